Source: an optimization exercise on an open RTL-to-GDS flow (aim: small area). Production flows keep margins and buffers that such runs may drop.
Function was checked by simulation only, so behaviour that the tests miss may differ from the original.
Order is by start time. A run may have started before the one above it ended, and the first run may already hold edits.
Some runs may be left out. An edit can pass the tests and still lose a function that they never use.
Power and IR drop assume default switching activity.

==> flow/design.v <==
module rx_ppram #(
    parameter int unsigned BUF_NUM = 2,
    parameter int unsigned ADDR_W  = 8
) (
    input  logic              clk,
    input  logic              reset,
    input  logic [7:0]        wr_byte,
    input  logic [ADDR_W-1:0] wr_addr,
    input  logic              wr_clk,
    input  logic [7:0]        wr_flags,
    input  logic              switch,
    input  logic              clr,
    input  logic [ADDR_W-1:0] rd_addr,
    output logic [7:0]        rd_byte,
    output logic [7:0]        rd_flags,
    output logic              rd_valid,
    input  logic              rd_done,
    output logic              rx_lost,
    output logic [7:0]        lost_cnt,
    output logic [3:0]        buf_free
);
    localparam int unsigned IDX_W    = (BUF_NUM > 1) ? $clog2(BUF_NUM) : 1;
    localparam int unsigned DEPTH    = 2 ** ADDR_W;
    localparam logic [IDX_W-1:0] LAST_IDX = IDX_W'(BUF_NUM - 1);
    logic [7:0] mem       [0:BUF_NUM*DEPTH-1];
    logic [7:0] flags_mem [0:BUF_NUM-1];
    logic [IDX_W-1:0] wr_idx_q, wr_idx_d;
    logic [IDX_W-1:0] rd_idx_q, rd_idx_d;
    logic [IDX_W-1:0] ready_cnt_q, ready_cnt_d;
    logic [IDX_W-1:0] cnt_rel;
    logic [7:0]       rd_byte_q;
    logic [7:0]       rd_flags_q, rd_flags_d;
    logic             rd_valid_q;
    logic             rx_lost_q;
    logic             rel_act;
    logic             commit_ok;
    logic             commit_lost;
    function automatic logic [IDX_W-1:0] idx_inc(input logic [IDX_W-1:0] idx);
        if (idx == LAST_IDX) idx_inc = {IDX_W{1'b0}};
        else                 idx_inc = idx + 1'b1;
    endfunction
    always_comb begin
        rel_act     = rd_done & rd_valid_q & ~clr;
        cnt_rel     = ready_cnt_q - IDX_W'(rel_act);
        commit_ok   = switch & ~clr & (cnt_rel < LAST_IDX);
        commit_lost = switch & ~clr & ~(cnt_rel < LAST_IDX);
        wr_idx_d    = wr_idx_q;
        rd_idx_d    = rd_idx_q;
        ready_cnt_d = ready_cnt_q;
        if (clr) begin
            wr_idx_d    = '0;
            rd_idx_d    = '0;
            ready_cnt_d = '0;
        end else begin
            if (commit_ok) wr_idx_d = idx_inc(wr_idx_q);
            if (rel_act)   rd_idx_d = idx_inc(rd_idx_q);
            unique case ({commit_ok, rel_act})
                2'b10:   ready_cnt_d = ready_cnt_q + 1'b1;
                2'b01:   ready_cnt_d = ready_cnt_q - 1'b1;
                default: ready_cnt_d = ready_cnt_q;
            endcase
        end
        rd_flags_d = flags_mem[rd_idx_d];
        if (clr) begin
            rd_flags_d = 8'h00;
        end else if (commit_ok && (rd_idx_d == wr_idx_q)) begin
            rd_flags_d = wr_flags;
        end
    end
    always_ff @(posedge clk or posedge reset) begin
        if (reset) begin
            wr_idx_q    <= '0;
            rd_idx_q    <= '0;
            ready_cnt_q <= '0;
            rd_flags_q  <= 8'h00;
            rd_valid_q  <= 1'b0;
            rx_lost_q   <= 1'b0;
        end else begin
            wr_idx_q    <= wr_idx_d;
            rd_idx_q    <= rd_idx_d;
            ready_cnt_q <= ready_cnt_d;
            rd_flags_q  <= rd_flags_d;
            rd_valid_q  <= (ready_cnt_d != '0);
            rx_lost_q   <= commit_lost;
        end
    end
    always_ff @(posedge clk) begin
        if (wr_clk)    mem[{wr_idx_q, wr_addr}] <= wr_byte;
        if (commit_ok) flags_mem[wr_idx_q]    <= wr_flags;
    end
    always_ff @(posedge clk or posedge reset) begin
        if (reset) begin
            rd_byte_q <= 8'h00;
        end else begin
            rd_byte_q <= mem[{rd_idx_q, rd_addr}];
        end
    end
    logic [7:0] lost_cnt_q;
    always_ff @(posedge clk or posedge reset) begin
        if (reset) begin
            lost_cnt_q <= 8'h00;
        end else if (clr) begin
            lost_cnt_q <= 8'h00;
        end else if (commit_lost && (lost_cnt_q != 8'hff)) begin
            lost_cnt_q <= lost_cnt_q + 8'd1;
        end
    end
    assign lost_cnt = lost_cnt_q;
    assign rd_byte  = rd_byte_q;
    assign rd_flags = rd_flags_q;
    assign rd_valid = rd_valid_q;
    assign rx_lost  = rx_lost_q;
    assign buf_free = 4'(BUF_NUM - 1) - 4'(ready_cnt_q);
endmodule
==> flow/run.sh <==
#!/bin/bash
# synth_recipe.tcl (not shown) runs the flow's synth.tcl, then flattens the netlist and writes it again
# the make line also repeats each setting of config.mk as NAME=value (left out here)
make -C /OpenROAD-flow-scripts/flow DESIGN_CONFIG=/design/flow/config.mk WORK_HOME=/design/flow/orfs CLKGATE_MAP_FILE= SYNTH_SCRIPT=/design/flow/synth_recipe.tcl finish
==> flow/config.mk <==
export PLATFORM = sky130hd
export DESIGN_NAME = rx_ppram
export DESIGN_NICKNAME = rx_ppram
export VERILOG_FILES = /design/flow/design.v
export SDC_FILE = /design/flow/constraint.sdc
export NUM_CORES = 4
export LEC_CHECK = 0
export CAP_MARGIN = 20
export CORE_MARGIN = 2
export CORE_UTILIZATION = 40
export SLEW_MARGIN = 20
==> flow/constraint.sdc <==
create_clock -name core_clock -period 8.0 [get_ports {clk}]
set_input_delay 1.6000 -clock core_clock [delete_from_list [all_inputs] [get_ports {clk}]]
set_output_delay 1.6000 -clock core_clock [all_outputs]
set_load 0.01 [all_outputs]
==> results.json, run 1 <==
{
  "status": "finished clean",
  "grt_overflow": 0,
  "vias": 81620,
  "reg2reg_slack_ns": 3.81,
  "synthAdderAreaFrac_pct": 0.00775,
  "critPathKind": "in2reg",
  "port_buffers": 64,
  "fin_skew_ns": 0.0576,
  "synth_top_area_cell": "edfxtp_1",
  "grt_pass1_vias": 81335,
  "fmax_mhz": 178,
  "synth.mux.area_fraction_pct": 14.1,
  "wl_per_cell_um": 30.3,
  "holdPathStages": 2,
  "yosys.area_share.simple_pct": 2.56,
  "setup_viol": 0,
  "synth_area_sq_um": 162000,
  "hp-class": "reg2reg",
  "seq_area_frac_synth_pct": 76.9,
  "synth_comb_area_leader": "multiplexers",
  "hp-start": "lost_cnt_q[5]",
  "antenna_found_initial": 23,
  "ys.flop_type": "edfxtp_1",
  "cts_resized": 0,
  "yosys-top-cells-area": "edfxtp_1 (76%), mux4_2 (9.1%), mux2i_1 (5.0%)",
  "syn_inst": 8115,
  "io_pins": 68,
  "cts-hold-fix-buffers": 0,
  "wl_mm": 420,
  "synthTopCellsByCount": "edfxtp_1 (4112), mux2i_1 (808), mux4_2 (654)",
  "start_util_pct": 40.2,
  "yosys.area_share.xor_xnor_pct": 0.0434,
  "yosys_register_bits": 4140,
  "grt_pass1_wl_mm": 597,
  "hpwl_mm": 252,
  "ys_types": 56,
  "syn_to_final_growth_pct": 11.9,
  "cts_made_buffers": 412,
  "die_width_um": 639,
  "cts_setup_buffers": 0,
  "min_period_over_period_pct": 70.3,
  "slew_violations": 0,
  "initialDrtViolationCount": 10268,
  "drcViolationCount": 0,
  "ir_drop_mv": 0.194,
  "fillers": 33619,
  "cts_root_buf": "clkbuf_16",
  "synth_compound_area_share_pct": 4.42,
  "fin_nets": 8252,
  "p_leak_nw": 56.5,
  "seq_area_sq_um": 124000,
  "ant_nets": 0,
  "ys_async_sr_fraction_pct": 0.676,
  "min_period_ns": 5.62,
  "slew_headroom_pct": 12.0,
  "cts.path.max_buffers": 4,
  "via_per_inst": 5.90,
  "clk_latency_ns": 0.97,
  "rr_startpoint": "wr_idx_q",
  "yosysWarningCount": 1,
  "cp.required_ns": 8.89,
  "r2r_cells": 4,
  "syn_avg_cell_area_sq_um": 19.9,
  "rows": 233,
  "start_kind": "input pin",
  "p_per_area_nw_per_um2": 250,
  "cts.sinks": 4140,
  "rsz0062_at_grt": "false",
  "layout-drive-gt1-share_pct": 16.8,
  "synth_enable_flop_cells": 4112,
  "hold_end": "lost_cnt_q[5]",
  "gp_congestion": 0.916,
  "cts_tree": "done",
  "finalSetupTns_ns": 0,
  "multi_input_area_sq_um": 34400,
  "clk_pin_slew_ns": 0.06,
  "die-area_sq_um": 409000,
  "total_power_mw": 45.2,
  "core-area_sq_um": 402000,
  "hold_viol_final": 0,
  "synth_top_area_share_pct": 76.4,
  "die_h_um": 639,
  "grt.total_usage_pct": 20.1,
  "cap_violations": 0,
  "cts.htree.levels": 5,
  "end_kind": "flip-flop",
  "firstDrtPassIters": 7,
  "cp.arrival_ns": 6.51,
  "yosysMostFrequentCell": "edfxtp_1",
  "grt_max_degree": 183,
  "max_slew.worst_pin.slew_ns": 1.31,
  "path_max_fanout": 20,
  "timing.rr.end": "mem[391][2]"
}
==> critical path, cell delays in order <==
cell,delay [ns]
clkdlybuf4s50_1,1.08
or3b_1,0.91
nor3_2,0.32
a2111oi_1,1.00
o22ai_1,0.40
a2111oi_0,0.87
and3_1,0.28
==> where the power goes <==
group	internal, mW	total, mW	switching (mW)
Combinational	0.687	2.24	1.55
Clock	11.0	19.1	8.14
Sequential	23.9	23.9	0.0216
==> per-layer routing <==
metal	GRT usage, %	part of all wire (%)
met1	27.7	40
met4	5.82	3.1
met5	0	0.017
met3	3.63	8.2
met2	32.6	48
==> metrics by stage <==
stage	setup slack [ns]	instances	instance area, sq um	hold slack [ns]	utilization (%)
global placement	1.26	13082	167000	0.559	41.6
detailed placement	1.73	13085	167000	0.577	41.6
finish	2.38	13845	181000	0.587	44.9
global route	2.48	13839	181000	0.637	44.9
floorplan	4.45	8117	162000	0.575	-
CTS	2.77	13836	181000	0.589	44.9
==> state kept, by name, indices dropped and copies added, names as in the netlist <==
| name | cells |
|---|---|
| wr_idx_q | 1 |
| rd_flags_q | 8 |
| rd_idx_q | 1 |
| rd_byte_q | 8 |
| mem | 4096 |
| rd_valid_q | 1 |
| flags_mem | 16 |
| lost_cnt_q | 8 |
| rx_lost_q | 1 |
==> kinds of logic after synthesis <==
family,Yosys count
adder cells (fa/ha/maj),1
multiplexers,1463
flip-flops,4140
XOR/XNOR,8
buffers and inverters,530
AO/OA/AOI/OAI,1015
other,1
AND/OR/NAND/NOR,957
==> layout by cell type, fill, tap and decap left out, types with 11 or more instances in the layout <==
cell / synthesis / layout
a211oi_1: 20 / 20
o22ai_1: 198 / 198
edfxtp_1: 4112 / 4112
o21ai_0: 141 / 141
nor2b_1: 17 / 14
dfrtp_1: 28 / 28
nor2_1: 622 / 622
clkinv_1: 0 / 104
nand4_1: 38 / 38
and3_1: 13 / 12
nor4_1: 15 / 15
nand2_1: 84 / 72
clkinv_2: 0 / 74
buf_4: 58 / 100
a222oi_1: 15 / 15
clkbuf_16: 0 / 420
a21oi_1: 200 / 200
nand2_4: 0 / 12
buf_12: 7 / 39
clkdlybuf4s50_1: 0 / 51
mux2i_1: 808 / 808
buf_8: 7 / 11
a22oi_1: 32 / 32
mux4_2: 654 / 654
clkbuf_1: 252 / 75
o221ai_1: 355 / 355
bufinv_16: 0 / 41
nor3_1: 76 / 71
clkinvlp_4: 0 / 12
nand3_1: 33 / 29
o221ai_2: 12 / 12
==> layout make-up <==
cell class,instances,area share (%)
well taps,5287,3.66
flip-flops and latches,4140,68.7
multi-input cells,3447,19.0
diodes,8,0.0111
clock inverters,252,1.32
clock buffers,499,6.00
repair buffers,207,1.26
inverters,5,0.0145
==> worst max-delay path by stage <==
| stage | start | to | slack, ns | cells past startpoint |
|---|---|---|---|---|
| 6_report | rd_addr[6] | rd_byte_q[5] | 2.38 | 7 |
| 5_1_grt | rd_addr[6] | rd_byte_q[5] | 2.48 | 7 |
| 4_1_cts | rd_addr[6] | rd_byte_q[5] | 2.77 | 7 |
| 3_5_place_dp | rd_addr[6] | rd_byte_q[5] | 1.73 | 7 |
| 3_3_place_gp | rd_addr[6] | rd_byte_q[3] | 1.26 | 7 |
| 2_1_floorplan | rd_addr[0] | rd_byte_q[3] | 4.45 | 8 |
==> inputs of run 2 (changes only) <==
--- a/flow/design.v
+++ b/flow/design.v
@@ -85,14 +85,31 @@
         end
     end
     always_ff @(posedge clk) begin
-        if (wr_clk)    mem[{wr_idx_q, wr_addr}] <= wr_byte;
+        if (wr_clk)    mem[{wr_idx_q, wr_addr}] <= ~wr_byte;
         if (commit_ok) flags_mem[wr_idx_q]    <= wr_flags;
+    end
+    logic [BUF_NUM*DEPTH-1:0] rd_sel_n;
+    logic [7:0]               rd_byte_d;
+    logic [63:0]              grp_n [0:7];
+    always_comb begin
+        for (int i = 0; i < BUF_NUM*DEPTH; i++)
+            rd_sel_n[i] = ({rd_idx_q, rd_addr} != (IDX_W+ADDR_W)'(i));
+    end
+    for (genvar b = 0; b < 8; b++) begin : g_bit
+        for (genvar g = 0; g < 64; g++) begin : g_grp
+            logic [7:0] dn;
+            for (genvar r = 0; r < 8; r++) begin : g_row
+                assign dn[r] = mem[g*8+r][b];
+            end
+            rxp_grp8 u_grp (.d_n(dn), .s_n(rd_sel_n[g*8 +: 8]), .hit_n(grp_n[b][g]));
+        end
+        assign rd_byte_d[b] = ~&grp_n[b];
     end
     always_ff @(posedge clk or posedge reset) begin
         if (reset) begin
             rd_byte_q <= 8'h00;
         end else begin
-            rd_byte_q <= mem[{rd_idx_q, rd_addr}];
+            rd_byte_q <= rd_byte_d;
         end
     end
     logic [7:0] lost_cnt_q;
@@ -112,3 +129,10 @@
     assign rx_lost  = rx_lost_q;
     assign buf_free = 4'(BUF_NUM - 1) - 4'(ready_cnt_q);
 endmodule
+module rxp_grp8 (
+    input  logic [7:0] d_n,
+    input  logic [7:0] s_n,
+    output logic       hit_n
+);
+    assign hit_n = &(d_n | s_n);
+endmodule
--- a/flow/config.mk
+++ b/flow/config.mk
@@ -7,5 +7,8 @@
 export LEC_CHECK = 0
 export CAP_MARGIN = 20
 export CORE_MARGIN = 2
-export CORE_UTILIZATION = 40
+export CORE_UTILIZATION = 70
+export CTS_BUF_LIST = sky130_fd_sc_hd__clkbuf_2 sky130_fd_sc_hd__clkbuf_4 sky130_fd_sc_hd__clkbuf_8
+export PLACE_DENSITY = 0.8
 export SLEW_MARGIN = 20
+export SYNTH_HIERARCHICAL = 1
==> run 2 against run 1 <==
Power is 8.6% lower. Critical path depth increased by 4. Still clean on timing, DRC and antenna. Synthesized area down 7.0%. Via count increased by 10%.
==> results.json, run 2 <==
{
  "crit_path_end": "rd_byte_q[1]",
  "final_cell_mix": "edfxtp_1 (4112), o22ai_1 (2048), clkbuf_8 (655), nand2_1 (551), nor2_1 (547)",
  "dp.cells": 11149,
  "yosys.area_share.simple_pct": 8.06,
  "initialDrtViolationCount": 15947,
  "ys.flop_type": "edfxtp_1",
  "grt_max_degree": 173,
  "cts-hold-fix-buffers": 0,
  "synth_comb_area_leader": "compound AO/OA/AOI/OAI gates",
  "synth_top_area_share_pct": 82.2,
  "hpwl_mm": 248,
  "wl_mm": 412,
  "rsz0062_at_grt": "false",
  "r2r_cells": 8,
  "grt.total_usage_pct": 37.5,
  "synth_enable_flop_cells": 4112,
  "yosysMostFrequentCell": "edfxtp_1",
  "largest_reg_flops": 4096,
  "via_per_inst": 7.34,
  "reg2reg_slack_ns": 3.48,
  "wl_per_cell_um": 33.6,
  "antenna_found_initial": 21,
  "min_period_ns": 5.44,
  "synth_top_area_cell": "edfxtp_1",
  "core-area_sq_um": 214000,
  "timing.rr.end": "rd_byte_q[2]",
  "clk_pin_slew_ns": 0.06,
  "die-area_sq_um": 218000,
  "critPathKind": "in2reg",
  "syn_inst": 8292,
  "fin_skew_ns": 0.0761,
  "synthTopCellsByCount": "edfxtp_1 (4112), o22ai_1 (2048), nand2_1 (563)",
  "rr_startpoint": "rd_idx_q",
  "slew_violations": 0,
  "fmax_mhz": 184,
  "status": "finished clean",
  "setup_viol": 0,
  "mostFrequentLayoutCell": "edfxtp_1",
  "final_area_sq_um": 167000,
  "cts.htree.levels": 6,
  "cts_root_buf": "clkbuf_8",
  "cap_violations": 0,
  "largest-register": "mem",
  "path_max_fanout": 16,
  "slew_headroom_pct": 8.36,
  "cts.path.max_buffers": 4,
  "grt_pass1_wl_mm": 585,
  "cts_setup_buffers": 0,
  "cp.required_ns": 8.96,
  "ys_async_sr_fraction_pct": 0.676,
  "cts.sinks": 4140,
  "gp_congestion": 0.955,
  "synthAdderAreaFrac_pct": 0.00833,
  "die_width_um": 467,
  "max_slew.worst_pin.slew_ns": 1.37,
  "ys_types": 48,
  "min_period_over_period_pct": 68.0,
  "port_buffers": 64,
  "io_pins": 68,
  "ant_nets": 0,
  "hp-class": "reg2reg",
  "synth_area_sq_um": 150000,
  "clk_latency_ns": 1.14,
  "rows": 170,
  "postPlaceCellArea_sq_um": 155000,
  "firstDrtPassIters": 6,
  "p_leak_nw": 51.4,
  "layout-drive-gt1-share_pct": 17.5,
  "yosysWarningCount": 8,
  "grt_pass1_vias": 86564,
  "end_kind": "flip-flop",
  "cts_tree": "done",
  "ir_drop_mv": 0.221,
  "total_power_mw": 41.3,
  "seq_area_frac_synth_pct": 82.6,
  "synth_compound_area_share_pct": 8.67,
  "syn_avg_cell_area_sq_um": 18.1,
  "grt_overflow": 0,
  "fin_nets": 8983,
  "finalSetupTns_ns": 0,
  "fillers": 10810,
  "drcViolationCount": 0,
  "cp.arrival_ns": 6.40,
  "yosys-top-cells-area": "edfxtp_1 (82%), o22ai_1 (8.5%), nor4_2 (4.3%)",
  "die_h_um": 467,
  "start_util_pct": 70.2,
  "cts_made_buffers": 631,
  "cts_resized": 0,
  "setup.worst_path.start": "rd_addr[0]",
  "syn_to_final_growth_pct": 11.3,
  "stdcell_count": 12264,
  "yosys.area_share.xor_xnor_pct": 0.0466,
  "vias": 90035,
  "hold_viol_final": 0,
  "synth.mux.area_fraction_pct": 0.0600,
  "start_kind": "input pin",
  "p_per_area_nw_per_um2": 247,
  "largestRegisters": "mem x4096, flags_mem x16",
  "yosys_register_bits": 4140
}
## run 2: worst min-delay path by stage
| stage | startpoint | to | slack (ns) | depth (start not counted) |
|---|---|---|---|---|
| after floorplan | flags_mem[1][0] | rd_flags_q[0] | 0.57 | 2 |
| after global routing | lost_cnt_q[7] | lost_cnt_q[7] | 0.63 | 2 |
| after global placement | lost_cnt_q[7] | lost_cnt_q[7] | 0.55 | 2 |
| after CTS | lost_cnt_q[7] | lost_cnt_q[7] | 0.57 | 2 |
| final | lost_cnt_q[7] | lost_cnt_q[7] | 0.57 | 2 |
| after detailed placement | lost_cnt_q[7] | lost_cnt_q[7] | 0.55 | 2 |
## run 2: area by class of cell
type / instances / area, sq um / area share, %
Sequential cell: 4140 / 124000 / 74.2
Multi-Input combinational cell: 3965 / 25800 / 15.5
Clock buffer: 824 / 10300 / 6.15
Tap cell: 2838 / 3550 / 2.12
Timing Repair Buffer: 194 / 1840 / 1.10
Clock inverter: 267 / 1430 / 0.855
Inverter: 12 / 75.1 / 0.0449
Antenna cell: 24 / 60.1 / 0.0359
## run 2: layer usage
metal | track usage (%) | routed length (um) | up-vias
met3 | 9.51 | 59200 | 1363
li1 | - | - | 36507
met2 | 56.8 | 190000 | 7857
met4 | 21.6 | 26600 | 12
met1 | 50.6 | 136000 | 44296
met5 | 0 | 95 | -
## run 2: power by group
group	leakage [nW]	switching [mW]	total [mW]	internal, mW
Clock	6.16	7.83	16.5	8.68
Combinational	7.93	0.767	0.918	0.151
Sequential	37.3	0.0334	23.9	23.9
Total	51.4	8.63	41.3	32.7
## run 2: cell families (layout without fill, tap and decap cells)
group	after synthesis	count (layout)
AOI/OAI and AO/OA	2074	2074
xor gates and xnor gates	8	8
adders and majority gates	1	1
buffers and inverters	189	1297
DFF	4140	4140
muxes	9	9
other	1	27
and+or+nand+nor	1870	1870
## run 2: per-stage QoR
stage	hold WS (ns)	utilization (%)	setup WS, ns
after floorplan	0.574	-	1.95
after global placement	0.551	72.6	0.926
after detailed placement	0.553	72.7	1.67
after CTS	0.571	78.1	2.87
after global routing	0.630	78.2	2.64
final	0.573	78.2	2.56
## run 2: Yosys stat by module (local to each module, per instance)
module	cell area (sq um)	flops+latches
rx_ppram	131000	4140
rxp_grp8	37.5	0
## run 2: worst max-delay path: stages
cell	delay [ns]
clkdlybuf4s50_1	0.72
nand2b_1	0.40
nor3_2	0.16
buf_4	0.35
buf_4	0.42
nand2_1	0.32
o22ai_1	0.15
nor4_2	0.46
nand4_1	0.43
nor4_2	1.09
nand4_1	0.18
==> inputs of run 3 (changes only) <==
--- a/flow/design.v
+++ b/flow/design.v
@@ -85,25 +85,29 @@
         end
     end
     always_ff @(posedge clk) begin
-        if (wr_clk)    mem[{wr_idx_q, wr_addr}] <= ~wr_byte;
+        if (wr_clk)    mem[{wr_idx_q, wr_addr}] <= wr_byte;
         if (commit_ok) flags_mem[wr_idx_q]    <= wr_flags;
     end
-    logic [BUF_NUM*DEPTH-1:0] rd_sel_n;
-    logic [7:0]               rd_byte_d;
-    logic [63:0]              grp_n [0:7];
+    localparam int unsigned ROWS = BUF_NUM * DEPTH;
+    localparam int unsigned NGRP = (ROWS + 2) / 3;
+    logic [ROWS-1:0] rd_sel;
+    logic [7:0]      rd_byte_d;
     always_comb begin
-        for (int i = 0; i < BUF_NUM*DEPTH; i++)
-            rd_sel_n[i] = ({rd_idx_q, rd_addr} != (IDX_W+ADDR_W)'(i));
+        for (int i = 0; i < ROWS; i++)
+            rd_sel[i] = ({rd_idx_q, rd_addr} == (IDX_W+ADDR_W)'(i));
     end
     for (genvar b = 0; b < 8; b++) begin : g_bit
-        for (genvar g = 0; g < 64; g++) begin : g_grp
-            logic [7:0] dn;
-            for (genvar r = 0; r < 8; r++) begin : g_row
-                assign dn[r] = mem[g*8+r][b];
+        logic [NGRP-1:0] grp_n;
+        for (genvar g = 0; g < NGRP; g++) begin : g_grp
+            if (3*g + 3 <= ROWS) begin : g_full
+                rxp_aoi3 u_aoi (.d({mem[3*g+2][b], mem[3*g+1][b], mem[3*g][b]}),
+                                .s(rd_sel[3*g +: 3]), .y_n(grp_n[g]));
+            end else begin : g_tail
+                rxp_aoi2 u_aoi (.d({mem[3*g+1][b], mem[3*g][b]}), .s(rd_sel[3*g +: 2]),
+                                .y_n(grp_n[g]));
             end
-            rxp_grp8 u_grp (.d_n(dn), .s_n(rd_sel_n[g*8 +: 8]), .hit_n(grp_n[b][g]));
         end
-        assign rd_byte_d[b] = ~&grp_n[b];
+        assign rd_byte_d[b] = ~&grp_n;
     end
     always_ff @(posedge clk or posedge reset) begin
         if (reset) begin
@@ -129,10 +133,17 @@
     assign rx_lost  = rx_lost_q;
     assign buf_free = 4'(BUF_NUM - 1) - 4'(ready_cnt_q);
 endmodule
-module rxp_grp8 (
-    input  logic [7:0] d_n,
-    input  logic [7:0] s_n,
-    output logic       hit_n
+module rxp_aoi3 (
+    input  logic [2:0] d,
+    input  logic [2:0] s,
+    output logic       y_n
 );
-    assign hit_n = &(d_n | s_n);
+    assign y_n = ~|(d & s);
 endmodule
+module rxp_aoi2 (
+    input  logic [1:0] d,
+    input  logic [1:0] s,
+    output logic       y_n
+);
+    assign y_n = ~|(d & s);
+endmodule
==> flow/flow/run.sh (new file) <==
#!/bin/bash
# Own layout flow: the standard synthesis, then area recovery on the synthesized netlist
# (downsize.tcl), then the standard layout with a clock tree built from mid-size buffers in
# larger clusters and without dummy loads. Each tool's output goes to a log file here.
set -euo pipefail
bash standard.sh synth > synth.log 2>&1
DS_DB=orfs/results/${FLOW_PLATFORM}/rx_ppram/base/1_synth.odb \
  openroad -no_init -exit -no_splash flow/downsize.tcl > downsize.log 2>&1
export CTS_ARGS="-sink_clustering_enable -repair_clock_nets -dont_use_dummy_load -sink_clustering_size 16 -sink_clustering_max_diameter 60 -buf_list sky130_fd_sc_hd__clkbuf_8"
bash standard.sh > layout.log 2>&1
==> flow/flow/downsize.tcl (new file) <==
# Area recovery after synthesis: give every combinational cell the smallest-area variant of
# its own function (same name apart from the drive-strength suffix, same pins). Registers are
# left as synthesis made them. Placement and the later repair steps re-buffer and upsize where
# slew, capacitance or timing need it.
set db_file $::env(DS_DB)
read_db $db_file
set db [ord::get_db]
set lib_masters {}
foreach lib [$db getLibs] {
  foreach m [$lib getMasters] { lappend lib_masters $m }
}
array set best {}
foreach m $lib_masters {
  set n [$m getName]
  if {![regexp {^(sky130_fd_sc_hd__[a-z0-9]+)_([0-9]+)$} $n -> base sz]} continue
  set a [expr {[$m getWidth] * [$m getHeight]}]
  if {![info exists best($base)] || $a < [lindex $best($base) 1]} {
    set best($base) [list $m $a]
  }
}
set skip {^sky130_fd_sc_hd__(df|edf|sdf|sedf|dl|sdl|conb|tap|fill|decap|diode|lpflow|probe|clk)}
set n_swapped 0
set block [[$db getChip] getBlock]
foreach inst [$block getInsts] {
  set m [$inst getMaster]
  set n [$m getName]
  if {[regexp $skip $n]} continue
  if {![regexp {^(sky130_fd_sc_hd__[a-z0-9]+)_([0-9]+)$} $n -> base sz]} continue
  if {![info exists best($base)]} continue
  set bm [lindex $best($base) 0]
  if {[$bm getName] eq $n} continue
  if {[expr {[$bm getWidth] * [$bm getHeight]}] >= [expr {[$m getWidth] * [$m getHeight]}]} continue
  if {[$inst swapMaster $bm]} { incr n_swapped }
}
puts "downsize: swapped $n_swapped instances"
write_db $db_file
==> flow/standard.sh (new file) <==
#!/bin/bash
# synth_recipe.tcl (not shown) runs the flow's synth.tcl, then flattens the netlist and writes it again
# the make line also repeats each setting of config.mk as NAME=value (left out here)
make -C /OpenROAD-flow-scripts/flow DESIGN_CONFIG=/design/flow/config.mk WORK_HOME=/design/flow/orfs CLKGATE_MAP_FILE= SYNTH_SCRIPT=/design/flow/synth_recipe.tcl "${@:-finish}"
--- a/flow/config.mk
+++ b/flow/config.mk
@@ -8,7 +8,6 @@
 export CAP_MARGIN = 20
 export CORE_MARGIN = 2
 export CORE_UTILIZATION = 70
-export CTS_BUF_LIST = sky130_fd_sc_hd__clkbuf_2 sky130_fd_sc_hd__clkbuf_4 sky130_fd_sc_hd__clkbuf_8
 export PLACE_DENSITY = 0.8
 export SLEW_MARGIN = 20
 export SYNTH_HIERARCHICAL = 1
removed: flow/run.sh
==> run 3 against run 2 <==
Now fails the layout checks on max-slew violations. Final area fell by 6.8%. Highest routed layer unchanged. Setup slack worse by 0.72 ns. Routed wire length shrank 2.7%. Synthesized cell count is 11% lower. Synthesized area shrank 2.5%. Core utilization down 3.1 points. Hold slack better by 0.038 ns.
==> results.json, run 3 <==
{
  "synthTopCellsByCount": "edfxtp_1 (4112), a222oi_1 (1360), nor2_1 (1041)",
  "seq_area_frac_synth_pct": 84.6,
  "yosys_register_bits": 4140,
  "hold_viol_final": 0,
  "status": "finished with violations",
  "cts-hold-fix-buffers": 0,
  "synth_top_area_cell": "edfxtp_1",
  "timing.rr.end": "rd_byte_q[7]",
  "via_per_inst": 8.11,
  "cts.sinks": 4140,
  "synth_top_area_share_pct": 84.2,
  "holdPathStages": 2,
  "initialDrtViolationCount": 23915,
  "largestRegisters": "mem x4096, flags_mem x16",
  "ys.flop_type": "edfxtp_1",
  "rows": 167,
  "failed_checks": "max-slew violations",
  "grt_pass1_wl_mm": 567,
  "fin_nets": 7761,
  "yosysChipArea_sq_um": 147000,
  "final_cell_mix": "edfxtp_1 (4112), a222oi_1 (1360), nor2_1 (1041), nand4_1 (355), clkbuf_8 (312)",
  "syn_avg_cell_area_sq_um": 19.8,
  "start_util_pct": 70.6,
  "yosysMostFrequentCell": "edfxtp_1",
  "min_period_over_period_pct": 77.0,
  "rsz0062_at_grt": "false",
  "grt_pass1_vias": 81036,
  "finalSetupTns_ns": 0,
  "fin_skew_ns": 0.102,
  "cts.path.max_buffers": 4,
  "start_kind": "input pin",
  "yosysWarningCount": 7,
  "final_area_sq_um": 156000,
  "mostFrequentLayoutCell": "edfxtp_1",
  "clk_latency_ns": 1.09,
  "hp-start": "lost_cnt_q[6]",
  "min_period_ns": 6.16,
  "total_power_mw": 34.4,
  "clk_pin_slew_ns": 0.09,
  "antenna_found_initial": 32,
  "gp_congestion": 0.960,
  "cts.htree.levels": 5,
  "io_pins": 68,
  "vias": 85500,
  "ys_async_sr_fraction_pct": 0.676,
  "core-area_sq_um": 207000,
  "fmax_mhz": 162,
  "die-area_sq_um": 213000,
  "setup_viol": 0,
  "p_leak_nw": 45.9,
  "wl_mm": 401,
  "cts_setup_buffers": 0,
  "die_width_um": 462,
  "layout-drive-gt1-share_pct": 6.31,
  "r2r_cells": 9,
  "synth_enable_flop_cells": 4112,
  "cts_made_buffers": 312,
  "path_max_fanout": 24,
  "ir_drop_mv": 0.213,
  "postPlaceCellArea_sq_um": 151000,
  "wl_per_cell_um": 38.1,
  "hp-class": "reg2reg",
  "grt_max_degree": 208,
  "die_h_um": 462,
  "ant_nets": 0,
  "largest-register": "mem",
  "fillers": 10794,
  "ys_types": 44,
  "end_kind": "flip-flop",
  "slew_headroom_pct": -3.00,
  "slew_violations": 50,
  "syn_to_final_growth_pct": 6.37,
  "port_buffers": 64,
  "cp.required_ns": 8.97,
  "largest_reg_flops": 4096,
  "p_per_area_nw_per_um2": 221,
  "cts_resized": 0,
  "drcViolationCount": 0,
  "hpwl_mm": 242,
  "cts_root_buf": "clkbuf_8",
  "fin_hold_ws_ns": 0.610,
  "synth_area_sq_um": 147000,
  "grt_overflow": 0,
  "cp.arrival_ns": 7.12,
  "firstDrtPassIters": 17,
  "syn_inst": 7406,
  "reg2reg_slack_ns": 2.76,
  "rr_startpoint": "rd_idx_q",
  "grt.total_usage_pct": 37.5,
  "critPathKind": "in2reg",
  "cap_violations": 0,
  "yosys-top-cells-area": "edfxtp_1 (84%), a222oi_1 (9.3%), nor2_1 (2.7%)",
  "cts_tree": "done",
  "hold_end": "lost_cnt_q[6]",
  "max_slew.worst_pin.slew_ns": 1.55
}
==> run 3: kinds of logic (layout without fill, tap and decap cells) <==
family          count (synthesis)  count (layout)  synth area share [%]
buf+inv                       182             494                 0.528
flops                        4140            4140                  84.6
xor+xnor                        3               3                0.0179
compound gates               1389            1389                  9.47
fa+ha+maj                       1               1               0.00853
simple gates                 1672            1672                  5.21
other cells                     1              41               0.00256
mux                            18              18                 0.131
==> run 3: worst max path at each step <==
stage / startpoint / to / slack, ns / depth (start not counted)
finish: rd_addr[3] / rd_byte_q[7] / 1.84 / 12
global route: rd_addr[0] / rd_byte_q[7] / 2.12 / 11
CTS: rd_addr[2] / rd_byte_q[6] / 2.33 / 12
detailed placement: rd_addr[2] / rd_byte_q[6] / 1.18 / 12
global placement: rd_addr[1] / rd_byte_q[4] / 0.78 / 11
floorplan: rd_addr[4] / rd_byte_q[0] / 4.22 / 10
==> run 3: per-module statistics from Yosys (local to each module, per instance) <==
module / cells inside / cell area [sq um] / flip-flops and latches / copies in the design
rx_ppram: 6038 / 133000 / 4140 / 1
rxp_aoi2: 1 / 12.5 / 0 / 8
rxp_aoi3: 1 / 10.0 / 0 / 1360
==> run 3: layout make-up <==
cell class	count	area, sq um	area share (%)
multi-input cells	3086	22100	14.2
inverters	3	11.3	0.00723
well taps	2788	3490	2.24
repair buffers	179	1730	1.11
diodes	38	95.1	0.0610
flip-flops and latches	4140	124000	79.7
clock buffers	312	4290	2.76
==> run 3: where the power goes <==
group | internal (mW) | switching (mW) | leakage (nW)
Combinational | 0.135 | 0.755 | 6.39
Clock | 3.51 | 6.14 | 2.24
Sequential | 23.8 | 0.0272 | 37.3
==> run 3: layer usage <==
layer	part of all wire, %	vias to the layer above	track usage (%)
li1	-	33500	-
met1	32	41674	51.7
met2	45	9016	55.3
met3	16	1292	9.87
met4	6.3	18	21.8
met5	0.030	-	0
==> run 3: through the flow <==
| stage | std cells | setup WS, ns | util [%] |
|---|---|---|---|
| 4_1_cts | 10508 | 2.33 | 75.1 |
| 6_report | 10546 | 1.84 | 75.1 |
| 2_1_floorplan | 7408 | 4.22 | - |
| 3_3_place_gp | 10192 | 0.784 | 72.9 |
| 3_5_place_dp | 10196 | 1.18 | 73.0 |
| 5_1_grt | 10518 | 2.12 | 75.1 |
==> run 3: worst max-delay path, stage by stage <==
cell             delay [ns]
clkdlybuf4s50_1        0.78
nor2_1                 0.32
nand3_4                0.77
buf_4                  0.36
buf_4                  0.20
nor2_1                 0.15
a222oi_1               0.51
nand4_1                0.33
nor4_1                 0.86
nand4_1                0.60
buf_4                  0.31
or3_1                  0.29
==> inputs of run 4 (changes only) <==
--- a/flow/design.v
+++ b/flow/design.v
@@ -85,29 +85,25 @@
         end
     end
     always_ff @(posedge clk) begin
-        if (wr_clk)    mem[{wr_idx_q, wr_addr}] <= wr_byte;
+        if (wr_clk)    mem[{wr_idx_q, wr_addr}] <= ~wr_byte;
         if (commit_ok) flags_mem[wr_idx_q]    <= wr_flags;
     end
-    localparam int unsigned ROWS = BUF_NUM * DEPTH;
-    localparam int unsigned NGRP = (ROWS + 2) / 3;
-    logic [ROWS-1:0] rd_sel;
-    logic [7:0]      rd_byte_d;
+    logic [BUF_NUM*DEPTH-1:0] rd_sel_n;
+    logic [7:0]               rd_byte_d;
+    logic [63:0]              grp_n [0:7];
     always_comb begin
-        for (int i = 0; i < ROWS; i++)
-            rd_sel[i] = ({rd_idx_q, rd_addr} == (IDX_W+ADDR_W)'(i));
+        for (int i = 0; i < BUF_NUM*DEPTH; i++)
+            rd_sel_n[i] = ({rd_idx_q, rd_addr} != (IDX_W+ADDR_W)'(i));
     end
     for (genvar b = 0; b < 8; b++) begin : g_bit
-        logic [NGRP-1:0] grp_n;
-        for (genvar g = 0; g < NGRP; g++) begin : g_grp
-            if (3*g + 3 <= ROWS) begin : g_full
-                rxp_aoi3 u_aoi (.d({mem[3*g+2][b], mem[3*g+1][b], mem[3*g][b]}),
-                                .s(rd_sel[3*g +: 3]), .y_n(grp_n[g]));
-            end else begin : g_tail
-                rxp_aoi2 u_aoi (.d({mem[3*g+1][b], mem[3*g][b]}), .s(rd_sel[3*g +: 2]),
-                                .y_n(grp_n[g]));
+        for (genvar g = 0; g < 64; g++) begin : g_grp
+            logic [7:0] dn;
+            for (genvar r = 0; r < 8; r++) begin : g_row
+                assign dn[r] = mem[g*8+r][b];
             end
+            rxp_grp8 u_grp (.d_n(dn), .s_n(rd_sel_n[g*8 +: 8]), .hit_n(grp_n[b][g]));
         end
-        assign rd_byte_d[b] = ~&grp_n;
+        assign rd_byte_d[b] = ~&grp_n[b];
     end
     always_ff @(posedge clk or posedge reset) begin
         if (reset) begin
@@ -133,17 +129,10 @@
     assign rx_lost  = rx_lost_q;
     assign buf_free = 4'(BUF_NUM - 1) - 4'(ready_cnt_q);
 endmodule
-module rxp_aoi3 (
-    input  logic [2:0] d,
-    input  logic [2:0] s,
-    output logic       y_n
+module rxp_grp8 (
+    input  logic [7:0] d_n,
+    input  logic [7:0] s_n,
+    output logic       hit_n
 );
-    assign y_n = ~|(d & s);
+    assign hit_n = &(d_n | s_n);
 endmodule
-module rxp_aoi2 (
-    input  logic [1:0] d,
-    input  logic [1:0] s,
-    output logic       y_n
-);
-    assign y_n = ~|(d & s);
-endmodule
==> run 4 against run 3 <==
The run now finishes clean. Register-to-register slack better by 0.64 ns. Via count up 2.4%. Clock power about the same. Largest power group unchanged. Sequential power about the same. Largest cell class unchanged. Highest routed layer unchanged.
==> results.json, run 4 <==
{
  "p_per_area_nw_per_um2": 220,
  "path_max_fanout": 18,
  "cts_resized": 0,
  "rr_startpoint": "rd_idx_q",
  "syn_avg_cell_area_sq_um": 17.7,
  "yosysWarningCount": 8,
  "cts_made_buffers": 312,
  "firstDrtPassIters": 9,
  "die-area_sq_um": 214000,
  "cts_setup_buffers": 0,
  "ant_nets": 0,
  "synth_area_sq_um": 147000,
  "finalSetupTns_ns": 0,
  "via_per_inst": 7.64,
  "sw_frac_of_total_pct": 20.3,
  "status": "finished clean",
  "fmax_mhz": 174,
  "cp.arrival_ns": 6.72,
  "combPwrFrac_pct": 2.7,
  "largest_reg_flops": 4096,
  "initialDrtViolationCount": 16159,
  "holdPathStages": 2,
  "grt.total_usage_pct": 37.6,
  "grt_max_degree": 197,
  "cts.htree.levels": 5,
  "cpPeakStageDelay_ns": 0.95,
  "critPathMostFrequentCell": "buf_4",
  "fin_nets": 8683,
  "wl_mm": 403,
  "start_util_pct": 70.3,
  "slew_violations": 0,
  "vias": 87590,
  "start_kind": "input pin",
  "hold_end": "lost_cnt_q[7]",
  "cts_tree": "done",
  "p_leak_nw": 46.7,
  "min_period_over_period_pct": 72.0,
  "r2r_cells": 10,
  "worstPathCellList": "clkdlybuf4s50_1, nand2_1, nor3_2, buf_4, buf_4, nand2_1, o22ai_1, nor4_1, nand4_1, nor4_1, buf_4, nand4_1",
  "timing.rr.end": "rd_byte_q[5]",
  "p_clk_share_pct": 28.1,
  "core-area_sq_um": 209000,
  "critPathSlowestCell": "nor4_1",
  "gp_congestion": 0.951,
  "power_switching_mw": 7.00,
  "cts_root_buf": "clkbuf_8",
  "layout-drive-gt1-share_pct": 6.12,
  "path_buf_inv": 4,
  "io_pins": 68,
  "rsz0062_at_grt": "false",
  "syn_inst": 8292,
  "final_core_utilization_pct": 74.8,
  "final_area_sq_um": 157000,
  "largestRegisters": "mem x4096, flags_mem x16",
  "hold_viol_final": 0,
  "setup_viol": 0,
  "max_slew.worst_pin.slew_ns": 1.26,
  "die_width_um": 462,
  "die_h_um": 462,
  "hp-class": "reg2reg",
  "postPlaceCellArea_sq_um": 152000,
  "cap_violations": 0,
  "hpwl_mm": 246,
  "sequentialPowerShare_pct": 69.3,
  "critPathTopFamily": "simple AND/OR/NAND/NOR gates",
  "cts.sinks": 4140,
  "grt_overflow": 0,
  "ir_drop_mv": 0.233,
  "cts.path.max_buffers": 4,
  "syn_to_final_growth_pct": 6.49,
  "hp-start": "lost_cnt_q[7]",
  "grt_pass1_wl_mm": 568,
  "cts-hold-fix-buffers": 0,
  "min_period_ns": 5.76,
  "clk_latency_ns": 1.10,
  "largest-register": "mem",
  "mostFrequentLayoutCell": "edfxtp_1",
  "total_power_mw": 34.5,
  "grt_pass1_vias": 82279,
  "reg2reg_slack_ns": 3.40,
  "port_buffers": 64,
  "fin_skew_ns": 0.0991,
  "critPathKind": "in2reg",
  "slew_headroom_pct": 16.3,
  "end_kind": "flip-flop",
  "cp.required_ns": 8.96,
  "final_cell_mix": "edfxtp_1 (4112), o22ai_1 (2048), nor2_1 (554), nand2_1 (551), nor4_1 (530)",
  "wl_per_cell_um": 35.1,
  "intPower_mw": 27.5,
  "antenna_found_initial": 23,
  "rows": 168,
  "drcViolationCount": 0,
  "clk_pin_slew_ns": 0.09
}
-- run 4: power groups by stage --
stage          registers (mW)  logic [mW]  clock network (mW)
5_1_grt                  23.9       0.927                10.3
3_5_place_dp             24.4       0.884                   0
6_report                 23.9       0.917                9.68
3_3_place_gp             24.4       0.853                   0
2_1_floorplan            24.5       0.309                   0
4_1_cts                  23.9       0.883                9.63
-- run 4: worst max-delay path by stage --
stage / startpoint / end / slack, ns / cells after the start
floorplan: wr_byte[0] / mem[0][0] / 1.95 / 1
global placement: rd_addr[0] / rd_byte_q[7] / 0.44 / 11
detailed placement: rd_addr[1] / rd_byte_q[5] / 1.58 / 12
CTS: rd_addr[3] / rd_byte_q[2] / 2.77 / 11
global route: rd_addr[1] / rd_byte_q[5] / 2.39 / 12
finish: rd_addr[2] / rd_byte_q[5] / 2.24 / 12
-- run 4: worst register-to-register path: cells and delay by family (launching register included) --
family	cells	cell delay (ns)
AO/OA/AOI/OAI	1	0.22
AND/OR/NAND/NOR	7	3.13
flip-flops	1	0.63
buffers and inverters	2	0.51
-- run 4: final cells by class --
cell class / count / area [sq um]
clock buffer: 312 / 4290
inverter: 12 / 75.1
antenna: 22 / 55.1
sequential: 4140 / 124000
timing repair buffer: 213 / 1950
fill: 11414 / 52600
multi-input combinational: 3965 / 22500
tap: 2805 / 3510
-- run 4: per-layer routing --
layer	vias to the layer above	share of wire [%]	track usage, %
met5	-	0.031	0
met4	20	6.7	21.8
met3	1422	15	9.71
met2	7957	45	55.6
met1	42777	33	51.8
li1	35414	-	-
-- run 4: through the flow --
stage | setup WS, ns | std cells | hold WS (ns)
5_1_grt | 2.39 | 11456 | 0.631
2_1_floorplan | 1.95 | 8294 | 0.581
4_1_cts | 2.77 | 11447 | 0.592
3_5_place_dp | 1.58 | 11135 | 0.570
3_3_place_gp | 0.445 | 11129 | 0.563
6_report | 2.24 | 11469 | 0.595
==> inputs of run 5 (changes only) <==
--- a/flow/design.v
+++ b/flow/design.v
@@ -85,25 +85,29 @@
         end
     end
     always_ff @(posedge clk) begin
-        if (wr_clk)    mem[{wr_idx_q, wr_addr}] <= ~wr_byte;
+        if (wr_clk)    mem[{wr_idx_q, wr_addr}] <= wr_byte;
         if (commit_ok) flags_mem[wr_idx_q]    <= wr_flags;
     end
-    logic [BUF_NUM*DEPTH-1:0] rd_sel_n;
-    logic [7:0]               rd_byte_d;
-    logic [63:0]              grp_n [0:7];
+    localparam int unsigned ROWS = BUF_NUM * DEPTH;
+    localparam int unsigned NGRP = (ROWS + 2) / 3;
+    logic [ROWS-1:0] rd_sel;
+    logic [7:0]      rd_byte_d;
     always_comb begin
-        for (int i = 0; i < BUF_NUM*DEPTH; i++)
-            rd_sel_n[i] = ({rd_idx_q, rd_addr} != (IDX_W+ADDR_W)'(i));
+        for (int i = 0; i < ROWS; i++)
+            rd_sel[i] = ({rd_idx_q, rd_addr} == (IDX_W+ADDR_W)'(i));
     end
     for (genvar b = 0; b < 8; b++) begin : g_bit
-        for (genvar g = 0; g < 64; g++) begin : g_grp
-            logic [7:0] dn;
-            for (genvar r = 0; r < 8; r++) begin : g_row
-                assign dn[r] = mem[g*8+r][b];
+        logic [NGRP-1:0] grp_n;
+        for (genvar g = 0; g < NGRP; g++) begin : g_grp
+            if (3*g + 3 <= ROWS) begin : g_full
+                rxp_aoi3 u_aoi (.d({mem[3*g+2][b], mem[3*g+1][b], mem[3*g][b]}),
+                                .s(rd_sel[3*g +: 3]), .y_n(grp_n[g]));
+            end else begin : g_tail
+                rxp_aoi2 u_aoi (.d({mem[3*g+1][b], mem[3*g][b]}), .s(rd_sel[3*g +: 2]),
+                                .y_n(grp_n[g]));
             end
-            rxp_grp8 u_grp (.d_n(dn), .s_n(rd_sel_n[g*8 +: 8]), .hit_n(grp_n[b][g]));
         end
-        assign rd_byte_d[b] = ~&grp_n[b];
+        assign rd_byte_d[b] = ~&grp_n;
     end
     always_ff @(posedge clk or posedge reset) begin
         if (reset) begin
@@ -129,10 +133,17 @@
     assign rx_lost  = rx_lost_q;
     assign buf_free = 4'(BUF_NUM - 1) - 4'(ready_cnt_q);
 endmodule
-module rxp_grp8 (
-    input  logic [7:0] d_n,
-    input  logic [7:0] s_n,
-    output logic       hit_n
+module rxp_aoi3 (
+    input  logic [2:0] d,
+    input  logic [2:0] s,
+    output logic       y_n
 );
-    assign hit_n = &(d_n | s_n);
+    assign y_n = ~|(d & s);
 endmodule
+module rxp_aoi2 (
+    input  logic [1:0] d,
+    input  logic [1:0] s,
+    output logic       y_n
+);
+    assign y_n = ~|(d & s);
+endmodule
==> flow/flow/run.sh (replaced) <==
#!/bin/bash
# Own layout flow: the standard synthesis, then area recovery on the synthesized netlist
# (downsize.tcl), then the standard layout with a clock tree built from mid-size buffers in
# larger clusters and without dummy loads, and the smallest buffer on each port.
# Each tool's output goes to a log file here.
set -euo pipefail
bash standard.sh synth > synth.log 2>&1
DS_DB=orfs/results/${FLOW_PLATFORM}/rx_ppram/base/1_synth.odb \
  openroad -no_init -exit -no_splash flow/downsize.tcl > downsize.log 2>&1
export CTS_ARGS="-sink_clustering_enable -repair_clock_nets -dont_use_dummy_load -sink_clustering_size 16 -sink_clustering_max_diameter 60 -buf_list sky130_fd_sc_hd__clkbuf_8"
export BUFFER_PORTS_ARGS="-buffer_cell sky130_fd_sc_hd__buf_1"
bash standard.sh > layout.log 2>&1
--- a/flow/config.mk
+++ b/flow/config.mk
@@ -9,5 +9,5 @@
 export CORE_MARGIN = 2
 export CORE_UTILIZATION = 70
 export PLACE_DENSITY = 0.8
-export SLEW_MARGIN = 20
+export SLEW_MARGIN = 40
 export SYNTH_HIERARCHICAL = 1
==> run 5 against run 4 <==
Final area decreased by 0.24%. Highest routed layer unchanged. Largest cell class unchanged. Clock power about the same. Core utilization increased by 0.42 points. Sequential share of layout area increased by 0.19 points.
==> results.json, run 5 <==
{
  "clk_pin_slew_ns": 0.09,
  "fin_skew_ns": 0.108,
  "ys_async_sr_fraction_pct": 0.676,
  "path_max_fanout": 25,
  "cts-hold-fix-buffers": 0,
  "die-area_sq_um": 213000,
  "cts.htree.levels": 5,
  "firstDrtPassIters": 15,
  "grt_pass1_wl_mm": 569,
  "grt_overflow": 0,
  "io_pins": 68,
  "syn_inst": 7406,
  "cts_tree": "done",
  "path_buf_inv": 2,
  "end_kind": "flip-flop",
  "synthTopCellsByCount": "edfxtp_1 (4112), a222oi_1 (1360), nor2_1 (1041)",
  "yosysMostFrequentCell": "edfxtp_1",
  "cts_made_buffers": 311,
  "final_cell_mix": "edfxtp_1 (4112), a222oi_1 (1360), nor2_1 (1024), nand4_1 (355), clkbuf_8 (312)",
  "die_width_um": 462,
  "start_kind": "input pin",
  "gp_congestion": 0.953,
  "ys_types": 44,
  "synth_enable_flop_cells": 4112,
  "fmax_mhz": 174,
  "min_period_ns": 5.73,
  "cpPeakStageDelay_ns": 0.88,
  "hpwl_mm": 243,
  "mostFrequentLayoutCell": "edfxtp_1",
  "layout-drive-gt1-share_pct": 7.43,
  "rsz0062_at_grt": "false",
  "dp.cells": 10192,
  "worstPathCellList": "buf_1, nor2b_1, nand2_4, buf_4, nor2_1, a222oi_1, nand4_1, nor4_2, nand4_1, or3_1",
  "cp.required_ns": 8.99,
  "synth_top_area_share_pct": 84.2,
  "port_buffers": 64,
  "cp.arrival_ns": 6.73,
  "wl_per_cell_um": 38.4,
  "critPathKind": "in2reg",
  "ant_nets": 0,
  "core-area_sq_um": 207000,
  "antenna_found_initial": 22,
  "setup_viol": 0,
  "yosys_register_bits": 4140,
  "critPathTopFamily": "simple AND/OR/NAND/NOR gates",
  "min_period_over_period_pct": 71.7,
  "vias": 86209,
  "yosysWarningCount": 7,
  "cts.path.max_buffers": 4,
  "syn_avg_cell_area_sq_um": 19.8,
  "stdcell_count": 10535,
  "p_per_area_nw_per_um2": 221,
  "start_util_pct": 70.6,
  "fin_nets": 7767,
  "total_power_mw": 34.4,
  "slew_violations": 0,
  "clk_latency_ns": 1.11,
  "cap_violations": 0,
  "critPathMostFrequentCell": "nand4_1",
  "fin_hold_ws_ns": 0.392,
  "synth_area_sq_um": 147000,
  "drcViolationCount": 0,
  "cts_resized": 0,
  "critPathSlowestCell": "nor4_2",
  "p_leak_nw": 46.0,
  "largest_reg_flops": 4096,
  "grt_max_degree": 199,
  "hp-class": "in2async",
  "syn_to_final_growth_pct": 6.56,
  "grt.total_usage_pct": 37.8,
  "cts.sinks": 4140,
  "cts_setup_buffers": 0,
  "grt_pass1_vias": 80806,
  "ys.flop_type": "edfxtp_1",
  "rows": 167,
  "wl_mm": 405,
  "largestRegisters": "mem x4096, flags_mem x16",
  "status": "finished clean",
  "slew_headroom_pct": 28.0,
  "cts_root_buf": "clkbuf_8",
  "hold_viol_final": 0,
  "max_slew.worst_pin.slew_ns": 1.08,
  "seq_area_frac_synth_pct": 84.6,
  "synth_top_area_cell": "edfxtp_1",
  "initialDrtViolationCount": 24480,
  "die_h_um": 462,
  "yosys-top-cells-area": "edfxtp_1 (84%), a222oi_1 (9.3%), nor2_1 (2.7%)",
  "yosysChipArea_sq_um": 147000,
  "finalSetupTns_ns": 0,
  "largest-register": "mem",
  "ir_drop_mv": 0.211,
  "via_per_inst": 8.18
}
## run 5: worst paths after layout
kind	startpoint	endpoint	slack, ns	cells past startpoint
setup / recovery	rd_addr[0]	rd_byte_q[2]	2.27	10
hold / removal	reset	lost_cnt_q[7]	0.39	2
setup reg to reg	rd_idx_q	rd_byte_q[3]	2.90	8
hold reg to reg	lost_cnt_q[5]	lost_cnt_q[5]	0.60	2
max in group asynchronous	reset	rd_byte_q[3]	6.82	3
min in group core_clock	lost_cnt_q[5]	lost_cnt_q[5]	0.60	2
## run 5: cells by family after synthesis
logic type	Yosys count	share of synthesized area (%)
AOI/OAI and AO/OA	1389	9.47
xor gates and xnor gates	3	0.0179
adders and majority gates	1	0.00853
buffers and inverters	182	0.528
DFF	4140	84.6
muxes	18	0.131
other	1	0.00256
and+or+nand+nor	1672	5.21
## run 5: cell type report
type                    count  area (sq um)
multi-input cells        3086         22400
clock buffers             311          4280
repair buffers            186          1710
diodes                     21          52.6
fillers                 10779         51400
flip-flops and latches   4140        124000
well taps                2788          3490
inverters                   3          11.3
## run 5: worst register-to-register path: cells and delay by family, from the launching register on
kind | cells | cell delay, ns
and+or+nand+nor | 7 | 3.65
DFF | 1 | 0.59
AOI/OAI and AO/OA | 1 | 0.76
## run 5: power by group
| part | leakage, nW | switching [mW] | total, mW | internal [mW] |
|---|---|---|---|---|
| combinational | 6.43 | 0.762 | 0.885 | 0.124 |
| clock | 2.24 | 6.17 | 9.67 | 3.50 |
| sequential | 37.3 | 0.0339 | 23.9 | 23.8 |
## run 5: metrics by stage
stage	util, %	worst slack [ns]	area, sq um
after floorplan	-	4.22	147000
after global placement	72.7	0.582	151000
after detailed placement	73.0	1.34	151000
after CTS	75.0	2.52	156000
after global routing	75.2	2.50	156000
final	75.2	2.27	156000
## run 5: Yosys stat by module, one instance, submodules excluded
module    cells  flip-flops and latches
rx_ppram   6038                    4140
rxp_aoi3      1                       0
rxp_aoi2      1                       0
## run 5: layer usage
layer	GRT usage, %	share of wire [%]	up-vias	wire, um
li1	-	-	33509	-
met1	52.5	32	41824	129000
met4	21.9	6.5	12	26300
met3	9.65	17	1424	67200
met5	0	0.019	-	76
met2	55.3	45	9440	182000
==> inputs of run 6 (changes only) <==
--- a/flow/design.v
+++ b/flow/design.v
@@ -88,26 +88,35 @@
         if (wr_clk)    mem[{wr_idx_q, wr_addr}] <= wr_byte;
         if (commit_ok) flags_mem[wr_idx_q]    <= wr_flags;
     end
-    localparam int unsigned ROWS = BUF_NUM * DEPTH;
-    localparam int unsigned NGRP = (ROWS + 2) / 3;
-    logic [ROWS-1:0] rd_sel;
+    localparam int unsigned LO_W  = 3;
+    localparam int unsigned NLO   = 2 ** LO_W;
+    localparam int unsigned NHI   = BUF_NUM * DEPTH / NLO;
+    localparam int unsigned NGRP  = (NHI + 2) / 3;
+    logic [NHI-1:0]  rd_sel;
     logic [7:0]      rd_byte_d;
     always_comb begin
-        for (int i = 0; i < ROWS; i++)
-            rd_sel[i] = ({rd_idx_q, rd_addr} == (IDX_W+ADDR_W)'(i));
+        for (int h = 0; h < NHI; h++)
+            rd_sel[h] = ({rd_idx_q, rd_addr[ADDR_W-1:LO_W]} == (IDX_W+ADDR_W-LO_W)'(h));
     end
     for (genvar b = 0; b < 8; b++) begin : g_bit
-        logic [NGRP-1:0] grp_n;
-        for (genvar g = 0; g < NGRP; g++) begin : g_grp
-            if (3*g + 3 <= ROWS) begin : g_full
-                rxp_aoi3 u_aoi (.d({mem[3*g+2][b], mem[3*g+1][b], mem[3*g][b]}),
-                                .s(rd_sel[3*g +: 3]), .y_n(grp_n[g]));
-            end else begin : g_tail
-                rxp_aoi2 u_aoi (.d({mem[3*g+1][b], mem[3*g][b]}), .s(rd_sel[3*g +: 2]),
-                                .y_n(grp_n[g]));
+        logic [NLO-1:0] lo_val;
+        for (genvar j = 0; j < NLO; j++) begin : g_lo
+            logic [NGRP-1:0] grp_n;
+            for (genvar g = 0; g < NGRP; g++) begin : g_grp
+                if (3*g + 3 <= NHI) begin : g_full
+                    rxp_aoi3 u_aoi (.d({mem[(3*g+2)*NLO+j][b], mem[(3*g+1)*NLO+j][b],
+                                        mem[(3*g)*NLO+j][b]}),
+                                    .s(rd_sel[3*g +: 3]), .y_n(grp_n[g]));
+                end else if (3*g + 2 == NHI) begin : g_pair
+                    rxp_aoi2 u_aoi (.d({mem[(3*g+1)*NLO+j][b], mem[(3*g)*NLO+j][b]}),
+                                    .s(rd_sel[3*g +: 2]), .y_n(grp_n[g]));
+                end else begin : g_one
+                    assign grp_n[g] = ~(mem[(3*g)*NLO+j][b] & rd_sel[3*g]);
+                end
             end
+            assign lo_val[j] = ~&grp_n;
         end
-        assign rd_byte_d[b] = ~&grp_n;
+        assign rd_byte_d[b] = lo_val[rd_addr[LO_W-1:0]];
     end
     always_ff @(posedge clk or posedge reset) begin
         if (reset) begin
==> run 6 against run 5 <==
Still clean. Via count shrank 4.9%. Critical path depth is 1 higher. Clock power about the same. Sequential power is essentially flat. Hold slack improved by 0.18 ns. Sequential share of layout area grew 0.067 points. Largest cell class unchanged.
==> results.json, run 6 <==
{
  "cts.path.max_buffers": 4,
  "syn_inst": 6891,
  "gp_congestion": 0.941,
  "largest_reg_flops": 4096,
  "rows": 166,
  "ir_drop_mv": 0.240,
  "die_width_um": 459,
  "layout-drive-gt1-share_pct": 9.89,
  "hpwl_mm": 244,
  "die-area_sq_um": 210000,
  "finalSetupTns_ns": 0,
  "critPathKind": "in2reg",
  "worstPathCellList": "buf_1, nand2b_2, nor2_4, buf_4, a222oi_1, nand4_1, nor4_4, nand4_1, o221ai_1, o22ai_1, or3_1",
  "start_util_pct": 70.6,
  "ys_types": 41,
  "yosys_register_bits": 4140,
  "core-area_sq_um": 205000,
  "port_buffers": 64,
  "die_h_um": 459,
  "max_slew.worst_pin.slew_ns": 1.07,
  "syn_avg_cell_area_sq_um": 21.0,
  "ys.flop_type": "edfxtp_1",
  "via_per_inst": 8.14,
  "cp.required_ns": 8.95,
  "grt_pass1_vias": 78517,
  "cts_root_buf": "clkbuf_8",
  "min_period_ns": 5.49,
  "cpPeakStageDelay_ns": 0.79,
  "vias": 82014,
  "slew_violations": 0,
  "wl_per_cell_um": 39.4,
  "cts.sinks": 4140,
  "setup_viol": 0,
  "synth_enable_flop_cells": 4112,
  "initialDrtViolationCount": 20831,
  "seq_area_frac_synth_pct": 85.8,
  "yosysMostFrequentCell": "edfxtp_1",
  "sequentialPowerShare_pct": 68.8,
  "ys_async_sr_fraction_pct": 0.676,
  "rsz0062_at_grt": "false",
  "yosysWarningCount": 7,
  "final_core_utilization_pct": 76.1,
  "cts_made_buffers": 312,
  "syn_to_final_growth_pct": 7.77,
  "intPower_mw": 27.6,
  "grt.total_usage_pct": 37.4,
  "path_max_fanout": 48,
  "p_per_area_nw_per_um2": 222,
  "fmax_mhz": 182,
  "start_kind": "input pin",
  "synthTopCellsByCount": "edfxtp_1 (4112), a222oi_1 (1344), nor2_1 (612)",
  "grt_overflow": 0,
  "status": "finished clean",
  "grt_pass1_wl_mm": 557,
  "cp.arrival_ns": 6.44,
  "synth_top_area_share_pct": 85.3,
  "fin_nets": 7421,
  "ant_nets": 0,
  "cts_resized": 0,
  "fin_skew_ns": 0.0714,
  "cts_tree": "done",
  "cts.htree.levels": 5,
  "yosys-top-cells-area": "edfxtp_1 (85%), a222oi_1 (9.3%), nor2_1 (1.6%)",
  "combPwrFrac_pct": 3.4,
  "antenna_found_initial": 22,
  "sw_frac_of_total_pct": 20.5,
  "hold_viol_final": 0,
  "io_pins": 68,
  "grt_max_degree": 217,
  "wl_mm": 397,
  "synth_top_area_cell": "edfxtp_1",
  "mostFrequentLayoutCell": "edfxtp_1",
  "final_cell_mix": "edfxtp_1 (4112), a222oi_1 (1344), nor2_1 (491), clkbuf_8 (312), nand4_1 (290)",
  "critPathMostFrequentCell": "nand4_1",
  "clk_pin_slew_ns": 0.09,
  "reg2reg_slack_ns": 2.78,
  "p_leak_nw": 45.9,
  "end_kind": "flip-flop",
  "critPathSlowestCell": "nor4_4",
  "hp-class": "in2async",
  "firstDrtPassIters": 15,
  "cts_setup_buffers": 0,
  "min_period_over_period_pct": 68.6,
  "largestRegisters": "mem x4096, flags_mem x16",
  "slew_headroom_pct": 27.9,
  "cts-hold-fix-buffers": 0,
  "total_power_mw": 34.7,
  "clk_latency_ns": 1.12,
  "drcViolationCount": 0,
  "p_clk_share_pct": 27.8,
  "largest-register": "mem",
  "synth_area_sq_um": 145000,
  "cap_violations": 0,
  "power_switching_mw": 7.11
}
run 6: cell types whose count changed in the layout (fill, tap and decap cells not counted), sizes merged, moves of 24 or more:
cell,delta
nor2,-429
buf,+96
nand4,-65
and4,+49
nor4,-32
nand4b,+24
o221ai,+24
run 6: modules after synthesis, one instance, submodules excluded:
module,times used,area (sq um),flops+latches
rx_ppram,1,131000,4140
rxp_aoi3,1344,10.0,0
run 6: logic make-up after synthesis:
family / after synthesis / synth area share (%)
muxes: 9 / 0.0622
and+or+nand+nor: 1187 / 4.07
DFF: 4140 / 85.8
AOI/OAI and AO/OA: 1433 / 9.74
xor gates and xnor gates: 6 / 0.0363
other: 1 / 0.00259
adders and majority gates: 1 / 0.00864
buffers and inverters: 114 / 0.330
run 6: layer usage:
| layer | routed length, um | up-vias | GRT usage [%] |
|---|---|---|---|
| met2 | 178000 | 8272 | 54.9 |
| met4 | 27900 | 14 | 22.1 |
| met5 | 122 | - | 0 |
| li1 | - | 32310 | - |
| met1 | 124000 | 40194 | 51.1 |
| met3 | 67300 | 1224 | 10.6 |
run 6: metrics by stage:
step                std cells  area (sq um)  hold WS [ns]  worst slack, ns
finish                  10080        156000         0.573             2.51
floorplan                6893        145000         0.575             2.76
detailed placement       9722        151000         0.562             1.59
global route            10077        156000         0.614             2.51
global placement         9705        150000         0.559             1.52
CTS                     10034        155000         0.517             2.73
run 6: worst paths after layout:
check | endpoint | cells after the start | start
max | rd_byte_q[3] | 11 | rd_addr[7]
min | rd_byte_q[2] | 3 | reset
max reg2reg | rd_byte_q[1] | 12 | rd_idx_q
min reg2reg | lost_cnt_q[6] | 2 | lost_cnt_q[6]
max in group asynchronous | rd_byte_q[5] | 3 | reset
min in group core_clock | lost_cnt_q[6] | 2 | lost_cnt_q[6]
run 6: power by group through the flow:
| stage | Sequential (mW) | Combinational, mW | Clock (mW) |
|---|---|---|---|
| 3_5_place_dp | 24.4 | 1.10 | 0 |
| 4_1_cts | 23.9 | 1.10 | 9.59 |
| 3_3_place_gp | 24.4 | 1.04 | 0 |
| 5_1_grt | 23.9 | 1.19 | 10.3 |
| 6_report | 23.9 | 1.18 | 9.66 |
| 2_1_floorplan | 24.3 | 0.309 | 0 |
run 6: final cells by class:
type                            count  area, sq um
Multi-Input combinational cell   2639        21200
Antenna cell                       12         30.0
Tap cell                         2688         3360
Clock buffer                      312         4290
Timing Repair Buffer              287         2880
Fill cell                       10298        49000
Inverter                            2         7.51
Sequential cell                  4140       124000
run 6: critical path: cells and delay by family:
| kind | cells | cell delay [ns] |
|---|---|---|
| simple gates | 6 | 2.99 |
| buf+inv | 2 | 0.80 |
| compound gates | 3 | 0.98 |
==> inputs of run 7 (changes only) <==
==> flow/config.mk (replaced) <==
export PLATFORM = sky130hd
export DESIGN_NAME = rx_ppram
export DESIGN_NICKNAME = rx_ppram
export VERILOG_FILES = /design/flow/design.v
export SDC_FILE = /design/flow/constraint.sdc
export NUM_CORES = 4
export LEC_CHECK = 0
export CAP_MARGIN = 10
export CORE_MARGIN = 2
export CORE_UTILIZATION = 65
export PLACE_DENSITY = 0.75
export SLEW_MARGIN = 30
export SYNTH_HIERARCHICAL = 1
==> run 7 against run 6 <==
Final cell count rose by 2.7%. Combinational power about the same. Critical path depth down 1. Sequential share of layout area increased by 0.29 points. Critical path type is now reg2reg. Setup slack got worse by 0.25 ns. Via count is 0.68% lower. Flip-flop and latch count stayed put.
==> results.json, run 7 <==
{
  "grtUsageMet1_pct": 49.1,
  "p_leak_nw": 45.5,
  "synth_top_area_share_pct": 85.3,
  "ys_types": 41,
  "fin_hold_ws_ns": 0.545,
  "gp_congestion": 0.934,
  "start_util_pct": 65.2,
  "grt.total_usage_pct": 35.4,
  "clk_pin_slew_ns": 0.10,
  "syn_avg_cell_area_sq_um": 21.0,
  "min_period_ns": 5.74,
  "grt_pass1_vias": 77262,
  "layout-drive-gt1-share_pct": 8.77,
  "critPathKind": "reg2reg",
  "finalSetupTns_ns": 0,
  "die_h_um": 476,
  "wl_mm": 404,
  "final_cell_mix": "edfxtp_1 (4112), a222oi_1 (1344), nor2_1 (547), clkbuf_8 (312), nand4_1 (290)",
  "fmax_mhz": 174,
  "synth_area_sq_um": 145000,
  "cp.arrival_ns": 6.73,
  "min_period_over_period_pct": 71.8,
  "cts.sinks": 4140,
  "largest-register": "mem",
  "cts_resized": 0,
  "final_core_utilization_pct": 70.1,
  "synth_top_area_cell": "edfxtp_1",
  "drcViolationCount": 0,
  "slew_headroom_pct": 18.4,
  "hpwl_mm": 249,
  "grt_max_degree": 215,
  "mostFrequentLayoutCell": "edfxtp_1",
  "port_buffers": 64,
  "end_kind": "flip-flop",
  "antenna_found_initial": 30,
  "syn_to_final_growth_pct": 7.38,
  "cts_root_buf": "clkbuf_8",
  "use_met2_pct": 51.7,
  "cpPeakStageDelay_ns": 1.09,
  "ant_nets": 0,
  "hp-class": "in2async",
  "seq_area_frac_synth_pct": 85.8,
  "rsz0062_at_grt": "false",
  "via_per_inst": 7.86,
  "slew_violations": 0,
  "grt_pass1_wl_mm": 564,
  "vias": 81456,
  "cp.required_ns": 8.99,
  "globalRouteMet3Util_pct": 9.39,
  "setup_viol": 0,
  "core-area_sq_um": 222000,
  "fin_nets": 7405,
  "max_slew.worst_pin.slew_ns": 1.22,
  "yosys_register_bits": 4140,
  "clk_latency_ns": 1.12,
  "grt_busiest_layer": "met2",
  "initialDrtViolationCount": 20932,
  "hold_viol_final": 0,
  "cts_made_buffers": 312,
  "cts.path.max_buffers": 4,
  "cts.htree.levels": 5,
  "worstPathCellList": "nand2_2, nor2_4, buf_4, a222oi_1, nand4_1, nor4_1, nand4_1, o221ai_1, o22ai_1, or3_1",
  "wl_per_cell_um": 39.0,
  "cap_violations": 0,
  "ys_async_sr_fraction_pct": 0.676,
  "p_per_area_nw_per_um2": 224,
  "cts_setup_buffers": 0,
  "path_buf_inv": 1,
  "io_pins": 68,
  "ir_drop_mv": 0.250,
  "cts-hold-fix-buffers": 0,
  "cts_tree": "done",
  "largest_reg_flops": 4096,
  "status": "finished clean",
  "path_max_fanout": 21,
  "fin_skew_ns": 0.0882,
  "firstDrtPassIters": 14,
  "critPathMostFrequentCell": "nand4_1",
  "die-area_sq_um": 226000,
  "start_kind": "flip-flop",
  "yosysMostFrequentCell": "edfxtp_1",
  "grt_overflow": 0,
  "largestRegisters": "mem x4096, flags_mem x16",
  "yosysWarningCount": 7,
  "critPathTopFamily": "simple AND/OR/NAND/NOR gates",
  "synth_enable_flop_cells": 4112,
  "ys.flop_type": "edfxtp_1",
  "rows": 173,
  "syn_inst": 6891,
  "yosys-top-cells-area": "edfxtp_1 (85%), a222oi_1 (9.3%), nor2_1 (1.6%)",
  "synthTopCellsByCount": "edfxtp_1 (4112), a222oi_1 (1344), nor2_1 (612)",
  "die_width_um": 476,
  "fillers": 12934,
  "critPathSlowestCell": "nor4_1"
}
## run 7: path summary, 6_finish.rpt
check	slack, ns	depth (start not counted)	end	startpoint
worst max-delay path	2.26	10	rd_byte_q[2]	rd_idx_q
worst min-delay path	0.54	3	rd_flags_q[3]	reset
min in group core_clock	0.59	2	lost_cnt_q[6]	lost_cnt_q[6]
worst max register to register	2.26	10	rd_byte_q[2]	rd_idx_q
worst min register to register	0.59	2	lost_cnt_q[6]	lost_cnt_q[6]
max in group asynchronous	7.12	3	rd_idx_q	reset
## run 7: logic make-up (layout without fill, tap and decap cells)
group                    count (synthesis)  in the layout  share of synthesized area (%)
flip-flops                            4140           4140                           85.8
other                                    1             21                        0.00259
multiplexers                             9              9                         0.0622
AND/OR/NAND/NOR                       1187           1187                           4.07
adder cells (fa/ha/maj)                  1              1                        0.00864
buffers and inverters                  114            585                          0.330
XOR/XNOR                                 6              6                         0.0363
AO/OA/AOI/OAI                         1433           1433                           9.74
## run 7: metal layers
metal	vias to the layer above	routed length (um)
met3	1060	62900
met1	40644	133000
li1	32272	-
met5	-	182
met4	26	27800
met2	7454	180000
## run 7: Yosys stat by module (local to each module, per instance)
module	cell area, sq um	cells
rx_ppram	131000	5547
rxp_aoi3	10.0	1
## run 7: area by class of cell
| cell class | instances | area, sq um | area share [%] |
|---|---|---|---|
| diodes | 18 | 45.0 | 0.0290 |
| well taps | 2975 | 3720 | 2.39 |
| inverters | 2 | 7.51 | 0.00483 |
| clock buffers | 312 | 4290 | 2.76 |
| flip-flops and latches | 4140 | 124000 | 79.9 |
| repair buffers | 271 | 2310 | 1.48 |
| multi-input cells | 2639 | 20900 | 13.4 |
## run 7: tightest hold or removal path: stages
cell and delay (ns):
buf_1 0.07, inv_1 0.04, buf_4 0.37
## run 7: through the flow
stage / std cells / power (mW) / cell area [sq um] / worst slack (ns)
2_1_floorplan: 6893 / 24.7 / 145000 / 2.76
3_3_place_gp: 10015 / 25.5 / 151000 / 1.24
3_5_place_dp: 10019 / 25.5 / 151000 / 1.50
4_1_cts: 10331 / 34.7 / 155000 / 2.51
5_1_grt: 10349 / 35.5 / 155000 / 2.38
6_report: 10357 / 34.8 / 155000 / 2.26
## run 7: where the power goes
part / switching, mW / internal [mW]
combinational: 0.965 / 0.226
clock: 6.20 / 3.51
sequential: 0.0297 / 23.8
==> inputs of run 8 (changes only) <==
--- a/flow/config.mk
+++ b/flow/config.mk
@@ -7,7 +7,7 @@
 export LEC_CHECK = 0
 export CAP_MARGIN = 10
 export CORE_MARGIN = 2
-export CORE_UTILIZATION = 65
-export PLACE_DENSITY = 0.75
+export CORE_UTILIZATION = 60
+export PLACE_DENSITY = 0.7
 export SLEW_MARGIN = 30
 export SYNTH_HIERARCHICAL = 1
==> run 8 against run 7 <==
Combinational power barely moved. Routed wire length up 0.59%. Setup slack got worse by 0.046 ns. Critical path depth up 2. Clock skew increased by 0.022 ns. First-iteration DRC count down 8.3%. Flip-flop and latch count unchanged. Clock power rose by 0.4%. Final area is essentially flat. Hold slack gained 0.027 ns. Core utilization fell by 5.3 points. Largest power group unchanged.
==> results.json, run 8 <==
{
  "cts_setup_buffers": 0,
  "cts_root_buf": "clkbuf_8",
  "rows": 180,
  "postPlaceCellArea_sq_um": 151000,
  "final_core_utilization_pct": 64.7,
  "sw_frac_of_total_pct": 20.7,
  "seq_area_sq_um": 124000,
  "layout-drive-gt1-share_pct": 8.76,
  "path_max_fanout": 42,
  "largest-register": "mem",
  "dp.cells": 10218,
  "grt_max_degree": 221,
  "slew_headroom_pct": 24.0,
  "hpwl_mm": 248,
  "fin_nets": 7392,
  "firstDrtPassIters": 17,
  "p_per_area_nw_per_um2": 224,
  "p_clk_share_pct": 28.1,
  "seq_area_frac_synth_pct": 85.8,
  "cpPeakStageDelay_ns": 0.88,
  "clk_pin_slew_ns": 0.10,
  "setup_viol": 0,
  "ys_async_sr_fraction_pct": 0.676,
  "wl_per_cell_um": 38.4,
  "dp_slack_ns": 1.36,
  "critPathKind": "in2reg",
  "io_pins": 68,
  "finalSetupTns_ns": 0,
  "cap_violations": 0,
  "reg2reg_slack_ns": 2.50,
  "ys_types": 41,
  "synth_area_sq_um": 145000,
  "yosys-top-cells-area": "edfxtp_1 (85%), a222oi_1 (9.3%), nor2_1 (1.6%)",
  "grt_pass1_vias": 77339,
  "syn_avg_cell_area_sq_um": 21.0,
  "start_kind": "input pin",
  "grt_pass1_wl_mm": 568,
  "stdcell_count": 10559,
  "final_area_sq_um": 156000,
  "cts_made_buffers": 313,
  "mostFrequentLayoutCell": "edfxtp_1",
  "fin_skew_ns": 0.110,
  "yosysWarningCount": 7,
  "sequentialPowerShare_pct": 68.6,
  "cp.required_ns": 9.06,
  "via_per_inst": 7.68,
  "wl_mm": 406,
  "core-area_sq_um": 240000,
  "synth_top_area_share_pct": 85.3,
  "syn_to_final_growth_pct": 7.46,
  "yosys_register_bits": 4140,
  "cts-hold-fix-buffers": 0,
  "setup.worst_path.start": "rd_addr[5]",
  "intPower_mw": 27.6,
  "r2r_cells": 10,
  "slew_violations": 0,
  "synthTopCellsByCount": "edfxtp_1 (4112), a222oi_1 (1344), nor2_1 (612)",
  "timing.rr.end": "rd_byte_q[1]",
  "gp_congestion": 0.930,
  "grt.total_usage_pct": 32.7,
  "vias": 81069,
  "start_util_pct": 60.2,
  "largest_reg_flops": 4096,
  "antenna_found_initial": 31,
  "ys.flop_type": "edfxtp_1",
  "final_cell_mix": "edfxtp_1 (4112), a222oi_1 (1344), nor2_1 (547), clkbuf_8 (313), nand4_1 (290)",
  "cts_tree": "done",
  "cts.sinks": 4140,
  "fmax_mhz": 173,
  "status": "finished clean",
  "cts.path.max_buffers": 4,
  "port_buffers": 64,
  "syn_inst": 6891,
  "synth_enable_flop_cells": 4112,
  "largestRegisters": "mem x4096, flags_mem x16",
  "min_period_ns": 5.79,
  "cp.arrival_ns": 6.84,
  "rr_startpoint": "rd_idx_q",
  "ir_drop_mv": 0.161,
  "layout_setup_ws_ns": 2.21,
  "power_switching_mw": 7.21,
  "cts_resized": 0,
  "rsz0062_at_grt": "false",
  "yosysMostFrequentCell": "edfxtp_1",
  "critPathSlowestCell": "nand3_1",
  "drcViolationCount": 0,
  "combPwrFrac_pct": 3.4,
  "p_leak_nw": 45.4,
  "min_period_over_period_pct": 72.4,
  "grt_overflow": 0,
  "die_h_um": 495,
  "fillers": 15563,
  "ant_nets": 0,
  "hp-class": "in2async",
  "cts.htree.levels": 5,
  "end_kind": "flip-flop",
  "initialDrtViolationCount": 19186,
  "die_width_um": 495,
  "synth_top_area_cell": "edfxtp_1",
  "hold_viol_final": 0,
  "multi_input_area_sq_um": 20900,
  "die-area_sq_um": 245000,
  "clk_latency_ns": 1.12,
  "max_slew.worst_pin.slew_ns": 1.14,
  "worstPathCellList": "buf_1, nand3_1, nor2_4, buf_4, a222oi_1, nand4_1, nor4_2, buf_4, nand4_1, o221ai_1, o22ai_1, or3_1"
}
-- run 8: cell counts after synthesis --
Identical to the previous run, type by type.
-- run 8: cell type report --
class                      count  share of cell area, %
timing repair buffer         257                   1.34
inverter                       2                0.00483
antenna                       23                 0.0370
multi-input combinational   2639                   13.5
clock buffer                 313                   2.77
tap                         3185                   2.56
sequential                  4140                   79.8
-- run 8: critical path: cells and delay by family --
family / cells / cell delay [ns]
AOI/OAI and AO/OA: 3 / 1.23
buffers and inverters: 3 / 1.27
and+or+nand+nor: 6 / 2.67
-- run 8: routing by layer --
metal	share of wire (%)	wire length, um	global-route usage [%]
met1	35	140000	45.8
met4	6.1	24800	16.9
met2	46	186000	49.6
met5	0.028	115	0
met3	14	54900	6.77
-- run 8: cells by family (layout without fill, tap and decap cells) --
group | count (synthesis) | count (layout) | synth area share (%)
other cells | 1 | 26 | 0.00259
flops | 4140 | 4140 | 85.8
xor+xnor | 6 | 6 | 0.0363
fa+ha+maj | 1 | 1 | 0.00864
simple gates | 1187 | 1187 | 4.07
buf+inv | 114 | 572 | 0.330
mux | 9 | 9 | 0.0622
compound gates | 1433 | 1433 | 9.74
-- run 8: per-stage QoR --
stage / hold slack [ns] / power [mW]
2_1_floorplan: 0.575 / 24.7
3_3_place_gp: 0.559 / 25.5
3_5_place_dp: 0.570 / 25.5
4_1_cts: 0.503 / 34.8
5_1_grt: 0.575 / 35.5
6_report: 0.572 / 34.8
-- run 8: power groups by stage --
stage | logic [mW] | registers (mW) | clock network [mW]
5_1_grt | 1.20 | 23.9 | 10.5
2_1_floorplan | 0.309 | 24.3 | 0
4_1_cts | 1.14 | 23.9 | 9.80
6_report | 1.17 | 23.9 | 9.76
3_3_place_gp | 1.10 | 24.4 | 0
3_5_place_dp | 1.14 | 24.4 | 0
-- run 8: worst max-delay path by stage --
| stage | slack, ns | depth (start not counted) | end |
|---|---|---|---|
| 2_1_floorplan | 2.76 | 11 | rd_byte_q[5] |
| 3_3_place_gp | 1.22 | 10 | rd_byte_q[1] |
| 3_5_place_dp | 1.36 | 10 | rd_byte_q[1] |
| 4_1_cts | 2.53 | 10 | rd_byte_q[1] |
| 5_1_grt | 2.39 | 14 | rd_byte_q[5] |
| 6_report | 2.21 | 12 | rd_byte_q[6] |
-- run 8: modules after synthesis, one instance, submodules excluded --
module    flops+latches  cell area, sq um  cells  copies in the design
rx_ppram           4140            131000   5547                     1
rxp_aoi3              0              10.0      1                  1344

==> port drivers added, routing unchanged <==
The flow's constraints put no driver on any port. The routed layouts listed below were extracted and timed again, unchanged, in two steps. Step 1, drivers: a clkbuf_16 drives clk and a buf_2 each remaining input, both assumed. Step 2 times the ports against the registers' clock, not the clock port: input delays grow and output delays shrink by t, the midpoint of the rising clock arrivals with the driver on. Three values: no drivers, after step 1, after step 2; two values: the first two.
run | t (ns) | setup slack, ns | hold slack, ns
run 1 | 1.040 | 2.378 / 2.401 / 1.361 | 0.587 / 0.587 / 0.587
run 2 | 1.195 | 2.559 / 2.623 / 1.428 | 0.573 / 0.573 / 0.573
run 3 | 1.158 | 1.842 / 1.900 / 0.742 | 0.610 / 0.610 / 0.610
run 4 | 1.166 | 2.240 / 2.311 / 1.145 | 0.595 / 0.595 / 0.595
run 5 | 1.160 | 2.267 / 2.330 / 1.170 | 0.392 / 0.321 / 0.599
run 6 | 1.187 | 2.512 / 2.553 / 1.367 | 0.573 / 0.500 / 0.587
run 7 | 1.177 | 2.258 / 2.258 / 1.116 | 0.545 / 0.477 / 0.589
run 8 | 1.151 | 2.212 / 2.090 / 0.939 | 0.572 / 0.508 / 0.592
For run 8, which loses most, drivers alone change the setup slack by -0.122 ns; drivers and shift together by -1.273 ns.
